Background: an optimization exercise with open tools, aiming at small area. Do not read the settings as production practice. Only simulation tests tie the RTL to the original design; equivalence was not proved. Runs are listed by start time; runs that overlapped did not see each other's results, and the first one shown may already differ from the original design. Not every run is shown, and edits may drop behaviour that the tests do not exercise. No driver is modelled on the clock port, so clocking that relies on it looks cheaper here than on a real chip.

**design.v**
```verilog
package lcr_pkg;
  localparam int unsigned SMP_W   = 12;
  localparam int unsigned TEMP_W  = 12;
  localparam int unsigned CF_W    = 22;   
  localparam int unsigned VF_W    = 24;   
  localparam int unsigned CFG_IDX_W = 3;
  localparam int unsigned CFG_DAT_W = 14;
  localparam int unsigned MUL_W  = 26;
  localparam int unsigned PROD_W = 2 * MUL_W;
  localparam logic [22:0] RECIP10 = 23'd3355444;    
  localparam int unsigned SHIFT10 = 25;
  localparam logic [24:0] RECIP3  = 25'd22369622;   
  localparam int unsigned SHIFT3  = 26;
  typedef enum logic [CFG_IDX_W-1:0] {
    REG_SETPOINT      = 3'd0,
    REG_SENSE_OFFSET  = 3'd1,
    REG_LOOP_GAIN     = 3'd2,
    REG_VOLT_COMP     = 3'd3,
    REG_CUTOFF_LEVEL  = 3'd4,
    REG_TRIP_DELTA    = 3'd5,
    REG_RELEASE_DELTA = 3'd6,
    REG_FEATURES      = 3'd7
  } cfg_reg_e;
  typedef struct packed {
    logic load;      
    logic mul_cf;    
    logic upd_cf;    
    logic mul_vc;    
    logic mul_acc;   
    logic mul_vf;    
    logic upd_vf;    
    logic commit;    
  } lcr_cmd_t;
  typedef struct packed {
    logic stopped;
  } lcr_stat_t;
endpackage
import lcr_pkg::*;
module lcr_ctrl
(
  input  logic      clk_i,
  input  logic      rst_ni,
  input  logic      in_valid_i,
  output logic      in_ready_o,
  output logic      out_valid_o,
  input  logic      out_ready_i,
  input  lcr_pkg::lcr_stat_t stat_i,
  output lcr_pkg::lcr_cmd_t  cmd_o
);
  typedef enum logic [7:0] {
    ST_IDLE = 8'b0000_0001,
    ST_MCF  = 8'b0000_0010,
    ST_UCF  = 8'b0000_0100,
    ST_MVC  = 8'b0000_1000,
    ST_MACC = 8'b0001_0000,
    ST_MVF  = 8'b0010_0000,
    ST_UVF  = 8'b0100_0000,
    ST_FIN  = 8'b1000_0000
  } state_e;
  state_e state_q, state_d;
  logic   ovalid_q, ovalid_d;
  logic   take_in, commit;
  assign in_ready_o  = (state_q == ST_IDLE);
  assign take_in     = in_valid_i & in_ready_o;
  assign commit      = (state_q == ST_FIN) & (~ovalid_q | out_ready_i);
  assign out_valid_o = ovalid_q;
  always_comb begin
    state_d = state_q;
    unique case (state_q)
      ST_IDLE: begin
        if (take_in) begin
          state_d = stat_i.stopped ? ST_FIN : ST_MCF;
        end
      end
      ST_MCF:  state_d = ST_UCF;
      ST_UCF:  state_d = ST_MVC;
      ST_MVC:  state_d = ST_MACC;
      ST_MACC: state_d = ST_MVF;
      ST_MVF:  state_d = ST_UVF;
      ST_UVF:  state_d = ST_FIN;
      ST_FIN: begin
        if (commit) begin
          state_d = ST_IDLE;
        end
      end
      default: state_d = ST_IDLE;
    endcase
  end
  always_comb begin
    ovalid_d = ovalid_q;
    if (commit) begin
      ovalid_d = 1'b1;
    end else if (out_ready_i) begin
      ovalid_d = 1'b0;
    end
  end
  always_comb begin
    cmd_o         = '0;
    cmd_o.load    = take_in;
    cmd_o.mul_cf  = (state_q == ST_MCF);
    cmd_o.upd_cf  = (state_q == ST_UCF);
    cmd_o.mul_vc  = (state_q == ST_MVC);
    cmd_o.mul_acc = (state_q == ST_MACC);
    cmd_o.mul_vf  = (state_q == ST_MVF);
    cmd_o.upd_vf  = (state_q == ST_UVF);
    cmd_o.commit  = commit;
  end
  always_ff @(posedge clk_i or negedge rst_ni) begin
    if (!rst_ni) begin
      state_q  <= ST_IDLE;
      ovalid_q <= 1'b0;
    end else begin
      state_q  <= state_d;
      ovalid_q <= ovalid_d;
    end
  end
endmodule
import lcr_pkg::*;
module lcr_datapath
#(
  parameter int unsigned PWM_LIMIT = 4000
) (
  input  logic                    clk_i,
  input  logic                    rst_ni,
  input  lcr_pkg::lcr_cmd_t                cmd_i,
  output lcr_pkg::lcr_stat_t               stat_o,
  input  logic                    cfg_we_i,
  input  logic [CFG_IDX_W-1:0]    cfg_index_i,
  input  logic [CFG_DAT_W-1:0]    cfg_data_i,
  input  logic [SMP_W-1:0]        current_sample_i,
  input  logic [SMP_W-1:0]        voltage_sample_i,
  input  logic signed [TEMP_W-1:0] temperature_i,
  output logic [11:0]             pwm_duty_o,
  output logic                    stopped_o,
  output logic                    fan_on_o,
  output logic signed [12:0]      measured_current_o,
  output logic [13:0]             filtered_voltage_o
);
  localparam int unsigned LIMIT_Q8 = PWM_LIMIT * 256;
  localparam int unsigned ACC_BITS = $clog2(LIMIT_Q8 + 1);
  localparam int unsigned ACC_W    = (ACC_BITS > 20) ? ACC_BITS : 20;
  localparam int unsigned SUM_W    = ((ACC_W > 24) ? ACC_W : 24) + 2;
  localparam logic [ACC_W-1:0] LIMIT_ACC = ACC_W'(LIMIT_Q8);
  logic [11:0]        setpoint_q, offset_q;
  logic [9:0]         gain_q;
  logic signed [9:0]  vcomp_q;
  logic [13:0]        cutoff_q;
  logic [7:0]         trip_q, release_q;
  logic [1:0]         feat_q;
  logic [SMP_W-1:0]         si_q, sv_q;
  logic signed [TEMP_W-1:0] temp_q;
  logic signed [CF_W-1:0]   cf_q, cf_d;
  logic signed [VF_W-1:0]   vf_q, vf_d;
  logic [ACC_W-1:0]         acc_q;
  logic                     stop_q, bvalid_q, tripped_q;
  logic signed [TEMP_W-1:0] base_q;
  logic signed [PROD_W-1:0] p_q, p_d;
  logic signed [VF_W-1:0]   tgt_q, tgt_d;
  logic [ACC_W-1:0]         accs_q, accs_d;
  logic                     sgn_q, sgn_d;
  logic signed [MUL_W-1:0]  mul_a, mul_b;
  logic signed [12:0]       diff;
  logic signed [CF_W-1:0]   ecur, eacc, qcf;
  logic [20:0]              ecur_abs;
  logic [20:0]              q10;
  logic signed [VF_W:0]     dv, dv_abs;
  logic [22:0]              q3;
  logic signed [VF_W-1:0]   qvf;
  logic signed [SUM_W-1:0]  acc_sum, lim_ext;
  logic [ACC_W-1:0]         acc_n;
  logic                     stop_n, trip_n, bvalid_n, cut;
  logic signed [TEMP_W-1:0] base_n;
  logic signed [12:0]       tdiff, tabs;
  logic [7:0]               thr;
  assign stat_o.stopped = stop_q;
  assign diff     = $signed({1'b0, si_q}) - $signed({1'b0, offset_q});
  assign ecur     = $signed({diff[12], diff, 8'h00}) - cf_q;
  assign ecur_abs = ecur[CF_W-1] ? 21'(-ecur) : ecur[20:0];
  assign eacc     = $signed({2'b00, setpoint_q, 8'h00}) - cf_q;
  assign dv     = $signed({tgt_q[VF_W-1], tgt_q}) - $signed({vf_q[VF_W-1], vf_q});
  assign dv_abs = dv[VF_W] ? -dv : dv;
  always_comb begin
    mul_a = '0;
    mul_b = '0;
    sgn_d = sgn_q;
    if (cmd_i.mul_cf) begin
      mul_a = {5'b0, ecur_abs};
      mul_b = {3'b0, RECIP10};
      sgn_d = ecur[CF_W-1];
    end else if (cmd_i.mul_vc) begin
      mul_a = {{16{vcomp_q[9]}}, vcomp_q};
      mul_b = {{4{cf_q[CF_W-1]}}, cf_q};
    end else if (cmd_i.mul_acc) begin
      mul_a = {16'b0, gain_q};
      mul_b = {{4{eacc[CF_W-1]}}, eacc};
    end else if (cmd_i.mul_vf) begin
      mul_a = {1'b0, dv_abs[VF_W-1:0], 1'b0};   
      mul_b = {1'b0, RECIP3};
      sgn_d = dv[VF_W];
    end
    p_d = mul_a * mul_b;
  end
  assign q10  = p_q[SHIFT10 +: 21];
  assign qcf  = sgn_q ? -$signed({1'b0, q10}) : $signed({1'b0, q10});
  assign cf_d = cf_q + qcf;
  assign tgt_d = $signed({3'b000, sv_q, 9'h000}) + $signed(p_q[31:8]);
  assign lim_ext = $signed({{(SUM_W-ACC_W){1'b0}}, LIMIT_ACC});
  assign acc_sum = $signed({{(SUM_W-ACC_W){1'b0}}, acc_q})
                 + $signed({{(SUM_W-24){p_q[31]}}, p_q[31:8]});
  always_comb begin
    if (acc_sum[SUM_W-1] || cf_q[CF_W-1] || (setpoint_q == 12'd0)) begin
      accs_d = '0;
    end else if (acc_sum > lim_ext) begin
      accs_d = LIMIT_ACC;
    end else begin
      accs_d = acc_sum[ACC_W-1:0];
    end
  end
  assign q3   = p_q[SHIFT3 +: 23];
  assign qvf  = sgn_q ? -$signed({1'b0, q3}) : $signed({1'b0, q3});
  assign vf_d = vf_q + qvf;
  assign tdiff = $signed({base_q[TEMP_W-1], base_q}) - $signed({temp_q[TEMP_W-1], temp_q});
  assign tabs  = tdiff[12] ? -tdiff : tdiff;
  assign thr   = tripped_q ? release_q : trip_q;
  assign cut   = feat_q[0] && (setpoint_q != 12'd0)
              && (vf_q <= $signed({2'b00, cutoff_q, 8'h00}));
  always_comb begin
    acc_n    = acc_q;
    stop_n   = stop_q;
    trip_n   = tripped_q;
    bvalid_n = bvalid_q;
    base_n   = base_q;
    if (!stop_q) begin
      acc_n = accs_q;
      if (cut) begin
        acc_n  = '0;
        stop_n = 1'b1;
      end
      if (!bvalid_q) begin
        base_n   = temp_q;
        bvalid_n = 1'b1;
      end else if (feat_q[1]) begin
        if ($unsigned(tabs) > {5'b0, thr}) begin
          acc_n  = '0;
          trip_n = 1'b1;
        end else begin
          trip_n = 1'b0;
        end
      end else begin
        trip_n = 1'b0;
      end
    end
  end
  always_ff @(posedge clk_i or negedge rst_ni) begin
    if (!rst_ni) begin
      setpoint_q <= 12'd0;
      offset_q   <= 12'd0;
      gain_q     <= 10'd63;
      vcomp_q    <= 10'sd0;
      cutoff_q   <= 14'd3008;
      trip_q     <= 8'd16;
      release_q  <= 8'd8;
      feat_q     <= 2'd0;
    end else if (cfg_we_i) begin
      unique case (cfg_index_i)
        REG_SETPOINT:      setpoint_q <= cfg_data_i[11:0];
        REG_SENSE_OFFSET:  offset_q   <= cfg_data_i[11:0];
        REG_LOOP_GAIN:     gain_q     <= cfg_data_i[9:0];
        REG_VOLT_COMP:     vcomp_q    <= $signed(cfg_data_i[9:0]);
        REG_CUTOFF_LEVEL:  cutoff_q   <= cfg_data_i[13:0];
        REG_TRIP_DELTA:    trip_q     <= cfg_data_i[7:0];
        REG_RELEASE_DELTA: release_q  <= cfg_data_i[7:0];
        REG_FEATURES:      feat_q     <= cfg_data_i[1:0];
      endcase
    end
  end
  always_ff @(posedge clk_i or negedge rst_ni) begin
    if (!rst_ni) begin
      cf_q      <= '0;
      vf_q      <= '0;
      acc_q     <= '0;
      stop_q    <= 1'b0;
      bvalid_q  <= 1'b0;
      base_q    <= '0;
      tripped_q <= 1'b0;
    end else begin
      if (cmd_i.upd_cf) begin
        cf_q <= cf_d;
      end
      if (cmd_i.upd_vf) begin
        vf_q <= vf_d;
      end
      if (cmd_i.commit) begin
        acc_q     <= acc_n;
        stop_q    <= stop_n;
        bvalid_q  <= bvalid_n;
        base_q    <= base_n;
        tripped_q <= trip_n;
      end
    end
  end
  always_ff @(posedge clk_i) begin
    if (cmd_i.load) begin
      si_q   <= current_sample_i;
      sv_q   <= voltage_sample_i;
      temp_q <= temperature_i;
    end
    if (cmd_i.mul_cf || cmd_i.mul_vc || cmd_i.mul_acc || cmd_i.mul_vf) begin
      p_q   <= p_d;
      sgn_q <= sgn_d;
    end
    if (cmd_i.mul_acc) begin
      tgt_q <= tgt_d;
    end
    if (cmd_i.mul_vf) begin
      accs_q <= accs_d;
    end
    if (cmd_i.commit) begin
      pwm_duty_o         <= acc_n[19:8];
      stopped_o          <= stop_n;
      fan_on_o           <= trip_n;
      measured_current_o <= cf_q[20:8];
      if (vf_q[VF_W-1]) begin
        filtered_voltage_o <= 14'd0;
      end else if (vf_q[22]) begin
        filtered_voltage_o <= 14'h3FFF;
      end else begin
        filtered_voltage_o <= vf_q[21:8];
      end
    end
  end
endmodule
import lcr_pkg::*;
module load_current_regulator
#(
  parameter int unsigned PWM_LIMIT = 4000
) (
  input  logic                 clk_i,
  input  logic                 rst_ni,
  input  logic                 cfg_we_i,
  input  logic [CFG_IDX_W-1:0] cfg_index_i,
  input  logic [CFG_DAT_W-1:0] cfg_data_i,
  input  logic                 s_axis_tvalid_i,
  output logic                 s_axis_tready_o,
  input  logic [39:0]          s_axis_tdata_i,
  output logic                 m_axis_tvalid_o,
  input  logic                 m_axis_tready_i,
  output logic [47:0]          m_axis_tdata_o
);
  lcr_pkg::lcr_cmd_t  cmd;
  lcr_pkg::lcr_stat_t stat;
  logic [11:0]        pwm_duty;
  logic               stopped, fan_on;
  logic signed [12:0] measured_current;
  logic [13:0]        filtered_voltage;
  lcr_ctrl u_ctrl (
    .clk_i       (clk_i),
    .rst_ni      (rst_ni),
    .in_valid_i  (s_axis_tvalid_i),
    .in_ready_o  (s_axis_tready_o),
    .out_valid_o (m_axis_tvalid_o),
    .out_ready_i (m_axis_tready_i),
    .stat_i      (stat),
    .cmd_o       (cmd)
  );
  lcr_datapath #(
    .PWM_LIMIT (PWM_LIMIT)
  ) u_datapath (
    .clk_i              (clk_i),
    .rst_ni             (rst_ni),
    .cmd_i              (cmd),
    .stat_o             (stat),
    .cfg_we_i           (cfg_we_i),
    .cfg_index_i        (cfg_index_i),
    .cfg_data_i         (cfg_data_i),
    .current_sample_i   (s_axis_tdata_i[11:0]),
    .voltage_sample_i   (s_axis_tdata_i[23:12]),
    .temperature_i      ($signed(s_axis_tdata_i[35:24])),
    .pwm_duty_o         (pwm_duty),
    .stopped_o          (stopped),
    .fan_on_o           (fan_on),
    .measured_current_o (measured_current),
    .filtered_voltage_o (filtered_voltage)
  );
  assign m_axis_tdata_o = {7'b0, filtered_voltage, measured_current,
                           fan_on, stopped, pwm_duty};
endmodule
```
**constraint.sdc**
```tcl
create_clock -name core_clock -period 15.0 [get_ports {clk_i}]
set_input_delay 3.0000 -clock core_clock [delete_from_list [all_inputs] [get_ports {clk_i}]]
set_output_delay 3.0000 -clock core_clock [all_outputs]
set_load 0.01 [all_outputs]
```
**config.mk**
```make
export PLATFORM = sky130hd
export DESIGN_NAME = load_current_regulator
export DESIGN_NICKNAME = load_current_regulator
export VERILOG_FILES = /design/flow/design.v
export SDC_FILE = /design/flow/constraint.sdc
export NUM_CORES = 4
export LEC_CHECK = 0
export CAP_MARGIN = 20
export CORE_MARGIN = 2
export CORE_UTILIZATION = 40
export SLEW_MARGIN = 20
```
**run.sh**
```bash
#!/bin/bash
# synth_recipe.tcl (not shown) runs the flow's synth.tcl, then flattens the netlist and writes it again
# the make line also repeats each setting of config.mk as NAME=value (left out here)
make -C /OpenROAD-flow-scripts/flow DESIGN_CONFIG=/design/flow/config.mk WORK_HOME=/design/flow/orfs CLKGATE_MAP_FILE= SYNTH_SCRIPT=/design/flow/synth_recipe.tcl finish
```
==> out/qor.yml, run 1 <==
critPathBufInv: 3
initial_core_util_pct: 40.3
cts_sinks: 329
finalHoldViolations: 0
syn_avg_cell_area_um2: 9.34
cp_data_required_time_ns: 15.29
die-area_um2: 116000
finalSetupTns_ns: 0
overflow: 0
synth_commonest_cells: "inv_1 (908), fa_1 (687), nand2_1 (619), ha_1 (314), nor2_1 (251)"
gp_congestion: 0.940
avgRoutedWirePerCell_um: 21.2
ys_ff_latch: 329
numPortBuffers: 100
dp_hpwl_um: 108000
synthFlopType: "edfxtp_1"
syn_inst: 4852
yosysSeqAreaShare_pct: 20.0
io-pin-count: 112
clk_latency_ns: 0.56
syn_to_final_growth_pct: 8.85
clkTransAtPathRegs_ns: 0.07
cts_resized: 0
row_count: 123
drc: 0
finalNetCount: 5960
synth_top_area_share_pct: 30.4
tritoncts: "built"
synth_cell_types: 103
grt_pass1_vias: 35700
fin_skew_ns: 0.0297
drt_iter0_markers: 2432
max-slew-margin-rel_pct: 25.6
viasPerCell: 5.34
rsz0062_at_grt: "no"
hold_ws_ns: 0.466
cts_made_buffers: 35
grt_max_degree: 67
cpPeakStageDelay_ns: 0.69
status: "complete, no violations"
fp.dieW_um: 341
antenna_found_initial: 1
vias: 34300
post-route-min-period_ns: 13.04
async_flop_share_pct: 50.5
die-height_um: 341
syn-cell-area_um2: 45300
track_usage_pct: 23.8
post-cts-setup-buffer-count: 0
fin_crit_sh_pct: 86.9
slew_violations: 0
cap_violations: 0
tightest_slew_ns: 1.11
grt_pass1_wl_um: 211000
ctsHoldBuffers: 0
hp-class: "reg -> reg"
critPathKind: "reg -> reg"
synth-edff-count: 163
yosysMostFrequentCell: "inv_1"
cp-end-kind: "flip-flop"
fmaxAchievable_mhz: 76.7
cts_root_buf: "clkbuf_16"
layout-drive-gt1-share_pct: 5.73
synth_area_leaders: "fa_1 (30%), edfxtp_1 (11%), ha_1 (8.7%), dfrtp_1 (8.4%), inv_1 (7.5%)"
yosys.area.top_type: "fa_1"
crit_slowest_cell: "mux2i_1"
start_kind: "flip-flop"
ant_nets: 0
yosysWarnings: 2
cts-htree-levels: 2
path_delay_family: "compound AO/OA/AOI/OAI gates"
drt-total-wl_um: 136000
first_pass_iters: 6
clock_tree.buffer_depth: 3
crit_top_cell: "fa_1"
arrival_ns: 13.32
coreArea_um2: 112000
critPathMaxFanout: 17
setup_viol: 0
-- stage by stage --
stage	std cells	utilization (%)	area [um2]	setup slack, ns
detailed placement	6360	42.8	48200	2.16
finish	6428	43.8	49300	1.96
global route	6424	43.8	49300	1.18
CTS	6424	43.8	49300	2.09
floorplan	4858	-	45300	4.36
global placement	6360	42.8	48200	2.37
-- registers in the layout, indices dropped and copies added, names as in the netlist, 10 cells and up --
signal	flops
u_datapath.cutoff_q	14
u_datapath.vcomp_q	10
u_datapath.offset_q	12
u_datapath.tgt_q	24
u_datapath.setpoint_q	12
u_datapath.base_q	12
u_datapath.filtered_voltage_o	14
u_datapath.p_q	41
u_datapath.vf_q	24
u_datapath.si_q	12
u_datapath.sv_q	12
u_datapath.accs_q	20
u_datapath.acc_q	20
u_datapath.temp_q	12
u_datapath.cf_q	22
u_datapath.pwm_duty_o	12
u_datapath.measured_current_o	13
u_datapath.gain_q	10
-- layout by cell type (no fill, tap or decap), types with 15 or more instances in the layout --
master             n
a211oi_1          16
a21o_1            70
a21oi_1          179
a22o_1            36
a31oi_1           28
and2_1            95
and3_1            17
buf_4             75
clkbuf_16         36
clkdlybuf4s50_1   99
dfrtp_1          152
edfxtp_1         163
fa_1             687
ha_1             314
inv_1            907
mux2_2            67
nand2_1          619
nand2b_1          41
nand3_1           39
nand4_1           33
nor2_1           250
nor2b_1           62
nor3_1            50
nor4_1            17
o211ai_1          19
o21a_1            33
o21ai_0          189
o21bai_1          25
o31ai_1           20
or3_1             22
or4_1             15
xnor2_1          186
xor2_1            68
-- cell type report --
class,count,area (um2)
fillers,10900,63200
multi-input cells,3446,32300
flip-flops and latches,329,9070
inverters,910,3420
well taps,1500,1880
repair buffers,175,1570
clock buffers,43,937
clock inverters,21,191
diodes,4,10.0
-- metal layers --
layer | GRT usage (%) | up-vias | share of wire (%)
met5 | 0 | - | 0
met4 | 9.85 | 0 | 4.7
met3 | 3.74 | 242 | 6.7
met2 | 39.5 | 1086 | 47
met1 | 31.1 | 17300 | 42
li1 | - | 15700 | -
-- worst paths after layout --
path                                           start                     to  slack (ns)  cells past startpoint
worst max-delay path              u_datapath.si_q[1]     u_datapath.p_q[47]        1.96                     45
worst min-delay path            u_datapath.accs_q[3]    u_datapath.acc_q[3]        0.47                      1
worst min register to register  u_datapath.accs_q[3]    u_datapath.acc_q[3]        0.47                      1
worst max register to register    u_datapath.si_q[1]     u_datapath.p_q[47]        1.96                     45
max in group asynchronous                     rst_ni    u_datapath.vf_q[18]       10.63                      3
min in group asynchronous                     rst_ni  u_datapath.base_q[10]        2.44                      1
-- cells by family after synthesis --
family	count (synthesis)	synth area share, %
AND/OR/NAND/NOR	1331	13.7
XOR/XNOR	254	4.91
flip-flops	329	20.0
multiplexers	82	2.02
AO/OA/AOI/OAI	771	11.2
adder cells (fa/ha/maj)	1001	39.0
other	1	0.00828
buffers and inverters	1083	9.19
Power of run 1 is not shown: the default activity estimate is doubtful for this run.
==> run 2: changes to the inputs <==
==> design.v (replaced) <==
package lcr_pkg;
  localparam int unsigned CFG_IDX_W = 3;
  localparam int unsigned CFG_DAT_W = 14;
endpackage
module load_current_regulator
#(
  parameter int unsigned PWM_LIMIT = 4000
) (
  input  logic        clk_i,
  input  logic        rst_ni,
  input  logic        cfg_we_i,
  input  logic [2:0]  cfg_index_i,
  input  logic [13:0] cfg_data_i,
  input  logic        s_axis_tvalid_i,
  output logic        s_axis_tready_o,
  input  logic [39:0] s_axis_tdata_i,
  output logic        m_axis_tvalid_o,
  input  logic        m_axis_tready_i,
  output logic [47:0] m_axis_tdata_o
);
  localparam logic [19:0] LIMIT = 20'(PWM_LIMIT * 256);
  logic [11:0] setpoint_q, offset_q;
  logic [9:0]  gain_q, vcomp_q;
  logic [13:0] cutoff_q;
  logic [7:0]  trip_q, release_q;
  logic [1:0]  feat_q;
  logic [20:0] cf_q;
  logic [22:0] vf_q;
  logic [19:0] acc_q;
  logic [11:0] base_q;
  logic        stop_q, trip_q_f, bvalid_q;
  logic        busy_q, ovalid_q;
  logic [2:0]  pass_q;
  logic [5:0]  c_q;
  logic        bd_q, be_q, ct_q, bu_q, zd1_q, zd2_q, bz_q, ca_q;
  logic [2:0]  m5_q;
  logic [1:0]  m3_q;
  logic        cg_q, bdv_q, dvd_q, c3_q, bu3_q, bq_q, qd_q, cv_q, le_q;
  logic        bsp_q, p31_q, ca2_q, gt_q, nega_q;
  logic        bt_q, b1_q, b2_q, tt_q;
  logic [10:0] s_q;
  logic p0, p1, p2, p3, p4, p5, p6;
  assign p0 = busy_q & (pass_q == 3'd0);
  assign p1 = busy_q & (pass_q == 3'd1);
  assign p2 = busy_q & (pass_q == 3'd2);
  assign p3 = busy_q & (pass_q == 3'd3);
  assign p4 = busy_q & (pass_q == 3'd4);
  assign p5 = busy_q & (pass_q == 3'd5);
  assign p6 = busy_q & (pass_q == 3'd6);
  assign s_axis_tready_o = p6;
  assign m_axis_tvalid_o = ovalid_q;
  logic commit;
  assign commit = p5 & (c_q == 6'd63);
  always_ff @(posedge clk_i or negedge rst_ni) begin
    if (!rst_ni) begin
      busy_q   <= 1'b0;
      ovalid_q <= 1'b0;
      pass_q   <= 3'd0;
      c_q      <= 6'd0;
    end else begin
      if (!busy_q) begin
        c_q <= 6'd0;
        if (s_axis_tvalid_i && !ovalid_q) begin
          busy_q <= 1'b1;
          pass_q <= stop_q ? 3'd6 : 3'd0;
        end
      end else begin
        c_q <= c_q + 6'd1;
        if (c_q == 6'd63) pass_q <= pass_q + 3'd1;
        if (p6 && s_axis_tvalid_i) begin
          busy_q   <= 1'b0;
          ovalid_q <= 1'b1;
        end
      end
      if (ovalid_q && m_axis_tready_i) ovalid_q <= 1'b0;
    end
  end
  always_ff @(posedge clk_i or negedge rst_ni) begin
    if (!rst_ni) begin
      setpoint_q <= 12'd0;
      offset_q   <= 12'd0;
      gain_q     <= 10'd63;
      vcomp_q    <= 10'd0;
      cutoff_q   <= 14'd3008;
      trip_q     <= 8'd16;
      release_q  <= 8'd8;
      feat_q     <= 2'd0;
    end else if (cfg_we_i) begin
      case (cfg_index_i)
        3'd0: setpoint_q <= cfg_data_i[11:0];
        3'd1: offset_q   <= cfg_data_i[11:0];
        3'd2: gain_q     <= cfg_data_i[9:0];
        3'd3: vcomp_q    <= cfg_data_i[9:0];
        3'd4: cutoff_q   <= cfg_data_i[13:0];
        3'd5: trip_q     <= cfg_data_i[7:0];
        3'd6: release_q  <= cfg_data_i[7:0];
        default: feat_q  <= cfg_data_i[1:0];
      endcase
    end
  end
  logic [5:0] c;
  logic [5:0] tau;       
  assign c   = c_q;
  assign tau = c_q - 6'd8;
  function automatic logic bit12(input logic [11:0] v, input logic [5:0] i);
    bit12 = (i < 6'd12) ? v[i[3:0]] : 1'b0;
  endfunction
  function automatic logic bit14(input logic [13:0] v, input logic [5:0] i);
    bit14 = (i < 6'd14) ? v[i[3:0]] : 1'b0;
  endfunction
  function automatic logic bor(input logic a, input logic b, input logic bin);
    bor = (~a & (b | bin)) | (b & bin);
  endfunction
  function automatic logic cry(input logic a, input logic b, input logic cin);
    cry = (a & (b | cin)) | (b & cin);
  endfunction
  logic [11:0] si, sv, st;
  assign si = s_axis_tdata_i[11:0];
  assign sv = s_axis_tdata_i[23:12];
  assign st = s_axis_tdata_i[35:24];
  logic v;    
  assign v = bvalid_q;
  logic spnz;
  assign spnz = |setpoint_q;
  logic cf_sh, cf_in, cf0, cf1, cfv0, cfv1;
  assign cf_sh = (p0 | p1 | p2 | p3 | p4) & ((c <= 6'd19) | (c == 6'd39));
  assign cf0   = cf_q[0];
  assign cf1   = (c <= 6'd19) ? cf_q[1] : cf_q[0];
  assign cfv0  = cf0 & v;
  assign cfv1  = cf1 & v;
  logic si_b, of_b, d_b, dsh;
  assign si_b = bit12(si, c - 6'd7);
  assign of_b = bit12(offset_q, c - 6'd7);
  assign d_b  = si_b ^ of_b ^ bd_q;
  assign dsh  = (c >= 6'd7) & d_b;
  logic be_in, y_b;
  assign be_in = (c == 6'd0) ? cfv0 : be_q;
  assign y_b   = dsh ^ cfv1 ^ be_in;
  logic [2:0] w5, m5_in, m5_n;
  always_comb begin
    case (c[1:0])
      2'd0: w5 = 3'd1;
      2'd1: w5 = 3'd2;
      2'd2: w5 = 3'd4;
      default: w5 = (c == 6'd31) ? 3'd2 : 3'd3;
    endcase
    m5_in = (c == 6'd0) ? 3'd0 : m5_q;
    m5_n  = m5_in;
    if (y_b) begin
      m5_n = ({1'b0, m5_in} + {1'b0, w5} >= 4'd5) ? 3'({1'b0, m5_in} + {1'b0, w5} - 4'd5) : (m5_in + w5);
    end
  end
  logic m5b, bu_in, u_b, zd2_in, zd1_in, bz_in, z_b, ca_in, scf_b;
  assign m5b    = (c < 6'd3) ? m5_q[c[1:0]] : 1'b0;
  assign bu_in  = (c == 6'd0) ? 1'b0 : bu_q;
  assign u_b    = y_b ^ m5b ^ bu_in;
  assign zd2_in = (c <= 6'd1) ? 1'b0 : zd2_q;
  assign zd1_in = (c == 6'd0) ? 1'b0 : zd1_q;
  assign bz_in  = (c == 6'd0) ? 1'b0 : bz_q;
  assign z_b    = u_b ^ zd2_in ^ bz_in;
  assign ca_in  = (c == 6'd0) ? ct_q : ca_q;
  assign scf_b  = cfv0 ^ z_b ^ ca_in;
  assign cf_in = p1 ? scf_b : cf0;
  always_ff @(posedge clk_i) begin
    if (cf_sh) cf_q <= {cf_in, cf_q[20:1]};
    bd_q <= (c >= 6'd7) ? bor(si_b, of_b, bd_q) : 1'b0;
    be_q <= bor(dsh, cfv1, be_in);
    if (p0) begin
      if (c <= 6'd31) m5_q <= m5_n;
      if (c == 6'd0)  ct_q <= cfv0;                          
      if (c == 6'd31) ct_q <= y_b & (ct_q | (m5_n != 3'd0));  
    end
    bu_q  <= bor(y_b, m5b, bu_in);
    zd2_q <= zd1_in;
    zd1_q <= z_b;
    bz_q  <= bor(u_b, zd2_in, bz_in);
    ca_q  <= cry(cfv0, z_b, ca_in);
  end
  logic        mb;
  logic [10:0] ma;
  logic [11:0] mt;
  logic        p_b;
  logic        spb, eacc_b, bsp_in;
  assign bsp_in = (c == 6'd0) ? 1'b0 : bsp_q;
  assign spb    = bit12(setpoint_q, c - 6'd8);
  assign eacc_b = spb ^ cf0 ^ bsp_in;
  assign ma = p4 ? {1'b0, gain_q} : {vcomp_q[9], vcomp_q};
  assign mb = p4 ? eacc_b : cf0;
  assign mt = {s_q[10], s_q} + (mb ? {ma[10], ma} : 12'd0);
  assign p_b = mt[0];
  always_ff @(posedge clk_i) begin
    s_q   <= (c >= 6'd40) ? 11'd0 : mt[11:1];
    bsp_q <= bor(spb, cf0, bsp_in);
    if (c == 6'd31) p31_q <= p_b;
  end
  logic vf_sh, vfv, t0;
  assign vf_sh = (p2 | p3) & (((c >= 6'd8) & (c <= 6'd29)) | (c == 6'd39));
  assign vfv   = vf_q[0] & v;
  assign t0    = (c == 6'd8);
  logic svb, cg_in, tg_b, bdv_in, dv_b, x_b;
  assign svb    = bit12(sv, c - 6'd17);
  assign cg_in  = t0 ? 1'b0 : cg_q;
  assign tg_b   = svb ^ p_b ^ cg_in;
  assign bdv_in = t0 ? 1'b0 : bdv_q;
  assign dv_b   = tg_b ^ vfv ^ bdv_in;
  assign x_b    = t0 ? 1'b0 : dvd_q;
  logic [1:0] w3, m3_n;
  always_comb begin
    w3 = (tau[0] && tau != 6'd31) ? 2'd2 : 2'd1;
    m3_n = t0 ? 2'd0 : m3_q;
    if (x_b) begin
      m3_n = ({1'b0, m3_n} + {1'b0, w3} >= 3'd3) ? 2'({1'b0, m3_n} + {1'b0, w3} - 3'd3) : (m3_n + w3);
    end
  end
  logic m3b, bu3_in, u3_b, qd_in, bq_in, q_b, cv_in, vfn_b;
  assign m3b    = (tau < 6'd2) ? m3_q[tau[0]] : 1'b0;
  assign bu3_in = t0 ? 1'b0 : bu3_q;
  assign u3_b   = x_b ^ m3b ^ bu3_in;
  assign qd_in  = t0 ? 1'b0 : qd_q;
  assign bq_in  = t0 ? 1'b0 : bq_q;
  assign q_b    = u3_b ^ qd_in ^ bq_in;
  assign cv_in  = t0 ? c3_q : cv_q;
  assign vfn_b  = vfv ^ q_b ^ cv_in;
  logic cb, le_in;
  assign cb    = bit14(cutoff_q, c - 6'd16);
  assign le_in = t0 ? 1'b1 : le_q;
  always_ff @(posedge clk_i) begin
    if (vf_sh) vf_q <= {(p3 ? vfn_b : vf_q[0]), vf_q[22:1]};
    cg_q  <= cry(svb, p_b, cg_in);
    bdv_q <= bor(tg_b, vfv, bdv_in);
    dvd_q <= dv_b;
    if (p2 && c >= 6'd8 && c <= 6'd39) m3_q <= m3_n;
    if (p2 && c == 6'd39) c3_q <= x_b & (m3_n != 2'd0);
    bu3_q <= bor(x_b, m3b, bu3_in);
    qd_q <= q_b;
    bq_q <= bor(u3_b, qd_in, bq_in);
    cv_q <= cry(vfv, q_b, cv_in);
    if (p3 && c >= 6'd8 && c <= 6'd39) begin
      le_q <= (vfn_b != cb) ? ((c == 6'd39) ? vfn_b : cb) : le_in;
    end
  end
  logic acc_sh, accv, s_b, ca2_in, as_b, lb, gt_in, zero, acc_in;
  assign acc_sh = (p4 | p5) & (c >= 6'd8) & (c <= 6'd27);
  assign accv   = acc_q[0] & v & (c <= 6'd27);
  assign s_b    = (c <= 6'd31) ? p_b : p31_q;
  assign ca2_in = t0 ? 1'b0 : ca2_q;
  assign as_b   = accv ^ s_b ^ ca2_in;
  assign lb     = (tau < 6'd20) ? LIMIT[tau[4:0]] : 1'b0;
  assign gt_in  = t0 ? 1'b0 : gt_q;
  logic cut, ttrip;
  assign cut   = feat_q[0] & spnz & le_q;
  assign ttrip = v & feat_q[1] & tt_q;
  assign zero  = nega_q | cf_q[20] | ~spnz | cut | ttrip;
  always_comb begin
    if (p4)        acc_in = as_b;
    else if (zero) acc_in = 1'b0;
    else if (gt_q) acc_in = lb;
    else           acc_in = acc_q[0];
  end
  always_ff @(posedge clk_i) begin
    if (acc_sh) acc_q <= {acc_in, acc_q[19:1]};
    ca2_q <= cry(accv, s_b, ca2_in);
    if (p4 && c >= 6'd8 && c <= 6'd39) gt_q <= (as_b != lb) ? as_b : gt_in;
    if (p4 && c == 6'd39) nega_q <= as_b;
  end
  logic base_sh, tb_b, bt_in, td_b, thb, b1_in, b2_in, u1_b, u2_b;
  logic [7:0] thr;
  assign base_sh = p0 & ((c <= 6'd10) | (c == 6'd39));
  assign tb_b    = (c < 6'd12) ? st[c[3:0]] : st[11];
  assign thr     = trip_q_f ? release_q : trip_q;
  assign thb     = (c < 6'd8) ? thr[c[2:0]] : 1'b0;
  assign bt_in   = (c == 6'd0) ? 1'b0 : bt_q;
  assign td_b    = base_q[0] ^ tb_b ^ bt_in;
  assign b1_in   = (c == 6'd0) ? 1'b1 : b1_q;
  assign b2_in   = (c == 6'd0) ? 1'b0 : b2_q;
  assign u1_b    = td_b ^ thb ^ b1_in;
  assign u2_b    = ~td_b ^ thb ^ b2_in;
  always_ff @(posedge clk_i) begin
    if (base_sh) base_q <= {(v ? base_q[0] : tb_b), base_q[11:1]};
    bt_q <= bor(base_q[0], tb_b, bt_in);
    b1_q <= bor(td_b, thb, b1_in);
    b2_q <= bor(~td_b, thb, b2_in);
    if (p0 && c == 6'd31) tt_q <= ~(u1_b & u2_b);
  end
  always_ff @(posedge clk_i or negedge rst_ni) begin
    if (!rst_ni) begin
      stop_q   <= 1'b0;
      trip_q_f <= 1'b0;
      bvalid_q <= 1'b0;
    end else if (commit) begin
      stop_q   <= stop_q | cut;
      trip_q_f <= ttrip;
      bvalid_q <= 1'b1;
    end
  end
  logic [13:0] fv;
  assign fv = vf_q[22] ? 14'd0 : vf_q[21:8];
  assign m_axis_tdata_o = {7'b0, fv, cf_q[20:8], trip_q_f, stop_q, acc_q[19:8]};
endmodule
==> out/qor.yml, run 2 <==
status: "complete, no violations"  # unchanged
drt_iter0_markers: 428  # was 2,432
cap_violations: 0  # unchanged
placed_area_um2: 11500  # was 48,200 um2
fmaxAchievable_mhz: 148  # was 76.7 MHz
vias: 6518  # was 34,300
r2r_cells: 14  # was 45
finalNetCount: 1003  # was 5,960
layout_common_cells: "clkdlybuf4s50_1 (99), edfxtp_1 (88), mux2_2 (81), dfrtp_1 (76), nand2_1 (41)"  # was inv_1 (907), fa_1 (687), nand2_1 (619), ha_1 (314), nor2_1 (250)
gp_congestion: 0.830  # was 0.940
synth-edff-count: 88  # was 163
row_count: 58  # was 123
clk_latency_ns: 0.51  # was 0.56 ns
setup_ws_ns: 8.23  # was 1.96 ns
grt_pass1_vias: 6407  # was 35,700
ys_ff_latch: 208  # was 329
numPortBuffers: 100  # unchanged
syn_inst: 815  # was 4,852
slew_violations: 0  # unchanged
fin_crit_sh_pct: 45.1  # was 86.9%
grt_max_degree: 66  # was 67
cp-end-kind: "flip-flop"  # unchanged
rrSetupSlack_ns: 9.21  # was 1.96 ns
cts_root_buf: "clkbuf_16"  # unchanged
overflow: 0  # unchanged
avgRoutedWirePerCell_um: 17.9  # was 21.2 um
antenna_found_initial: 0  # was 1
ctsHoldBuffers: 0  # unchanged
clkTransAtPathRegs_ns: 0.06  # was 0.07 ns
grt_pass1_wl_um: 35300  # was 211,000 um
yosys.area.top_type: "edfxtp_1"  # was fa_1
post-route-min-period_ns: 6.77  # was 13.04 ns
cts-htree-levels: 1  # was 2
track_usage_pct: 16.7  # was 23.8%
synth_area_leaders: "edfxtp_1 (26%), dfrtp_1 (19%), mux2_2 (8.8%), dfxtp_1 (5.8%), mux4_2 (4.1%)"  # was fa_1 (30%), edfxtp_1 (11%), ha_1 (8.7%), dfrtp_1 (8.4%), inv_1 (7.5%)
top_regs: "vf_q x23, cf_q x21, acc_q x20"  # was u_datapath.p_q x41, u_datapath.tgt_q x24, u_datapath.vf_q x24
max-slew-margin-rel_pct: 30.2  # was 25.6%
mostFrequentLayoutCell: "clkdlybuf4s50_1"  # was inv_1
async_flop_share_pct: 43.3  # was 50.5%
initial_core_util_pct: 40.9  # was 40.3%
dp_slack_ns: 7.67  # was 2.16 ns
cts_sinks: 208  # was 329
setup_viol: 0  # unchanged
hp-class: "reg -> reg"  # unchanged
die-area_um2: 27100  # was 116,000 um2
yosysMostFrequentCell: "edfxtp_1"  # was inv_1
synth_commonest_cells: "edfxtp_1 (88), mux2_2 (81), dfrtp_1 (77), nand2_1 (41), buf_4 (35)"  # was inv_1 (908), fa_1 (687), nand2_1 (619), ha_1 (314), nor2_1 (251)
stdcell_area_um2: 12300  # was 49,300 um2
clock_tree.buffer_depth: 3  # unchanged
synth_top_area_share_pct: 25.6  # was 30.4%
io-pin-count: 112  # unchanged
cp_data_required_time_ns: 15.35  # was 15.29 ns
drc: 0  # unchanged
synth_cell_types: 62  # was 103
cts_made_buffers: 25  # was 35
viasPerCell: 5.26  # was 5.34
syn-cell-area_um2: 10300  # was 45,300 um2
synthFlopType: "edfxtp_1"  # unchanged
arrival_ns: 7.12  # was 13.32 ns
diodes: 0  # was 4
yosysSeqAreaShare_pct: 53.4  # was 20.0%
ant_nets: 0  # unchanged
finalHoldViolations: 0  # unchanged
layout-drive-gt1-share_pct: 19.8  # was 5.73%
fp.dieW_um: 165  # was 341 um
finalSetupTns_ns: 0  # unchanged
tightest_slew_ns: 1.05  # was 1.11 ns
coreArea_um2: 25300  # was 112,000 um2
fin_skew_ns: 0.0134  # was 0.0297 ns
yosysWarnings: 1  # was 2
cts_resized: 0  # unchanged
syn_avg_cell_area_um2: 12.7  # was 9.34 um2
tritoncts: "built"  # unchanged
first_pass_iters: 5  # was 6
min_path_cells: 0  # was 1
largest_reg_flops: 23  # was 41
syn_to_final_growth_pct: 19.1  # was 8.85%
critPathMaxFanout: 6  # was 17
start_kind: "input pin"  # was flip-flop
critPathKind: "in -> reg"  # was reg -> reg
rsz0062_at_grt: "no"  # unchanged
dp_hpwl_um: 15800  # was 108,000 um
fillCellCount: 2272  # was 10,900
post-cts-setup-buffer-count: 0  # unchanged
die-height_um: 165  # was 341 um
top_register: "vf_q"  # was u_datapath.p_q
drt-total-wl_um: 22200  # was 136,000 um
[run 2: kinds of logic after synthesis]
| family | share of synthesized area [%] |
|---|---|
| flops | 53.4 |
| mux | 15.2 |
| compound gates | 6.45 |
| fa+ha+maj | 7.40 |
| simple gates | 10.8 |
| xor+xnor | 1.53 |
| other cells | 0.0363 |
| buf+inv | 5.19 |
[run 2: stage by stage]
| step | hold slack [ns] | std cells | utilization (%) |
|---|---|---|---|
| final | 0.416 | 1239 | 48.7 |
| after global routing | 0.427 | 1239 | 48.7 |
| after CTS | 0.415 | 1239 | 48.7 |
| after detailed placement | 0.405 | 1194 | 45.3 |
| after global placement | 0.401 | 1194 | 45.3 |
| after floorplan | 0.400 | 821 | - |
[run 2: worst paths after layout]
path                                        start            to
worst min register to register           acc_q[7]      acc_q[6]
worst min-delay path                     acc_q[7]      acc_q[6]
min in group asynchronous                  rst_ni  cutoff_q[12]
worst max register to register             c_q[0]      cf_q[20]
max in group asynchronous                  rst_ni  release_q[5]
worst max-delay path            s_axis_tdata_i[6]      cf_q[20]
[run 2: cell type report]
cell class | instances | area [um2] | area share, %
Clock buffer | 40 | 783 | 6.37
Sequential cell | 208 | 5510 | 44.9
Timing Repair Buffer | 111 | 1080 | 8.80
Clock inverter | 5 | 53.8 | 0.438
Tap cell | 330 | 413 | 3.36
Multi-Input combinational cell | 509 | 4310 | 35.1
Inverter | 36 | 135 | 1.10
[run 2: layer usage]
metal,global-route usage (%),wire length (um),vias up
li1,-,-,3062
met1,24.2,10400,3250
met2,25.8,10100,170
met3,2.61,1110,36
met4,5.42,563,0
met5,0,0,-
[run 2: worst max-delay path, cell delays in order]
cell             delay (ns)
clkdlybuf4s50_1        0.39
mux4_2                 0.46
mux2i_1                0.20
a211o_1                0.19
fa_1                   0.42
a21oi_1                0.30
fa_1                   0.56
inv_1                  0.19
fa_1                   0.44
fa_1                   0.54
xnor2_1                0.22
mux2i_1                0.20
Power of run 2 is not shown: the default activity estimate is doubtful for this run.
==> run 3: changes to the inputs <==
==> flow/run.sh (new file) <==
#!/bin/bash
# Standard ORFS layout (standard.sh, standard synthesis unchanged) with
# smaller port buffers and a clock tree without dummy balancing loads.
set -euo pipefail
cp standard.sh standard_copy.sh
bash standard.sh \
  BUFFER_PORTS_ARGS="-buffer_cell sky130_fd_sc_hd__buf_1" \
  CTS_ARGS="-sink_clustering_enable -repair_clock_nets -dont_use_dummy_load -buf_list sky130_fd_sc_hd__clkbuf_4 sky130_fd_sc_hd__clkbuf_8" \
  finish > flow_make.log 2>&1
==> standard.sh (new file) <==
#!/bin/bash
# synth_recipe.tcl (not shown) runs the flow's synth.tcl, then flattens the netlist and writes it again
# the make line also repeats each setting of config.mk as NAME=value (left out here)
make -C /OpenROAD-flow-scripts/flow DESIGN_CONFIG=/design/flow/config.mk WORK_HOME=/design/flow/orfs CLKGATE_MAP_FILE= SYNTH_SCRIPT=/design/flow/synth_recipe.tcl "${@:-finish}"
--- a/config.mk
+++ b/config.mk
@@ -5,6 +5,7 @@
 export SDC_FILE = /design/flow/constraint.sdc
 export NUM_CORES = 4
 export LEC_CHECK = 0
+export ABC_AREA = 1
 export CAP_MARGIN = 20
 export CORE_MARGIN = 2
 export CORE_UTILIZATION = 40
removed: run.sh
==> out/qor.yml, run 3 <==
status: "aborted with a tool error"  # was complete, no violations
lastStage: "4_1_cts"
firstError: "[ERROR STA-0564] clock_tree_synthesis positional arguments not supported."
yosysWarnings: 1  # unchanged
async_flop_share_pct: 43.3  # unchanged
synth-edff-count: 88  # unchanged
synth_cell_types: 59  # was 62
yosysMostFrequentCell: "nand2_1"  # was edfxtp_1
fp.dieW_um: 167  # was 165 um
synthFlopType: "edfxtp_1"  # unchanged
ys_ff_latch: 208  # unchanged
synth_area_leaders: "edfxtp_1 (25%), dfrtp_1 (18%), nand2_1 (9.6%), o21ai_0 (5.7%), dfxtp_1 (5.6%)"  # was edfxtp_1 (26%), dfrtp_1 (19%), mux2_2 (8.8%), dfxtp_1 (5.8%), mux4_2 (4.1%)
yosys.area.top_type: "edfxtp_1"  # unchanged
syn_inst: 1170  # was 815
dp_hpwl_um: 16200  # was 15,800 um
syn_avg_cell_area_um2: 9.12  # was 12.7 um2
synth_commonest_cells: "nand2_1 (273), inv_1 (142), o21ai_0 (121), nor2_1 (103), edfxtp_1 (88)"  # was edfxtp_1 (88), mux2_2 (81), dfrtp_1 (77), nand2_1 (41), buf_4 (35)
initial_core_util_pct: 40.8  # was 40.9%
synth_top_area_share_pct: 24.8  # was 25.6%
row_count: 59  # was 58
syn-cell-area_um2: 10700  # was 10,300 um2
numPortBuffers: 100  # unchanged
yosysSeqAreaShare_pct: 51.6  # was 53.4%
io-pin-count: 112  # unchanged
die-height_um: 167  # was 165 um
gp_congestion: 0.838  # was 0.830
## run 3: stage by stage
step	std cells	util [%]	hold WS [ns]	area [um2]	worst slack (ns)
floorplan	1176	-	0.390	10700	8.50
detailed placement	1544	42.2	0.405	11000	8.04
global placement	1544	42.2	0.405	11000	8.05
## run 3: how the worst min path moves through the flow
| stage | start | end | slack [ns] | cells past startpoint |
|---|---|---|---|---|
| after detailed placement | base_q[2] | base_q[1] | 0.40 | 0 |
| after floorplan | zd1_q | zd2_q | 0.39 | 2 |
| after global placement | vf_q[5] | vf_q[4] | 0.40 | 0 |
## run 3: logic make-up after synthesis
family	Yosys count	synth area share, %
AOI/OAI and AO/OA	210	11.0
muxes	2	0.188
buffers and inverters	223	10.1
xor gates and xnor gates	12	1.06
adders and majority gates	50	7.06
and+or+nand+nor	464	18.9
DFF	208	51.6
other	1	0.0351
==> run 4: changes to the inputs <==
==> flow/run.sh (replaced) <==
#!/bin/bash
# Standard ORFS layout (standard.sh, standard synthesis unchanged) with
# smaller port buffers and a clock tree without dummy balancing loads.
set -euo pipefail
cp standard.sh standard_copy.sh
bash standard.sh \
  BUFFER_PORTS_ARGS="-buffer_cell sky130_fd_sc_hd__buf_1" \
  CTS_ARGS="-sink_clustering_enable -repair_clock_nets -dont_use_dummy_load -buf_list {sky130_fd_sc_hd__clkbuf_4 sky130_fd_sc_hd__clkbuf_8}" \
  finish > flow_make.log 2>&1
==> out/qor.yml, run 4 <==
status: "complete, no violations"  # was aborted with a tool error
clkTransAtPathRegs_ns: 0.05
layout-drive-gt1-share_pct: 8.65
yosys.area.top_type: "edfxtp_1"  # unchanged
yosysMostFrequentCell: "nand2_1"  # unchanged
drc: 0
rsz0062_at_grt: "no"
start_kind: "input pin"
initial_core_util_pct: 40.8  # unchanged
yosysSeqAreaShare_pct: 51.6  # unchanged
ant_nets: 0
finalNetCount: 1362
clk_latency_ns: 0.53
finalSetupTns_ns: 0
async_flop_share_pct: 43.3  # unchanged
drt_iter0_markers: 548
drt-total-wl_um: 23500
numPortBuffers: 100  # unchanged
gp_congestion: 0.838  # unchanged
viasPerCell: 4.87
yosysWarnings: 1  # unchanged
vias: 7715
synth_cell_types: 59  # unchanged
syn-cell-area_um2: 10700  # unchanged
synth_commonest_cells: "nand2_1 (273), inv_1 (142), o21ai_0 (121), nor2_1 (103), edfxtp_1 (88)"  # unchanged
fin_crit_sh_pct: 43.1
clock_tree.buffer_depth: 3
cts_made_buffers: 39
coreArea_um2: 26100
fin_skew_ns: 0.0502
finalHoldViolations: 0
track_usage_pct: 17.0
slew_violations: 0
arrival_ns: 6.71
cts_sinks: 208
antenna_found_initial: 0
post-route-min-period_ns: 6.47
cts_resized: 0
diodes: 0
critPathMaxFanout: 5
ys_ff_latch: 208  # unchanged
largest_reg_flops: 23
setup_viol: 0
synth-edff-count: 88  # unchanged
overflow: 0
synth_area_leaders: "edfxtp_1 (25%), dfrtp_1 (18%), nand2_1 (9.6%), o21ai_0 (5.7%), dfxtp_1 (5.6%)"  # unchanged
synthFlopType: "edfxtp_1"  # unchanged
fmaxAchievable_mhz: 155
die-height_um: 167  # unchanged
hp-class: "reg -> reg"
grt_pass1_vias: 7441
post-cts-setup-buffer-count: 0
critPathKind: "in -> reg"
max-slew-margin-rel_pct: 26.6
fp.dieW_um: 167  # unchanged
top_regs: "vf_q x23, cf_q x21, acc_q x20"
first_pass_iters: 16
grt_pass1_wl_um: 38300
ctsHoldBuffers: 0
syn_inst: 1170  # unchanged
syn_avg_cell_area_um2: 9.12  # unchanged
final_core_utilization_pct: 44.3
cap_violations: 0
mostFrequentLayoutCell: "nand2_1"
die-area_um2: 28000
cp_data_required_time_ns: 15.24
tightest_slew_ns: 1.10
syn_to_final_growth_pct: 8.48
io-pin-count: 112  # unchanged
layout.cells.non_filler: 1583
synth_top_area_share_pct: 24.8  # unchanged
cp-end-kind: "flip-flop"
cts_root_buf: "clkbuf_8"
layout_common_cells: "nand2_1 (273), inv_1 (142), o21ai_0 (121), nor2_1 (103), buf_1 (99)"
place_inst: 1544  # unchanged
tritoncts: "built"
avgRoutedWirePerCell_um: 14.8
row_count: 59  # unchanged
top_register: "vf_q"
grt_max_degree: 57
dp_hpwl_um: 16200  # unchanged
cts-htree-levels: 2
==> run 4: cell type report <==
class | instances | area (um2)
fillers | 2607 | 14600
flip-flops and latches | 208 | 5510
multi-input cells | 745 | 4120
inverters | 153 | 589
clock buffers | 39 | 537
well taps | 335 | 419
repair buffers | 103 | 402
==> run 4: routing by layer <==
metal,vias up,GRT usage [%],part of all wire (%)
met2,196,26.4,44
met4,0,5.37,2.2
met5,-,0,0
met1,3584,24.4,49
met3,40,2.93,4.8
li1,3895,-,-
==> run 4: cell families (layout without fill, tap and decap cells) <==
kind of cell    Yosys count  count (layout)  synth area share (%)
fa+ha+maj                50              50                  7.06
mux                       2               2                 0.188
buf+inv                 223             295                  10.1
compound gates          210             210                  11.0
other cells               1               7                0.0351
xor+xnor                 12              12                  1.06
simple gates            464             464                  18.9
flops                   208             208                  51.6
==> run 4: through the flow <==
step | worst slack (ns) | area [um2] | hold WS (ns)
floorplan | 8.50 | 10700 | 0.390
global placement | 8.05 | 11000 | 0.405
detailed placement | 8.04 | 11000 | 0.405
CTS | 8.58 | 11600 | 0.418
global route | 8.31 | 11600 | 0.420
finish | 8.53 | 11600 | 0.416
==> run 4: worst max-delay path: stages <==
cell	delay [ns]
buf_1	0.07
a21oi_1	0.06
a22oi_1	0.23
nand2_1	0.08
nand3b_1	0.08
nand3_1	0.13
fa_1	0.53
o21bai_1	0.11
inv_1	0.11
fa_1	0.63
inv_1	0.14
fa_1	0.54
fa_1	0.54
inv_1	0.06
nor2_1	0.12
inv_1	0.05
nand2_1	0.07
nand2_1	0.05
nand2_1	0.06
o22ai_1	0.06
==> run 4: final timing paths <==
check,from,to,slack [ns],depth (start not counted)
max,s_axis_tdata_i[6],cf_q[20],8.53,20
min,cf_q[4],cf_q[3],0.42,0
max reg2reg,c_q[0],cf_q[20],8.98,23
min reg2reg,cf_q[4],cf_q[3],0.42,0
max in group asynchronous,rst_ni,vcomp_q[8],11.43,2
min in group asynchronous,rst_ni,offset_q[3],2.48,1
Power of run 4 is not shown: the default activity estimate is doubtful for this run.
==> run 5: changes to the inputs <==
==> design.v (replaced) <==
package lcr_pkg;
  localparam int unsigned CFG_IDX_W = 3;
  localparam int unsigned CFG_DAT_W = 14;
endpackage
module load_current_regulator
#(
  parameter int unsigned PWM_LIMIT = 4000
) (
  input  logic        clk_i,
  input  logic        rst_ni,
  input  logic        cfg_we_i,
  input  logic [2:0]  cfg_index_i,
  input  logic [13:0] cfg_data_i,
  input  logic        s_axis_tvalid_i,
  output logic        s_axis_tready_o,
  input  logic [39:0] s_axis_tdata_i,
  output logic        m_axis_tvalid_o,
  input  logic        m_axis_tready_i,
  output logic [47:0] m_axis_tdata_o
);
  localparam logic [19:0] LIMIT = 20'(PWM_LIMIT * 256);
  function automatic logic c_ge(input logic [5:0] a, input logic [5:0] k);
    logic r;
    r = 1'b1;
    for (int i = 0; i < 6; i++) begin
      if (a[i] != k[i]) r = a[i];
    end
    c_ge = r;
  endfunction
  function automatic logic c_le(input logic [5:0] a, input logic [5:0] k);
    logic r;
    r = 1'b1;
    for (int i = 0; i < 6; i++) begin
      if (a[i] != k[i]) r = k[i];
    end
    c_le = r;
  endfunction
  function automatic logic [3:0] add4(input logic [5:0] a, input logic [3:0] k);
    logic cy;
    logic [3:0] s;
    cy = 1'b0;
    for (int i = 0; i < 4; i++) begin
      s[i] = a[i] ^ k[i] ^ cy;
      cy   = (a[i] & k[i]) | (cy & (a[i] ^ k[i]));
    end
    add4 = s;
  endfunction
  function automatic logic bor(input logic a, input logic b, input logic bin);
    bor = (~a & (b | bin)) | (b & bin);
  endfunction
  function automatic logic cry(input logic a, input logic b, input logic cin);
    cry = (a & (b | cin)) | (b & cin);
  endfunction
  logic [11:0] setpoint_q, offset_q;
  logic [9:0]  gain_q, vcomp_q;
  logic [13:0] cutoff_q;
  logic [7:0]  trip_q, release_q;
  logic [1:0]  feat_q;
  logic        sp_w_q, off_w_q, vc_w_q, cut_w_q;
  logic [7:0]  cfl_q, vfl_q, accl_q;    
  logic [12:0] cfu_q;                   
  logic [14:0] vfu_q;                   
  logic [11:0] accu_q;                  
  logic [15:0] base_q;                  
  logic        stop_q, fan_q, bvalid_q;
  logic        busy_q, ovalid_q;
  logic [2:0]  pass_q;
  logic [5:0]  c_q;
  logic        f1_q, f2_q, f3_q, f4_q, f5_q, f6_q, f7_q;
  logic [2:0]  mr_q;      
  logic        rc_q;      
  logic        le_q, gt_q, nega_q, tt_q;
  logic [10:0] s_q;       
  logic p0, p1, p2, p3, p4, p5, p6, p01, p23;
  assign p0  = busy_q & (pass_q == 3'd0);
  assign p1  = busy_q & (pass_q == 3'd1);
  assign p2  = busy_q & (pass_q == 3'd2);
  assign p3  = busy_q & (pass_q == 3'd3);
  assign p4  = busy_q & (pass_q == 3'd4);
  assign p5  = busy_q & (pass_q == 3'd5);
  assign p6  = busy_q & (pass_q == 3'd6);
  assign p01 = p0 | p1;
  assign p23 = p2 | p3;
  assign s_axis_tready_o = p6;
  assign m_axis_tvalid_o = ovalid_q;
  logic [5:0] c;
  assign c = c_q;
  logic commit;
  assign commit = p5 & (c == 6'd63);
  always_ff @(posedge clk_i or negedge rst_ni) begin
    if (!rst_ni) begin
      busy_q   <= 1'b0;
      ovalid_q <= 1'b0;
      pass_q   <= 3'd0;
      c_q      <= 6'd0;
    end else begin
      c_q <= c_q + 6'd1;
      if (!busy_q) begin
        if (s_axis_tvalid_i && !ovalid_q && (stop_q || c == 6'd63)) begin
          busy_q <= 1'b1;
          pass_q <= stop_q ? 3'd6 : 3'd0;
        end
      end else begin
        if (c == 6'd63) pass_q <= pass_q + 3'd1;
        if (p6 && s_axis_tvalid_i) begin
          busy_q   <= 1'b0;
          ovalid_q <= 1'b1;
        end
      end
      if (ovalid_q && m_axis_tready_i) ovalid_q <= 1'b0;
    end
  end
  always_ff @(posedge clk_i or negedge rst_ni) begin
    if (!rst_ni) begin
      gain_q     <= 10'd63;
      trip_q     <= 8'd16;
      release_q  <= 8'd8;
      feat_q     <= 2'd0;
    end else if (cfg_we_i) begin
      case (cfg_index_i)
        3'd2: gain_q     <= cfg_data_i[9:0];
        3'd5: trip_q     <= cfg_data_i[7:0];
        3'd6: release_q  <= cfg_data_i[7:0];
        3'd7: feat_q     <= cfg_data_i[1:0];
        default: ;
      endcase
    end
  end
  always_ff @(posedge clk_i) begin
    if (cfg_we_i) begin
      case (cfg_index_i)
        3'd0: setpoint_q <= cfg_data_i[11:0];
        3'd1: offset_q   <= cfg_data_i[11:0];
        3'd3: vcomp_q    <= cfg_data_i[9:0];
        3'd4: cutoff_q   <= cfg_data_i[13:0];
        default: ;
      endcase
    end
  end
  always_ff @(posedge clk_i or negedge rst_ni) begin
    if (!rst_ni) begin
      sp_w_q  <= 1'b0;
      off_w_q <= 1'b0;
      vc_w_q  <= 1'b0;
      cut_w_q <= 1'b0;
    end else if (cfg_we_i) begin
      if (cfg_index_i == 3'd0) sp_w_q  <= 1'b1;
      if (cfg_index_i == 3'd1) off_w_q <= 1'b1;
      if (cfg_index_i == 3'd3) vc_w_q  <= 1'b1;
      if (cfg_index_i == 3'd4) cut_w_q <= 1'b1;
    end
  end
  logic t0, c0, c31, c39;
  assign c0  = (c == 6'd0);
  assign t0  = (c == 6'd8);
  assign c31 = (c == 6'd31);
  assign c39 = (c == 6'd39);
  logic [11:0] si, sv, st;
  assign si = s_axis_tdata_i[11:0];
  assign sv = s_axis_tdata_i[23:12];
  assign st = s_axis_tdata_i[35:24];
  logic [3:0] i7;
  logic       w7;
  assign i7 = add4(c, 4'd9);
  assign w7 = c_ge(c, 6'd7) & c_le(c, 6'd18);
  logic [3:0] i17;
  logic       w17;
  assign i17 = add4(c, 4'd15);
  assign w17 = c_ge(c, 6'd17) & c_le(c, 6'd28);
  logic [3:0] i8;
  logic       w8, w16;
  assign i8  = add4(c, 4'd8);
  assign w8  = c_ge(c, 6'd8) & c_le(c, 6'd19);
  assign w16 = (c[5:4] == 2'b01) & c_le(c, 6'd29);
  logic v;    
  assign v = bvalid_q;
  logic spnz;
  assign spnz = sp_w_q & (|setpoint_q);
  logic cflo, cf_in, cf0, cf1, cfv0, cfv1;
  assign cflo = c_le(c, 6'd19);
  assign cf0  = c_le(c, 6'd7) ? cfl_q[0] : cfu_q[0];
  assign cf1  = c_le(c, 6'd6) ? cfl_q[1] :
                ((c == 6'd7) | ~cflo) ? cfu_q[0] : cfu_q[1];
  assign cfv0 = cf0 & v;
  assign cfv1 = cf1 & v;
  logic si_b, of_b, d_b, dsh;
  assign si_b = w7 & si[i7];
  assign of_b = w7 & off_w_q & offset_q[i7];
  assign d_b  = si_b ^ of_b ^ f1_q;
  assign dsh  = c_ge(c, 6'd7) & d_b;
  logic be_in, y_b;
  assign be_in = c0 ? cfv0 : f2_q;
  assign y_b   = dsh ^ cfv1 ^ be_in;
  logic [2:0] m5_in, m5_n;
  localparam logic [23:0] MOD5_ADD1 = {3'd0, 3'd0, 3'd0, 3'd0, 3'd4, 3'd3, 3'd2, 3'd1};
  localparam logic [23:0] MOD5_ADD2 = {3'd0, 3'd0, 3'd0, 3'd1, 3'd0, 3'd4, 3'd3, 3'd2};
  localparam logic [23:0] MOD5_ADD3 = {3'd0, 3'd0, 3'd0, 3'd2, 3'd1, 3'd0, 3'd4, 3'd3};
  localparam logic [23:0] MOD5_ADD4 = {3'd0, 3'd0, 3'd0, 3'd3, 3'd2, 3'd1, 3'd0, 3'd4};
  always_comb begin
    m5_in = c0 ? 3'd0 : mr_q;
    m5_n  = m5_in;
    if (y_b) begin
      case ({c31, c[1:0]})
        3'b000, 3'b100: m5_n = MOD5_ADD1[3 * m5_in +: 3];
        3'b001, 3'b101,
        3'b111:         m5_n = MOD5_ADD2[3 * m5_in +: 3];
        3'b010, 3'b110: m5_n = MOD5_ADD4[3 * m5_in +: 3];
        default:        m5_n = MOD5_ADD3[3 * m5_in +: 3];
      endcase
    end
  end
  logic m5b, bu_in, u_b, zd1_in, zd2_in, bz_in, z_b, ca_in, scf_b;
  assign m5b    = (c[5:2] == 4'd0) & (c[1:0] != 2'd3) & mr_q[c[1:0]];
  assign bu_in  = c0 ? 1'b0 : f3_q;
  assign u_b    = y_b ^ m5b ^ bu_in;
  assign zd1_in = c0 ? 1'b0 : f4_q;
  assign zd2_in = c0 ? 1'b0 : f5_q;
  assign bz_in  = c0 ? 1'b0 : f6_q;
  assign z_b    = u_b ^ zd2_in ^ bz_in;
  assign ca_in  = c0 ? rc_q : f7_q;
  assign scf_b  = cfv0 ^ z_b ^ ca_in;
  assign cf_in = p1 ? scf_b : cf0;
  always_ff @(posedge clk_i) begin
    cfl_q <= {((p1 & c_le(c, 6'd7)) ? scf_b : cfl_q[0]), cfl_q[7:1]};
    if ((p01 | p23 | p4) & ((c_ge(c, 6'd8) & cflo) | c39)) cfu_q <= {cf_in, cfu_q[12:1]};
  end
  logic [3:0] ic;
  logic       tb_b, bt_in, td_b, thb, b1_in, b2_in, u1_b, u2_b;
  logic [7:0] thr;
  assign ic    = c_le(c, 6'd11) ? c[3:0] : 4'd11;
  assign tb_b  = st[ic];
  assign thr   = fan_q ? release_q : trip_q;
  assign thb   = (c[5:3] == 3'd0) & thr[c[2:0]];
  assign bt_in = c0 ? 1'b0 : f3_q;
  assign td_b  = base_q[0] ^ tb_b ^ bt_in;
  assign b1_in = c0 ? 1'b1 : f4_q;
  assign b2_in = c0 ? 1'b0 : f5_q;
  assign u1_b  = td_b ^ thb ^ b1_in;
  assign u2_b  = ~td_b ^ thb ^ b2_in;
  always_ff @(posedge clk_i) begin
    base_q <= {((p0 & ~c[5] & ~c[4] & ~v) ? tb_b : base_q[0]), base_q[15:1]};
  end
  logic        mb;
  logic [10:0] ma;
  logic [11:0] mt;
  logic        p_b;
  logic        spb, eacc_b, bsp_in;
  assign bsp_in = c0 ? 1'b0 : f1_q;
  assign spb    = w8 & sp_w_q & setpoint_q[i8];
  assign eacc_b = spb ^ cf0 ^ bsp_in;
  logic [11:0] mcy;
  logic [10:0] pp;
  assign ma  = p4 ? {1'b0, gain_q} : {vcomp_q[9], vcomp_q};
  assign mb  = p4 ? eacc_b : (cf0 & vc_w_q);
  assign pp  = mb ? ma : 11'd0;
  always_comb begin
    mcy[0] = 1'b0;
    for (int i = 0; i < 11; i++) begin
      mt[i]    = s_q[i] ^ pp[i] ^ mcy[i];
      mcy[i+1] = cry(s_q[i], pp[i], mcy[i]);
    end
    mt[11] = s_q[10] ^ pp[10] ^ mcy[11];
  end
  assign p_b = mt[0];
  always_ff @(posedge clk_i) begin
    s_q <= c[5] & (c[4] | c[3]) ? 11'd0 : mt[11:1];
  end
  logic vfv;
  assign vfv = (c_le(c, 6'd15) ? vfl_q[0] : vfu_q[0]) & v;
  logic svb, cg_in, tg_b, bdv_in, dv_b, x_b;
  assign svb    = w17 & sv[i17];
  assign cg_in  = t0 ? 1'b0 : f1_q;
  assign tg_b   = svb ^ p_b ^ cg_in;
  assign bdv_in = t0 ? 1'b0 : f2_q;
  assign dv_b   = tg_b ^ vfv ^ bdv_in;
  assign x_b    = t0 ? 1'b0 : f3_q;
  logic [1:0] m3_in, m3_n;
  always_comb begin
    m3_in = t0 ? 2'd0 : mr_q[1:0];
    m3_n  = m3_in;
    if (x_b) begin
      if (c[0] && !c39) m3_n = {~m3_in[1] & ~m3_in[0], m3_in[1]};    
      else              m3_n = {m3_in[0], ~m3_in[1] & ~m3_in[0]};    
    end
  end
  logic m3b, bu3_in, u3_b, qd_in, bq_in, q_b, cv_in, vfn_b;
  assign m3b    = (c[5:1] == 5'd4) & mr_q[c[0]];
  assign bu3_in = t0 ? 1'b0 : f4_q;
  assign u3_b   = x_b ^ m3b ^ bu3_in;
  assign qd_in  = t0 ? 1'b0 : f5_q;
  assign bq_in  = t0 ? 1'b0 : f6_q;
  assign q_b    = u3_b ^ qd_in ^ bq_in;
  assign cv_in  = t0 ? rc_q : f7_q;
  assign vfn_b  = vfv ^ q_b ^ cv_in;
  logic cb, le_in;
  localparam logic [13:0] CUTOFF_RST = 14'd3008;
  assign cb    = w16 & (cut_w_q ? cutoff_q[c[3:0]] : CUTOFF_RST[c[3:0]]);
  assign le_in = t0 ? 1'b1 : le_q;
  always_ff @(posedge clk_i) begin
    vfl_q <= {((p3 & (c[5:3] == 3'd1)) ? vfn_b : vfl_q[0]), vfl_q[7:1]};
    if (p23 & ((c_ge(c, 6'd16) & c_le(c, 6'd29)) | c39)) begin
      vfu_q <= {(p3 ? vfn_b : vfu_q[0]), vfu_q[14:1]};
    end
  end
  logic accv, s_b, ca2_in, as_b, lb, gt_in, zero, acc_in;
  assign accv   = (c_le(c, 6'd15) ? accl_q[0] : accu_q[0]) & v & c_le(c, 6'd27);
  assign s_b    = c_le(c, 6'd31) ? p_b : f3_q;
  assign ca2_in = t0 ? 1'b0 : f2_q;
  assign as_b   = accv ^ s_b ^ ca2_in;
  assign gt_in  = t0 ? 1'b0 : gt_q;
  always_comb begin
    lb = 1'b0;
    for (int i = 0; i < 20; i++) begin
      if (c == 6'(i + 8)) lb = LIMIT[i];
    end
  end
  logic cut, ttrip;
  assign cut   = feat_q[0] & spnz & le_q;
  assign ttrip = v & feat_q[1] & tt_q;
  assign zero  = nega_q | cfu_q[12] | ~spnz | cut | ttrip;
  logic acco;
  assign acco = c_le(c, 6'd15) ? accl_q[0] : accu_q[0];
  always_comb begin
    if (p4)        acc_in = as_b;
    else if (zero) acc_in = 1'b0;
    else if (gt_q) acc_in = lb;
    else           acc_in = acco;
  end
  always_ff @(posedge clk_i) begin
    accl_q <= {(((p4 | p5) & (c[5:3] == 3'd1)) ? acc_in : accl_q[0]), accl_q[7:1]};
    if ((p4 | p5) & c_ge(c, 6'd16) & c_le(c, 6'd27)) accu_q <= {acc_in, accu_q[11:1]};
  end
  always_ff @(posedge clk_i) begin
    if (p01) begin
      f1_q <= c_ge(c, 6'd7) ? bor(si_b, of_b, f1_q) : 1'b0;
      f2_q <= bor(dsh, cfv1, be_in);
    end else if (p23) begin
      f1_q <= cry(svb, p_b, cg_in);
      f2_q <= bor(tg_b, vfv, bdv_in);
    end else begin
      f1_q <= bor(spb, cf0, bsp_in);
      f2_q <= cry(accv, s_b, ca2_in);
    end
    if (p0) begin
      f3_q <= bor(base_q[0], tb_b, bt_in);
      f4_q <= bor(td_b, thb, b1_in);
      f5_q <= bor(~td_b, thb, b2_in);
    end else if (p1) begin
      f3_q <= bor(y_b, m5b, bu_in);
      f4_q <= z_b;
      f5_q <= zd1_in;
    end else if (p23) begin
      f3_q <= dv_b;
      f4_q <= bor(x_b, m3b, bu3_in);
      f5_q <= q_b;
    end else begin
      if (c31) f3_q <= p_b;
    end
    if (p1) begin
      f6_q <= bor(u_b, zd2_in, bz_in);
      f7_q <= cry(cfv0, z_b, ca_in);
    end else begin
      f6_q <= bor(u3_b, qd_in, bq_in);
      f7_q <= cry(vfv, q_b, cv_in);
    end
    if (p0) begin
      if (c_le(c, 6'd31)) mr_q <= m5_n;
      if (c0)  rc_q <= cfv0;                              
      if (c31) rc_q <= y_b & (rc_q | (m5_n != 3'd0));     
      if (c == 6'd15) tt_q <= ~(u1_b & u2_b);
    end
    if (p2) begin
      if (c_ge(c, 6'd8) & c_le(c, 6'd39)) mr_q <= {1'b0, m3_n};
      if (c39) rc_q <= x_b & (m3_n != 2'd0);
    end
    if (p3 & c_ge(c, 6'd8) & c_le(c, 6'd39)) begin
      le_q <= (vfn_b != cb) ? (c39 ? vfn_b : cb) : le_in;
    end
    if (p4 & c_ge(c, 6'd8) & c_le(c, 6'd39)) begin
      gt_q <= (as_b != lb) ? as_b : gt_in;
    end
    if (p4 & c39) nega_q <= as_b;
  end
  always_ff @(posedge clk_i or negedge rst_ni) begin
    if (!rst_ni) begin
      stop_q   <= 1'b0;
      fan_q    <= 1'b0;
      bvalid_q <= 1'b0;
    end else if (commit) begin
      stop_q   <= stop_q | cut;
      fan_q    <= ttrip;
      bvalid_q <= 1'b1;
    end
  end
  logic [13:0] fv;
  assign fv = vfu_q[14] ? 14'd0 : vfu_q[13:0];
  assign m_axis_tdata_o = {7'b0, fv, cfu_q, fan_q, stop_q, accu_q};
endmodule
==> flow/run.sh (replaced) <==
#!/bin/bash
# Layout: the standard flow (standard.sh, standard synthesis unchanged) with
# two changes: the port buffers are sky130_fd_sc_hd__buf_1 instead of the
# default clkdlybuf4s50_1, and the clock tree is built from clkbuf_8 without
# dummy balancing loads. Each tool's full log stays under orfs/logs; make's
# output goes to flow_make.log in this folder.
set -euo pipefail
bash standard.sh \
  BUFFER_PORTS_ARGS="-buffer_cell sky130_fd_sc_hd__buf_1" \
  CTS_ARGS="-sink_clustering_enable -repair_clock_nets -dont_use_dummy_load -buf_list {sky130_fd_sc_hd__clkbuf_8}" \
  finish > flow_make.log 2>&1
--- a/config.mk
+++ b/config.mk
@@ -5,7 +5,6 @@
 export SDC_FILE = /design/flow/constraint.sdc
 export NUM_CORES = 4
 export LEC_CHECK = 0
-export ABC_AREA = 1
 export CAP_MARGIN = 20
 export CORE_MARGIN = 2
 export CORE_UTILIZATION = 40
==> out/qor.yml, run 5 <==
crit_slowest_cell: "a31oi_1"  # was fa_1
yosysWarnings: 1  # unchanged
cpPeakStageDelay_ns: 0.74  # was 0.63 ns
vias: 5962  # was 7,715
yosys.area.top_type: "edfxtp_1"  # unchanged
hp-class: "reg -> reg"  # unchanged
stdcell_area_um2: 10100  # was 11,600 um2
tightest_slew_ns: 0.973  # was 1.10 ns
drc: 0  # unchanged
grt_max_degree: 47  # was 57
synth-edff-count: 95  # was 88
overflow: 0  # unchanged
clock_tree.buffer_depth: 2  # was 3
track_usage_pct: 17.4  # was 17.0%
top_register: "base_q"  # was vf_q
syn-cell-area_um2: 9260  # was 10,700 um2
ant_nets: 0  # unchanged
fin_skew_ns: 0.0584  # was 0.0502 ns
synth_top_area_share_pct: 30.8  # was 24.8%
critPathMaxFanout: 19  # was 5
async_flop_share_pct: 23.0  # was 43.3%
fmaxAchievable_mhz: 126  # was 155 MHz
crit_top_cell: "fa_1"
initial_core_util_pct: 40.8  # about the same
fin_crit_sh_pct: 53.0  # was 43.1%
post-cts-setup-buffer-count: 0  # unchanged
tritoncts: "built"  # unchanged
syn_inst: 731  # was 1,170
io-pin-count: 112  # unchanged
cts_root_buf: "clkbuf_8"  # unchanged
syn_avg_cell_area_um2: 12.7  # was 9.12 um2
layout-drive-gt1-share_pct: 13.2  # was 8.65%
grt_use_met1_pct: 23.3  # was 24.4%
diodes: 0  # unchanged
top_regs: "base_q x16, vfu_q x15, cutoff_q x14"  # was vf_q x23, cf_q x21, acc_q x20
cp-end-kind: "flip-flop"  # unchanged
rsz0062_at_grt: "no"  # unchanged
cts_sinks: 200  # was 208
grt_pass1_vias: 5879  # was 7,441
die-area_um2: 24400  # was 28,000 um2
finalHoldViolations: 0  # unchanged
fillCellCount: 2121  # was 2,607
critPathKind: "reg -> reg"  # was in -> reg
antenna_found_initial: 0  # unchanged
hold_ws_ns: 0.310  # was 0.416 ns
max-slew-margin-rel_pct: 34.9  # was 26.6%
layout_common_cells: "buf_1 (99), edfxtp_1 (95), dfxtp_1 (59), nand2_1 (55), mux2_2 (39)"  # was nand2_1 (273), inv_1 (142), o21ai_0 (121), nor2_1 (103), buf_1 (99)
viasPerCell: 5.40  # was 4.87
cts_resized: 0  # unchanged
grt_pass1_wl_um: 32500  # was 38,300 um
synthFlopType: "edfxtp_1"  # unchanged
finalSetupTns_ns: 0  # unchanged
path_delay_family: "adder cells"  # unchanged
first_pass_iters: 5  # was 16
grt_use_met3_pct: 3.78  # was 2.93%
crit_chain: "inv_2 > ha_1 > nand2_1 > and2_1 > fa_1 > nor2_1 > a31oi_1 > a21oi_1 > ha_1 > fa_1 > inv_1 > fa_1 > inv_1 > fa_1 > fa_1 > fa_1 > fa_1 > fa_1 > fa_1 > fa_1 > fa_1 > nor2b_1"  # was buf_1 > a21oi_1 > a22oi_1 > nand2_1 > nand3b_1 > nand3_1 > fa_1 > o21bai_1 > inv_1 > fa_1 > inv_1 > fa_1 > fa_1 > inv_1 > nor2_1 > inv_1 > nand2_1 > nand2_1 > nand2_1 > o22ai_1
drt-total-wl_um: 20200  # was 23,500 um
yosysSeqAreaShare_pct: 56.1  # was 51.6%
ys_ff_latch: 200  # was 208
clk_latency_ns: 0.48  # was 0.53 ns
cp_data_required_time_ns: 15.35  # was 15.24 ns
cts-htree-levels: 4  # was 2
gp_congestion: 0.886  # was 0.838
arrival_ns: 8.30  # was 6.71 ns
start_kind: "flip-flop"  # was input pin
mostFrequentLayoutCell: "buf_1"  # was nand2_1
slew_violations: 0  # unchanged
ctsHoldBuffers: 0  # unchanged
yosysMostFrequentCell: "edfxtp_1"  # was nand2_1
setup_viol: 0  # unchanged
clkTransAtPathRegs_ns: 0.11  # was 0.05 ns
met2_usage_pct: 28.0  # was 26.4%
synth_area_leaders: "edfxtp_1 (31%), dfxtp_1 (13%), dfrtp_1 (10%), fa_1 (5.6%), mux2_2 (4.7%)"  # was edfxtp_1 (25%), dfrtp_1 (18%), nand2_1 (9.6%), o21ai_0 (5.7%), dfxtp_1 (5.6%)
dp_hpwl_um: 14500  # was 16,200 um
die-height_um: 156  # was 167 um
drt_iter0_markers: 357  # was 548
syn_to_final_growth_pct: 9.23  # was 8.48%
post-route-min-period_ns: 7.95  # was 6.47 ns
fp.dieW_um: 156  # was 167 um
synth_commonest_cells: "edfxtp_1 (95), dfxtp_1 (59), nand2_1 (55), mux2_2 (39), dfrtp_1 (38)"  # was nand2_1 (273), inv_1 (142), o21ai_0 (121), nor2_1 (103), edfxtp_1 (88)
numPortBuffers: 100  # unchanged
cap_violations: 0  # unchanged
status: "complete, no violations"  # unchanged
cts_made_buffers: 17  # was 39
avgRoutedWirePerCell_um: 18.3  # was 14.8 um
busiest_layer: "met2"  # unchanged
critPathBufInv: 3  # was 5
placed_area_um2: 9870  # was 11,000 um2
coreArea_um2: 22700  # was 26,100 um2
synth_cell_types: 65  # was 59
finalNetCount: 929  # was 1,362
largest_reg_flops: 16  # was 23
row_count: 55  # was 59
[run 5: worst register-to-register path, cell delays in order, from the launching register on]
cell	delay [ns]
dfrtp_1	0.67
inv_2	0.33
ha_1	0.45
nand2_1	0.43
and2_1	0.33
fa_1	0.53
nor2_1	0.05
a31oi_1	0.74
a21oi_1	0.10
ha_1	0.25
fa_1	0.36
inv_1	0.07
fa_1	0.16
inv_1	0.05
fa_1	0.37
fa_1	0.39
fa_1	0.39
fa_1	0.38
fa_1	0.40
fa_1	0.42
fa_1	0.43
fa_1	0.44
nor2b_1	0.14
[run 5: area by class of cell]
| type | instances | area, um2 | area share (%) |
|---|---|---|---|
| repair buffers | 106 | 422 | 4.17 |
| inverters | 32 | 120 | 1.19 |
| clock buffers | 17 | 234 | 2.31 |
| well taps | 285 | 357 | 3.53 |
| multi-input cells | 464 | 3780 | 37.4 |
| flip-flops and latches | 200 | 5190 | 51.4 |
[run 5: metal layers]
| metal | vias up | routed length (um) |
|---|---|---|
| met3 | 35 | 1010 |
| li1 | 2802 | - |
| met1 | 2970 | 9220 |
| met5 | - | 0 |
| met4 | 0 | 490 |
| met2 | 155 | 9470 |
[run 5: cells by family after synthesis]
| group | after synthesis | synth area share (%) |
|---|---|---|
| simple gates | 205 | 11.7 |
| other cells | 1 | 0.0405 |
| mux | 78 | 11.5 |
| compound gates | 122 | 8.15 |
| flops | 200 | 56.1 |
| buf+inv | 73 | 3.53 |
| xor+xnor | 6 | 0.568 |
| fa+ha+maj | 46 | 8.33 |
[run 5: final timing paths]
path / from / endpoint / slack (ns) / cells past startpoint
setup reg to reg: c_q[1] / s_q[9] / 7.05 / 22
hold / removal: base_q[15] / base_q[14] / 0.31 / 0
hold reg to reg: base_q[15] / base_q[14] / 0.31 / 0
max in group asynchronous: rst_ni / c_q[4] / 11.91 / 2
min in group asynchronous: rst_ni / off_w_q / 2.63 / 2
setup / recovery: c_q[1] / s_q[9] / 7.05 / 22
[run 5: stage by stage]
| step | cells | setup WS (ns) | util (%) |
|---|---|---|---|
| final | 1104 | 7.05 | 44.5 |
| after global routing | 1104 | 6.62 | 44.5 |
| after CTS | 1104 | 6.97 | 44.5 |
| after detailed placement | 1087 | 6.99 | 43.5 |
| after global placement | 1087 | 7.03 | 43.5 |
| after floorplan | 737 | 7.92 | - |
Power of run 5 is not shown: the default activity estimate is doubtful for this run.
==> run 6: changes to the inputs <==
==> flow/run.sh (replaced) <==
#!/bin/bash
# Layout: the standard flow (standard.sh, standard synthesis unchanged) with
# three changes: the port buffers are sky130_fd_sc_hd__buf_1 instead of the
# default clkdlybuf4s50_1; the clock tree is built from clkbuf_8 (root
# clkbuf_16) without dummy balancing loads; after CTS the clock buffers with a
# large fanout are upsized (flow/post_cts.tcl). Each tool's full log stays under
# orfs/logs; make's output goes to flow_make.log in this folder.
set -euo pipefail
bash standard.sh \
  BUFFER_PORTS_ARGS="-buffer_cell sky130_fd_sc_hd__buf_1" \
  CTS_ARGS="-sink_clustering_enable -repair_clock_nets -dont_use_dummy_load -root_buf sky130_fd_sc_hd__clkbuf_16 -buf_list {sky130_fd_sc_hd__clkbuf_8}" \
  POST_CTS_TCL="$PWD/flow/post_cts.tcl" \
  finish > flow_make.log 2>&1
==> flow/post_cts.tcl (new file) <==
# After clock tree synthesis: upsize the clock buffers that drive many sinks
# (sky130_fd_sc_hd__clkbuf_8 -> clkbuf_16) so that every flip-flop clock pin
# keeps a low slew, then legalize the placement again.
set block [ord::get_db_block]
set changed 0
foreach inst [$block getInsts] {
  if {[[$inst getMaster] getName] ne "sky130_fd_sc_hd__clkbuf_8"} { continue }
  set fo 0
  foreach it [$inst getITerms] {
    if {[$it isOutputSignal]} {
      set net [$it getNet]
      if {$net ne "NULL"} { set fo [expr {[llength [$net getITerms]] - 1}] }
    }
  }
  if {$fo > 14} {
    replace_cell [$inst getName] sky130_fd_sc_hd__clkbuf_16
    incr changed
  }
}
puts "post_cts: upsized $changed clock buffers"
if {$changed > 0} {
  detailed_placement
  check_placement -verbose
  estimate_parasitics -placement
}
==> out/qor.yml, run 6 <==
start_kind: "flip-flop"  # unchanged
finalNetCount: 929  # unchanged
arrival_ns: 8.25  # was 8.30 ns
die-height_um: 156  # unchanged
syn_inst: 731  # unchanged
syn-cell-area_um2: 9260  # unchanged
fp.dieW_um: 156  # unchanged
clk_latency_ns: 0.40  # was 0.48 ns
gp_congestion: 0.886  # unchanged
yosysMostFrequentCell: "edfxtp_1"  # unchanged
yosysSeqAreaShare_pct: 56.1  # unchanged
cp_data_required_time_ns: 15.26  # was 15.35 ns
overflow: 0  # unchanged
grt_pass1_wl_um: 32600  # was 32,500 um
rsz0062_at_grt: "no"  # unchanged
top_regs: "base_q x16, vfu_q x15, cutoff_q x14"  # unchanged
grt_max_degree: 47  # unchanged
synthFlopType: "edfxtp_1"  # unchanged
layout_common_cells: "buf_1 (99), edfxtp_1 (95), dfxtp_1 (59), nand2_1 (55), mux2_2 (39)"  # unchanged
top_register: "base_q"  # unchanged
finalHoldViolations: 0  # unchanged
layout-drive-gt1-share_pct: 13.2  # unchanged
row_count: 55  # unchanged
setup_ws_ns: 7.01  # was 7.05 ns
ant_nets: 0  # unchanged
crit_chain: "inv_2 > ha_1 > nand2_1 > and2_1 > fa_1 > nor2_1 > a31oi_1 > a21oi_1 > ha_1 > fa_1 > inv_1 > fa_1 > inv_1 > fa_1 > fa_1 > fa_1 > fa_1 > fa_1 > fa_1 > fa_1 > fa_1 > nor2b_1"  # unchanged
numPortBuffers: 100  # unchanged
grt_pass1_vias: 5868  # was 5,879
yosysWarnings: 1  # unchanged
initial_core_util_pct: 40.8  # unchanged
fin_crit_sh_pct: 53.2  # was 53.0%
ys_ff_latch: 200  # unchanged
diodes: 0  # unchanged
clkTransAtPathRegs_ns: 0.09  # was 0.11 ns
dp_slack_ns: 6.99  # unchanged
grt_use_met3_pct: 4.19  # was 3.78%
cts_sinks: 200  # unchanged
viasPerCell: 5.46  # was 5.40
first_pass_iters: 8  # was 5
cpPeakStageDelay_ns: 0.73  # was 0.74 ns
synth_area_leaders: "edfxtp_1 (31%), dfxtp_1 (13%), dfrtp_1 (10%), fa_1 (5.6%), mux2_2 (4.7%)"  # unchanged
crit_top_cell: "fa_1"  # unchanged
synth-edff-count: 95  # unchanged
vias: 6023  # was 5,962
io-pin-count: 112  # unchanged
track_usage_pct: 17.5  # was 17.4%
status: "complete, no violations"  # unchanged
crit_slowest_cell: "a31oi_1"  # unchanged
drt-total-wl_um: 20400  # was 20,200 um
syn_avg_cell_area_um2: 12.7  # unchanged
cp-end-kind: "flip-flop"  # unchanged
post-route-min-period_ns: 7.99  # was 7.95 ns
critPathMaxFanout: 19  # unchanged
grt_use_met1_pct: 23.4  # was 23.3%
drc: 0  # unchanged
hold_ws_ns: 0.311  # was 0.310 ns
finalSetupTns_ns: 0  # unchanged
mostFrequentLayoutCell: "buf_1"  # unchanged
dp_hpwl_um: 14500  # unchanged
tritoncts: "built"  # unchanged
largest_reg_flops: 16  # unchanged
setup_viol: 0  # unchanged
async_flop_share_pct: 23.0  # unchanged
die-area_um2: 24400  # unchanged
synth_top_area_share_pct: 30.8  # unchanged
coreArea_um2: 22700  # unchanged
cap_violations: 0  # unchanged
avgRoutedWirePerCell_um: 18.5  # was 18.3 um
synth_cell_types: 65  # unchanged
fillCellCount: 2110  # was 2,121
syn_to_final_growth_pct: 9.84  # was 9.23%
antenna_found_initial: 0  # unchanged
met2_usage_pct: 28.0  # unchanged
critPathBufInv: 3  # unchanged
busiest_layer: "met2"  # unchanged
max-slew-margin-rel_pct: 36.1  # was 34.9%
path_delay_family: "adder cells"  # unchanged
final_core_utilization_pct: 44.8  # was 44.5%
fin_skew_ns: 0.0335  # was 0.0584 ns
tightest_slew_ns: 0.954  # was 0.973 ns
slew_violations: 0  # unchanged
synth_commonest_cells: "edfxtp_1 (95), dfxtp_1 (59), nand2_1 (55), mux2_2 (39), dfrtp_1 (38)"  # unchanged
hp-class: "reg -> reg"  # unchanged
critPathKind: "reg -> reg"  # unchanged
yosys.area.top_type: "edfxtp_1"  # unchanged
fmaxAchievable_mhz: 125  # was 126 MHz
drt_iter0_markers: 380  # was 357
[run 6: cell counts after synthesis]
No cell type changed its count.
[run 6: per-layer routing]
layer	up-vias	wire [um]
met5	-	0
met4	0	524
met3	39	1060
met2	189	9560
met1	2993	9230
li1	2802	-
[run 6: kinds of logic (layout without fill, tap and decap cells)]
kind of cell | after synthesis | in the layout | share of synthesized area (%)
multiplexers | 78 | 78 | 11.5
XOR/XNOR | 6 | 6 | 0.568
AO/OA/AOI/OAI | 122 | 122 | 8.15
adder cells (fa/ha/maj) | 46 | 46 | 8.33
buffers and inverters | 73 | 155 | 3.53
flip-flops | 200 | 200 | 56.1
other | 1 | 7 | 0.0405
AND/OR/NAND/NOR | 205 | 205 | 11.7
[run 6: final cells by class]
class                           count  area (um2)  share of cell area [%]
Multi-Input combinational cell    464        3780                    37.2
Sequential cell                   200        5190                    51.1
Timing Repair Buffer              106         422                    4.15
Clock buffer                       17         290                    2.85
Tap cell                          285         357                    3.51
Inverter                           32         120                    1.18
[run 6: metrics by stage]
step                      area, um2  cells
after floorplan                9280    737
after global placement         9870   1087
after detailed placement       9870   1087
after global routing          10200   1104
final                         10200   1104
[run 6: worst register-to-register path, stage by stage (launching register included)]
cell	delay [ns]
dfrtp_1	0.67
inv_2	0.33
ha_1	0.44
nand2_1	0.44
and2_1	0.33
fa_1	0.53
nor2_1	0.05
a31oi_1	0.73
a21oi_1	0.10
ha_1	0.25
fa_1	0.36
inv_1	0.07
fa_1	0.16
inv_1	0.05
fa_1	0.37
fa_1	0.39
fa_1	0.39
fa_1	0.38
fa_1	0.40
fa_1	0.42
fa_1	0.43
fa_1	0.44
nor2b_1	0.14
[run 6: worst paths after layout]
| check | endpoint | cells after the start | from | slack [ns] |
|---|---|---|---|---|
| min in group asynchronous | gain_q[7] | 2 | rst_ni | 2.71 |
| hold reg to reg | base_q[14] | 0 | base_q[15] | 0.31 |
| max in group asynchronous | trip_q[3] | 2 | rst_ni | 11.85 |
| setup reg to reg | s_q[9] | 22 | c_q[1] | 7.01 |
| setup / recovery | s_q[9] | 22 | c_q[1] | 7.01 |
| hold / removal | base_q[14] | 0 | base_q[15] | 0.31 |
Power of run 6 is not shown: the default activity estimate is doubtful for this run.
==> run 7: changes to the inputs <==
--- a/design.v
+++ b/design.v
@@ -56,7 +56,7 @@
   logic [13:0] cutoff_q;
   logic [7:0]  trip_q, release_q;
   logic [1:0]  feat_q;
-  logic        sp_w_q, off_w_q, vc_w_q, cut_w_q;
+  logic        sp_w_q, off_w_q, gain_w_q, vc_w_q, cut_w_q, trip_w_q, rel_w_q, feat_w_q;
   logic [7:0]  cfl_q, vfl_q, accl_q;    
   logic [12:0] cfu_q;                   
   logic [14:0] vfu_q;                   
@@ -85,23 +85,24 @@
   assign m_axis_tvalid_o = ovalid_q;
   logic [5:0] c;
   assign c = c_q;
+  always_ff @(posedge clk_i) begin
+    if (!busy_q) pass_q <= stop_q ? 3'd6 : 3'd0;
+    else if (c == 6'd63) pass_q <= pass_q + 3'd1;
+  end
   logic commit;
   assign commit = p5 & (c == 6'd63);
   always_ff @(posedge clk_i or negedge rst_ni) begin
     if (!rst_ni) begin
       busy_q   <= 1'b0;
       ovalid_q <= 1'b0;
-      pass_q   <= 3'd0;
       c_q      <= 6'd0;
     end else begin
       c_q <= c_q + 6'd1;
       if (!busy_q) begin
         if (s_axis_tvalid_i && !ovalid_q && (stop_q || c == 6'd63)) begin
           busy_q <= 1'b1;
-          pass_q <= stop_q ? 3'd6 : 3'd0;
         end
       end else begin
-        if (c == 6'd63) pass_q <= pass_q + 3'd1;
         if (p6 && s_axis_tvalid_i) begin
           busy_q   <= 1'b0;
           ovalid_q <= 1'b1;
@@ -112,16 +113,12 @@
   end
   always_ff @(posedge clk_i or negedge rst_ni) begin
     if (!rst_ni) begin
-      gain_q     <= 10'd63;
-      trip_q     <= 8'd16;
-      release_q  <= 8'd8;
-      feat_q     <= 2'd0;
+      gain_q <= 10'd63;
+      feat_q <= 2'd0;
     end else if (cfg_we_i) begin
       case (cfg_index_i)
-        3'd2: gain_q     <= cfg_data_i[9:0];
-        3'd5: trip_q     <= cfg_data_i[7:0];
-        3'd6: release_q  <= cfg_data_i[7:0];
-        3'd7: feat_q     <= cfg_data_i[1:0];
+        3'd2: gain_q <= cfg_data_i[9:0];
+        3'd7: feat_q <= cfg_data_i[1:0];
         default: ;
       endcase
     end
@@ -133,21 +130,31 @@
         3'd1: offset_q   <= cfg_data_i[11:0];
         3'd3: vcomp_q    <= cfg_data_i[9:0];
         3'd4: cutoff_q   <= cfg_data_i[13:0];
+        3'd5: trip_q     <= cfg_data_i[7:0];
+        3'd6: release_q  <= cfg_data_i[7:0];
         default: ;
       endcase
     end
   end
   always_ff @(posedge clk_i or negedge rst_ni) begin
     if (!rst_ni) begin
-      sp_w_q  <= 1'b0;
-      off_w_q <= 1'b0;
-      vc_w_q  <= 1'b0;
-      cut_w_q <= 1'b0;
+      sp_w_q   <= 1'b0;
+      off_w_q  <= 1'b0;
+      gain_w_q <= 1'b0;
+      vc_w_q   <= 1'b0;
+      cut_w_q  <= 1'b0;
+      trip_w_q <= 1'b0;
+      rel_w_q  <= 1'b0;
+      feat_w_q <= 1'b0;
     end else if (cfg_we_i) begin
-      if (cfg_index_i == 3'd0) sp_w_q  <= 1'b1;
-      if (cfg_index_i == 3'd1) off_w_q <= 1'b1;
-      if (cfg_index_i == 3'd3) vc_w_q  <= 1'b1;
-      if (cfg_index_i == 3'd4) cut_w_q <= 1'b1;
+      if (cfg_index_i == 3'd0) sp_w_q   <= 1'b1;
+      if (cfg_index_i == 3'd1) off_w_q  <= 1'b1;
+      if (cfg_index_i == 3'd2) gain_w_q <= 1'b1;
+      if (cfg_index_i == 3'd3) vc_w_q   <= 1'b1;
+      if (cfg_index_i == 3'd4) cut_w_q  <= 1'b1;
+      if (cfg_index_i == 3'd5) trip_w_q <= 1'b1;
+      if (cfg_index_i == 3'd6) rel_w_q  <= 1'b1;
+      if (cfg_index_i == 3'd7) feat_w_q <= 1'b1;
     end
   end
   logic t0, c0, c31, c39;
@@ -226,11 +233,14 @@
   end
   logic [3:0] ic;
   logic       tb_b, bt_in, td_b, thb, b1_in, b2_in, u1_b, u2_b;
-  logic [7:0] thr;
+  localparam logic [7:0] TRIP_RST = 8'd16;
+  localparam logic [7:0] REL_RST  = 8'd8;
+  logic       rel_b, trip_b;
   assign ic    = c_le(c, 6'd11) ? c[3:0] : 4'd11;
   assign tb_b  = st[ic];
-  assign thr   = fan_q ? release_q : trip_q;
-  assign thb   = (c[5:3] == 3'd0) & thr[c[2:0]];
+  assign rel_b  = rel_w_q ? release_q[c[2:0]] : REL_RST[c[2:0]];
+  assign trip_b = trip_w_q ? trip_q[c[2:0]] : TRIP_RST[c[2:0]];
+  assign thb    = (c[5:3] == 3'd0) & (fan_q ? rel_b : trip_b);
   assign bt_in = c0 ? 1'b0 : f3_q;
   assign td_b  = base_q[0] ^ tb_b ^ bt_in;
   assign b1_in = c0 ? 1'b1 : f4_q;
@@ -250,8 +260,12 @@
   assign eacc_b = spb ^ cf0 ^ bsp_in;
   logic [11:0] mcy;
   logic [10:0] pp;
-  assign ma  = p4 ? {1'b0, gain_q} : {vcomp_q[9], vcomp_q};
-  assign mb  = p4 ? eacc_b : (cf0 & vc_w_q);
+  logic [9:0] gain;
+  assign gain = gain_q;
+  assign ma  = p4 ? {1'b0, gain} : {vcomp_q[9], vcomp_q};
+  logic mclr;
+  assign mclr = c[5] & (c[4] | c[3]);
+  assign mb  = ~mclr & (p4 ? eacc_b : (cf0 & vc_w_q));
   assign pp  = mb ? ma : 11'd0;
   always_comb begin
     mcy[0] = 1'b0;
@@ -263,7 +277,7 @@
   end
   assign p_b = mt[0];
   always_ff @(posedge clk_i) begin
-    s_q <= c[5] & (c[4] | c[3]) ? 11'd0 : mt[11:1];
+    s_q <= {mt[11] & ~mclr, mt[10:1]};
   end
   logic vfv;
   assign vfv = (c_le(c, 6'd15) ? vfl_q[0] : vfu_q[0]) & v;
==> out/qor.yml, run 7 <==
status: "complete, no violations"  # unchanged
syn_avg_cell_area_um2: 13.2  # was 12.7 um2
vias: 5760  # was 6,023
crit_slowest_cell: "dfrtp_1"  # was a31oi_1
die-area_um2: 24100  # was 24,400 um2
finalNetCount: 913  # was 929
syn_to_final_growth_pct: 12.5  # was 9.84%
top_regs: "base_q x16, vfu_q x15, cutoff_q x14"  # unchanged
initial_core_util_pct: 40.6  # was 40.8%
grt_pass1_wl_um: 32400  # was 32,600 um
layout-drive-gt1-share_pct: 14.4  # was 13.2%
layout_common_cells: "edfxtp_1 (114), buf_1 (99), dfxtp_1 (59), nand2_1 (51), nor2_1 (34)"  # was buf_1 (99), edfxtp_1 (95), dfxtp_1 (59), nand2_1 (55), mux2_2 (39)
worstHoldEndpoint: "base_q[1]"  # was base_q[14]
diodes: 0  # unchanged
rrSetupSlack_ns: 7.40  # was 7.01 ns
avgRoutedWirePerCell_um: 18.7  # was 18.5 um
first_pass_iters: 5  # was 8
crit_chain: "clkinv_1 > nor2_1 > nand2_1 > o21ai_0 > nand4_1 > fa_1 > o21ai_0 > nand2b_1 > a21oi_1 > ha_1 > fa_1 > fa_1 > fa_1 > fa_1 > fa_1 > fa_1 > fa_1 > fa_1 > fa_1 > inv_1 > fa_1 > inv_1"  # was inv_2 > ha_1 > nand2_1 > and2_1 > fa_1 > nor2_1 > a31oi_1 > a21oi_1 > ha_1 > fa_1 > inv_1 > fa_1 > inv_1 > fa_1 > fa_1 > fa_1 > fa_1 > fa_1 > fa_1 > fa_1 > fa_1 > nor2b_1
synth_top_area_share_pct: 37.3  # was 30.8%
mostFrequentLayoutCell: "edfxtp_1"  # was buf_1
final_core_utilization_pct: 45.7  # was 44.8%
dp_hpwl_um: 14100  # was 14,500 um
critPathMaxFanout: 18  # was 19
syn_inst: 694  # was 731
tritoncts: "built"  # unchanged
numPortBuffers: 100  # unchanged
async_flop_share_pct: 14.4  # was 23.0%
grt_pass1_vias: 5838  # was 5,868
syn-cell-area_um2: 9170  # was 9260 um2
hp-class: "reg -> reg"  # unchanged
startpoint: "c_q[3]"  # was c_q[1]
top_register: "base_q"  # unchanged
worstReg2RegEnd: "s_q[9]"  # unchanged
setup_viol: 0  # unchanged
min_path_cells: 0  # unchanged
finalSetupTns_ns: 0  # unchanged
synth-edff-count: 114  # was 95
finalHoldViolations: 0  # unchanged
cpPeakStageDelay_ns: 0.81  # was 0.73 ns
coreArea_um2: 22600  # was 22,700 um2
drt_iter0_markers: 388  # was 380
synthFlopType: "edfxtp_1"  # unchanged
tightest_slew_ns: 0.994  # was 0.954 ns
rsz0062_at_grt: "no"  # unchanged
yosysMostFrequentCell: "edfxtp_1"  # unchanged
critPathKind: "reg -> reg"  # unchanged
synth_commonest_cells: "edfxtp_1 (114), dfxtp_1 (59), nand2_1 (51), nor2_1 (34), inv_1 (30)"  # was edfxtp_1 (95), dfxtp_1 (59), nand2_1 (55), mux2_2 (39), dfrtp_1 (38)
fillCellCount: 2090  # was 2,110
rr_startpoint: "c_q[3]"  # was c_q[1]
die-height_um: 155  # was 156 um
drt-total-wl_um: 20400  # about the same
arrival_ns: 7.99  # was 8.25 ns
track_usage_pct: 17.2  # was 17.5%
post-route-min-period_ns: 7.60  # was 7.99 ns
gp_congestion: 0.832  # was 0.886
row_count: 55  # unchanged
yosysSeqAreaShare_pct: 58.2  # was 56.1%
cp-end-kind: "flip-flop"  # unchanged
start_kind: "flip-flop"  # unchanged
crit_top_cell: "fa_1"  # unchanged
viasPerCell: 5.29  # was 5.46
r2r_cells: 22  # unchanged
ant_nets: 0  # unchanged
ys_ff_latch: 202  # was 200
synth_area_leaders: "edfxtp_1 (37%), dfxtp_1 (13%), dfrtp_1 (6.3%), fa_1 (5.5%), mux2_2 (3.6%)"  # was edfxtp_1 (31%), dfxtp_1 (13%), dfrtp_1 (10%), fa_1 (5.6%), mux2_2 (4.7%)
antenna_found_initial: 0  # unchanged
fp.dieW_um: 155  # was 156 um
cap_violations: 0  # unchanged
drc: 0  # unchanged
yosys.area.top_type: "edfxtp_1"  # unchanged
fmaxAchievable_mhz: 132  # was 125 MHz
fin_crit_sh_pct: 50.6  # was 53.2%
overflow: 0  # unchanged
clk_latency_ns: 0.46  # was 0.40 ns
io-pin-count: 112  # unchanged
synth_cell_types: 68  # was 65
cp_data_required_time_ns: 15.39  # was 15.26 ns
critPathBufInv: 3  # unchanged
cts_sinks: 202  # was 200
slew_violations: 0  # unchanged
min-delay-start: "base_q[2]"  # was base_q[15]
max-slew-margin-rel_pct: 33.5  # was 36.1%
path_delay_family: "adder cells"  # unchanged
grt_max_degree: 34  # was 47
fin_skew_ns: 0.0143  # was 0.0335 ns
clkTransAtPathRegs_ns: 0.05  # was 0.09 ns
yosysWarnings: 1  # unchanged
largest_reg_flops: 16  # unchanged
run 7: worst register-to-register path, cell delays in order (launching register included):
cell      delay [ns]
dfrtp_1         0.81
clkinv_1        0.47
nor2_1          0.46
nand2_1         0.08
o21ai_0         0.11
nand4_1         0.18
fa_1            0.58
o21ai_0         0.09
nand2b_1        0.36
a21oi_1         0.10
ha_1            0.22
fa_1            0.38
fa_1            0.39
fa_1            0.40
fa_1            0.39
fa_1            0.39
fa_1            0.38
fa_1            0.42
fa_1            0.42
fa_1            0.38
inv_1           0.08
fa_1            0.40
inv_1           0.07
run 7: cell type report:
type	count	area, um2	area share (%)
inverter	31	116	1.13
clock buffer	35	538	5.21
timing repair buffer	106	422	4.09
tap	285	357	3.46
sequential	202	5340	51.7
multi-input combinational	429	3550	34.4
run 7: cells by family after synthesis:
kind of cell    Yosys count  synth area share, %
compound gates          109                 8.62
simple gates            196                 11.3
other cells               1               0.0409
fa+ha+maj                46                 8.32
flops                   202                 58.2
mux                      67                 9.62
xor+xnor                  4                0.382
buf+inv                  69                 3.53
run 7: how the worst max path moves through the flow:
stage / end / slack [ns] / cells past startpoint
2_1_floorplan: cfu_q[12] / 7.97 / 14
3_5_place_dp: cfu_q[12] / 7.43 / 14
6_report: s_q[9] / 7.40 / 22
5_1_grt: s_q[9] / 6.99 / 22
3_3_place_gp: cfu_q[12] / 7.42 / 14
run 7: through the flow:
step | cells | instance area, um2 | hold WS, ns | worst slack (ns)
final | 1088 | 10300 | 0.320 | 7.40
after global routing | 1088 | 10300 | 0.331 | 6.99
after detailed placement | 1053 | 9770 | 0.312 | 7.43
after global placement | 1053 | 9770 | 0.310 | 7.42
after floorplan | 700 | 9190 | 0.310 | 7.97
run 7: routing by layer:
layer	part of all wire (%)	global-route usage [%]
met1	45	23.8
met2	46	27.5
met3	6.2	3.34
met4	2.3	5.59
met5	0	0
Power of run 7 is not shown: the default activity estimate is doubtful for this run.
==> run 8: changes to the inputs <==
==> flow/run.sh (replaced) <==
#!/bin/bash
# Layout: the standard flow (standard.sh, standard synthesis unchanged) with
# three changes: the port buffers are sky130_fd_sc_hd__buf_1 instead of the
# default clkdlybuf4s50_1; the clock tree is built from clkbuf_8 (root
# clkbuf_16) as a plain H-tree without sink clustering or dummy balancing loads; after CTS the clock buffers with a
# large fanout are upsized (flow/post_cts.tcl). Each tool's full log stays under
# orfs/logs; make's output goes to flow_make.log in this folder.
set -euo pipefail
bash standard.sh \
  BUFFER_PORTS_ARGS="-buffer_cell sky130_fd_sc_hd__buf_1" \
  CTS_ARGS="-repair_clock_nets -dont_use_dummy_load -root_buf sky130_fd_sc_hd__clkbuf_16 -buf_list {sky130_fd_sc_hd__clkbuf_8}" \
  POST_CTS_TCL="$PWD/flow/post_cts.tcl" \
  finish > flow_make.log 2>&1
==> out/qor.yml, run 8 <==
arrival_ns: 7.93  # was 7.99 ns
cp-end-kind: "flip-flop"  # unchanged
syn_avg_cell_area_um2: 13.2  # unchanged
die-height_um: 155  # unchanged
layout.cells.non_filler: 1070  # was 1,088
clkTransAtPathRegs_ns: 0.08  # was 0.05 ns
cts_sinks: 202  # unchanged
status: "complete, no violations"  # unchanged
rr_startpoint: "c_q[3]"  # unchanged
top_register: "base_q"  # unchanged
synth_area_leaders: "edfxtp_1 (37%), dfxtp_1 (13%), dfrtp_1 (6.3%), fa_1 (5.5%), mux2_2 (3.6%)"  # unchanged
grt_use_met1_pct: 23.8  # about the same
synth-edff-count: 114  # unchanged
min-delay-start: "base_q[12]"  # was base_q[2]
io-pin-count: 112  # unchanged
grt_pass1_wl_um: 31700  # was 32,400 um
cp_data_required_time_ns: 15.34  # was 15.39 ns
viasPerCell: 5.31  # was 5.29
max-slew-margin-rel_pct: 34.0  # was 33.5%
busiest_layer: "met2"  # unchanged
place_inst: 1053  # unchanged
async_flop_share_pct: 14.4  # unchanged
initial_core_util_pct: 40.6  # unchanged
slew_violations: 0  # unchanged
syn_inst: 694  # unchanged
met2_usage_pct: 27.6  # was 27.5%
finalHoldViolations: 0  # unchanged
coreArea_um2: 22600  # unchanged
layout-drive-gt1-share_pct: 12.5  # was 14.4%
diodes: 0  # unchanged
fp.dieW_um: 155  # unchanged
drc: 0  # unchanged
hp-class: "reg -> reg"  # unchanged
clk_latency_ns: 0.40  # was 0.46 ns
fin_skew_ns: 0.0299  # was 0.0143 ns
synth_top_area_share_pct: 37.3  # unchanged
cap_violations: 0  # unchanged
synth_commonest_cells: "edfxtp_1 (114), dfxtp_1 (59), nand2_1 (51), nor2_1 (34), inv_1 (30)"  # unchanged
post-route-min-period_ns: 7.59  # was 7.60 ns
track_usage_pct: 17.2  # about the same
ant_nets: 0  # unchanged
layout_common_cells: "edfxtp_1 (114), buf_1 (99), dfxtp_1 (59), nand2_1 (51), nor2_1 (34)"  # unchanged
fin_crit_sh_pct: 50.6  # about the same
grt_pass1_vias: 5593  # was 5,838
critPathMaxFanout: 18  # unchanged
first_pass_iters: 4  # was 5
yosysSeqAreaShare_pct: 58.2  # unchanged
finalSetupTns_ns: 0  # unchanged
tightest_slew_ns: 0.987  # was 0.994 ns
largest_reg_flops: 16  # unchanged
rsz0062_at_grt: "no"  # unchanged
dp_hpwl_um: 14100  # unchanged
critPathKind: "reg -> reg"  # unchanged
fillCellCount: 2099  # was 2,090
finalNetCount: 895  # was 913
avgRoutedWirePerCell_um: 18.6  # was 18.7 um
top_regs: "base_q x16, vfu_q x15, cutoff_q x14"  # unchanged
startpoint: "c_q[3]"  # unchanged
yosys.area.top_type: "edfxtp_1"  # unchanged
synth_cell_types: 68  # unchanged
ys_ff_latch: 202  # unchanged
syn_to_final_growth_pct: 9.95  # was 12.5%
overflow: 0  # unchanged
synthFlopType: "edfxtp_1"  # unchanged
numPortBuffers: 100  # unchanged
antenna_found_initial: 0  # unchanged
start_kind: "flip-flop"  # unchanged
row_count: 55  # unchanged
vias: 5684  # was 5,760
die-area_um2: 24100  # unchanged
grt_max_degree: 34  # unchanged
fmaxAchievable_mhz: 132  # about the same
mostFrequentLayoutCell: "edfxtp_1"  # unchanged
grt_use_met3_pct: 3.37  # was 3.34%
tritoncts: "built"  # unchanged
drt_iter0_markers: 461  # was 388
yosysWarnings: 1  # unchanged
setup_viol: 0  # unchanged
gp_congestion: 0.832  # unchanged
yosysMostFrequentCell: "edfxtp_1"  # unchanged
syn-cell-area_um2: 9170  # unchanged
drt-total-wl_um: 19900  # was 20,400 um
-- run 8: changes by cell type in the layout (fill, tap and decap cells not counted), sizes merged --
cell | previous run | this run
clkbuf | 36 | 18
-- run 8: worst paths after layout --
path,slack [ns],cells after the start,endpoint
worst max-delay path,7.41,22,s_q[9]
worst max register to register,7.41,22,s_q[9]
max in group asynchronous,11.67,1,c_q[0]
worst min-delay path,0.31,0,base_q[11]
min in group asynchronous,2.72,1,gain_q[7]
worst min register to register,0.31,0,base_q[11]
-- run 8: worst max-delay path, cell delays in order (launching register included) --
cell      delay [ns]
dfrtp_1         0.83
clkinv_1        0.47
nor2_1          0.45
nand2_1         0.08
o21ai_0         0.11
nand4_1         0.18
fa_1            0.58
o21ai_0         0.09
nand2b_1        0.37
a21oi_1         0.08
ha_1            0.21
fa_1            0.38
fa_1            0.39
fa_1            0.40
fa_1            0.39
fa_1            0.39
fa_1            0.38
fa_1            0.42
fa_1            0.42
fa_1            0.38
inv_1           0.08
fa_1            0.40
inv_1           0.07
-- run 8: through the flow --
step	utilization, %	hold slack (ns)	setup slack (ns)	cell area [um2]
global route	44.7	0.325	7.01	10100
global placement	43.3	0.310	7.42	9770
floorplan	-	0.310	7.97	9190
finish	44.7	0.314	7.41	10100
detailed placement	43.3	0.312	7.43	9770
-- run 8: kinds of logic after synthesis --
group / after synthesis / synth area share (%)
AOI/OAI and AO/OA: 109 / 8.62
xor gates and xnor gates: 4 / 0.382
adders and majority gates: 46 / 8.32
buffers and inverters: 69 / 3.53
DFF: 202 / 58.2
muxes: 67 / 9.62
other: 1 / 0.0409
and+or+nand+nor: 196 / 11.3
-- run 8: area by class of cell --
class / count / area, um2 / share of cell area [%]
clock buffers: 17 / 302 / 2.99
well taps: 285 / 357 / 3.54
flip-flops and latches: 202 / 5340 / 53.0
multi-input cells: 429 / 3550 / 35.2
inverters: 31 / 116 / 1.15
repair buffers: 106 / 422 / 4.18
-- run 8: routing by layer --
| metal | up-vias | wire, um |
|---|---|---|
| met5 | - | 0 |
| met4 | 0 | 344 |
| met3 | 23 | 827 |
| met2 | 150 | 9340 |
| met1 | 2825 | 9420 |
| li1 | 2686 | - |
Power of run 8 is not shown: the default activity estimate is doubtful for this run.
==> run 9: changes to the inputs <==
--- a/design.v
+++ b/design.v
@@ -56,7 +56,7 @@
   logic [13:0] cutoff_q;
   logic [7:0]  trip_q, release_q;
   logic [1:0]  feat_q;
-  logic        sp_w_q, off_w_q, gain_w_q, vc_w_q, cut_w_q, trip_w_q, rel_w_q, feat_w_q;
+  logic        sp_w_q, off_w_q, vc_w_q, cut_w_q, trip_w_q, rel_w_q;
   logic [7:0]  cfl_q, vfl_q, accl_q;    
   logic [12:0] cfu_q;                   
   logic [14:0] vfu_q;                   
@@ -140,21 +140,17 @@
     if (!rst_ni) begin
       sp_w_q   <= 1'b0;
       off_w_q  <= 1'b0;
-      gain_w_q <= 1'b0;
       vc_w_q   <= 1'b0;
       cut_w_q  <= 1'b0;
       trip_w_q <= 1'b0;
       rel_w_q  <= 1'b0;
-      feat_w_q <= 1'b0;
     end else if (cfg_we_i) begin
       if (cfg_index_i == 3'd0) sp_w_q   <= 1'b1;
       if (cfg_index_i == 3'd1) off_w_q  <= 1'b1;
-      if (cfg_index_i == 3'd2) gain_w_q <= 1'b1;
       if (cfg_index_i == 3'd3) vc_w_q   <= 1'b1;
       if (cfg_index_i == 3'd4) cut_w_q  <= 1'b1;
       if (cfg_index_i == 3'd5) trip_w_q <= 1'b1;
       if (cfg_index_i == 3'd6) rel_w_q  <= 1'b1;
-      if (cfg_index_i == 3'd7) feat_w_q <= 1'b1;
     end
   end
   logic t0, c0, c31, c39;
@@ -170,10 +166,8 @@
   logic       w7;
   assign i7 = add4(c, 4'd9);
   assign w7 = c_ge(c, 6'd7) & c_le(c, 6'd18);
-  logic [3:0] i17;
-  logic       w17;
-  assign i17 = add4(c, 4'd15);
-  assign w17 = c_ge(c, 6'd17) & c_le(c, 6'd28);
+  logic       w16v;
+  assign w16v = (c[5:4] == 2'b01) & c_le(c, 6'd27);
   logic [3:0] i8;
   logic       w8, w16;
   assign i8  = add4(c, 4'd8);
@@ -258,6 +252,10 @@
   assign bsp_in = c0 ? 1'b0 : f1_q;
   assign spb    = w8 & sp_w_q & setpoint_q[i8];
   assign eacc_b = spb ^ cf0 ^ bsp_in;
+  logic        svd_q;
+  always_ff @(posedge clk_i) begin
+    svd_q <= p23 & w16v & sv[c[3:0]];
+  end
   logic [11:0] mcy;
   logic [10:0] pp;
   logic [9:0] gain;
@@ -268,7 +266,7 @@
   assign mb  = ~mclr & (p4 ? eacc_b : (cf0 & vc_w_q));
   assign pp  = mb ? ma : 11'd0;
   always_comb begin
-    mcy[0] = 1'b0;
+    mcy[0] = svd_q;
     for (int i = 0; i < 11; i++) begin
       mt[i]    = s_q[i] ^ pp[i] ^ mcy[i];
       mcy[i+1] = cry(s_q[i], pp[i], mcy[i]);
@@ -281,10 +279,8 @@
   end
   logic vfv;
   assign vfv = (c_le(c, 6'd15) ? vfl_q[0] : vfu_q[0]) & v;
-  logic svb, cg_in, tg_b, bdv_in, dv_b, x_b;
-  assign svb    = w17 & sv[i17];
-  assign cg_in  = t0 ? 1'b0 : f1_q;
-  assign tg_b   = svb ^ p_b ^ cg_in;
+  logic tg_b, bdv_in, dv_b, x_b;
+  assign tg_b   = p_b;
   assign bdv_in = t0 ? 1'b0 : f2_q;
   assign dv_b   = tg_b ^ vfv ^ bdv_in;
   assign x_b    = t0 ? 1'b0 : f3_q;
@@ -349,7 +345,7 @@
       f1_q <= c_ge(c, 6'd7) ? bor(si_b, of_b, f1_q) : 1'b0;
       f2_q <= bor(dsh, cfv1, be_in);
     end else if (p23) begin
-      f1_q <= cry(svb, p_b, cg_in);
+      f1_q <= 1'b0;
       f2_q <= bor(tg_b, vfv, bdv_in);
     end else begin
       f1_q <= bor(spb, cf0, bsp_in);
==> out/qor.yml, run 9 <==
status: "complete, no violations"  # unchanged
fp.dieW_um: 154  # was 155 um
ant_nets: 0  # unchanged
cp_data_required_time_ns: 15.34  # about the same
coreArea_um2: 22400  # was 22,600 um2
start_kind: "flip-flop"  # unchanged
cts_sinks: 203  # was 202
finalNetCount: 894  # was 895
arrival_ns: 7.67  # was 7.93 ns
largest_reg_flops: 16  # unchanged
syn_avg_cell_area_um2: 13.0  # was 13.2 um2
startpoint: "c_q[5]"  # was c_q[3]
synthMuxAreaShare_pct: 8.91  # was 9.62%
synth_compound_area_share_pct: 8.43  # was 8.62%
yosysSeqAreaShare_pct: 59.3  # was 58.2%
syn_to_final_growth_pct: 9.98  # was 9.95%
diodes: 0  # unchanged
io-pin-count: 112  # unchanged
viasPerCell: 5.33  # was 5.31
rsz0062_at_grt: "no"  # unchanged
gp_congestion: 0.846  # was 0.832
synth_top_area_share_pct: 37.9  # was 37.3%
fmaxAchievable_mhz: 136  # was 132 MHz
vias: 5727  # was 5,684
tightest_slew_ns: 0.980  # was 0.987 ns
drt-total-wl_um: 20600  # was 19,900 um
overflow: 0  # unchanged
layout-drive-gt1-share_pct: 11.3  # was 12.5%
mostFrequentLayoutCell: "edfxtp_1"  # unchanged
synth-adder-area-share_pct: 7.75  # was 8.32%
initial_core_util_pct: 40.3  # was 40.6%
track_usage_pct: 18.0  # was 17.2%
synth-edff-count: 114  # unchanged
crit_chain: "inv_1 > ha_1 > mux2_2 > inv_1 > fa_1 > nand2_1 > a21o_1 > a21o_1 > fa_1 > inv_1 > fa_1 > fa_1 > fa_1 > fa_1 > fa_1 > fa_1 > fa_1 > fa_1 > fa_1 > inv_1 > fa_1 > inv_1"  # was clkinv_1 > nor2_1 > nand2_1 > o21ai_0 > nand4_1 > fa_1 > o21ai_0 > nand2b_1 > a21oi_1 > ha_1 > fa_1 > fa_1 > fa_1 > fa_1 > fa_1 > fa_1 > fa_1 > fa_1 > fa_1 > inv_1 > fa_1 > inv_1
hp-class: "reg -> reg"  # unchanged
finalSetupTns_ns: 0  # unchanged
clkTransAtPathRegs_ns: 0.09  # was 0.08 ns
finalHoldViolations: 0  # unchanged
cpPeakStageDelay_ns: 0.81  # was 0.83 ns
dp_hpwl_um: 14500  # was 14,100 um
post-route-min-period_ns: 7.33  # was 7.59 ns
clk_latency_ns: 0.41  # was 0.40 ns
cp-end-kind: "flip-flop"  # unchanged
yosys.area.top_type: "edfxtp_1"  # unchanged
drc: 0  # unchanged
yosysWarnings: 1  # unchanged
antenna_found_initial: 0  # unchanged
synth_comb_area_leader: "simple AND/OR/NAND/NOR gates"  # unchanged
layout_common_cells: "edfxtp_1 (114), buf_1 (99), dfxtp_1 (60), nand2_1 (58), nor2_1 (39)"  # was edfxtp_1 (114), buf_1 (99), dfxtp_1 (59), nand2_1 (51), nor2_1 (34)
ys_ff_latch: 203  # was 202
critPathMaxFanout: 16  # was 18
grt_pass1_vias: 5686  # was 5,593
row_count: 55  # unchanged
first_pass_iters: 5  # was 4
final_core_utilization_pct: 44.3  # was 44.7%
drt_iter0_markers: 426  # was 461
synthFlopType: "edfxtp_1"  # unchanged
place_inst: 1056  # was 1,053
yosysMostFrequentCell: "edfxtp_1"  # unchanged
layout.cells.non_filler: 1074  # was 1,070
fin_crit_sh_pct: 48.9  # was 50.6%
async_flop_share_pct: 14.3  # was 14.4%
critPathKind: "reg -> reg"  # unchanged
top_regs: "base_q x16, vfu_q x15, cutoff_q x14"  # unchanged
rr_startpoint: "c_q[5]"  # was c_q[3]
synth_area_leaders: "edfxtp_1 (38%), dfxtp_1 (13%), dfrtp_1 (6.4%), fa_1 (5.5%), mux4_2 (3.5%)"  # was edfxtp_1 (37%), dfxtp_1 (13%), dfrtp_1 (6.3%), fa_1 (5.5%), mux2_2 (3.6%)
grt_max_degree: 37  # was 34
fillCellCount: 2083  # was 2,099
min-delay-start: "base_q[10]"  # was base_q[12]
max-slew-margin-rel_pct: 34.3  # was 34.0%
crit_slowest_cell: "dfrtp_1"  # unchanged
synth_commonest_cells: "edfxtp_1 (114), dfxtp_1 (60), nand2_1 (58), nor2_1 (39), inv_1 (35)"  # was edfxtp_1 (114), dfxtp_1 (59), nand2_1 (51), nor2_1 (34), inv_1 (30)
syn-cell-area_um2: 9040  # was 9170 um2
die-area_um2: 23800  # was 24,100 um2
dp_slack_ns: 7.68  # was 7.43 ns
top_register: "base_q"  # unchanged
cap_violations: 0  # unchanged
synthSimpleGateAreaFrac_pct: 11.5  # was 11.3%
setup_ws_ns: 7.67  # was 7.41 ns
numPortBuffers: 100  # unchanged
setup_viol: 0  # unchanged
synth_xor_area_share_pct: 0.291  # was 0.382%
fin_skew_ns: 0.0251  # was 0.0299 ns
avgRoutedWirePerCell_um: 19.1  # was 18.6 um
tritoncts: "built"  # unchanged
grt_pass1_wl_um: 32500  # was 31,700 um
synth_cell_types: 73  # was 68
die-height_um: 154  # was 155 um
syn_inst: 696  # was 694
slew_violations: 0  # unchanged
crit_top_cell: "fa_1"  # unchanged
## run 9: cell count changes after synthesis, moves of 5 or more
| cell | change |
|---|---|
| nor2_1 | +5 |
| mux2_2 | -6 |
| o211ai_1 | -6 |
| nand2_1 | +7 |
| ha_1 | -5 |
| buf_2 | +5 |
| inv_1 | +5 |
| and3_1 | -5 |
## run 9: cell families (layout without fill, tap and decap cells)
| group | count (synthesis) | in the layout |
|---|---|---|
| AO/OA/AOI/OAI | 108 | 108 |
| other | 1 | 7 |
| multiplexers | 60 | 60 |
| buffers and inverters | 74 | 161 |
| AND/OR/NAND/NOR | 206 | 206 |
| flip-flops | 203 | 203 |
| XOR/XNOR | 3 | 3 |
| adder cells (fa/ha/maj) | 41 | 41 |
## run 9: through the flow
step                instance area (um2)  hold slack [ns]
floorplan                          9060            0.310
global placement                   9640            0.310
detailed placement                 9640            0.312
global route                       9940            0.302
finish                             9940            0.303
## run 9: worst paths after layout
| check | endpoint | slack [ns] | depth (start not counted) |
|---|---|---|---|
| setup / recovery | s_q[9] | 7.67 | 22 |
| min in group asynchronous | gain_q[7] | 2.73 | 1 |
| hold / removal | base_q[9] | 0.30 | 0 |
| setup reg to reg | s_q[9] | 7.67 | 22 |
| max in group asynchronous | c_q[0] | 11.64 | 1 |
| hold reg to reg | base_q[9] | 0.30 | 0 |
## run 9: area by class of cell
type	count	area [um2]	area share, %
Timing Repair Buffer	108	437	4.39
Multi-Input combinational cell	425	3360	33.8
Inverter	36	135	1.36
Clock buffer	17	290	2.92
Tap cell	285	357	3.59
Sequential cell	203	5360	53.9
## run 9: routing by layer
metal | wire, um | GRT usage (%) | vias to the layer above
li1 | - | - | 2686
met1 | 9300 | 24.4 | 2864
met2 | 9940 | 29.4 | 148
met3 | 857 | 3.56 | 29
met4 | 456 | 6.17 | 0
met5 | 0 | 0 | -
## run 9: critical path, delay by kind of cell (launching register included)
family	cells	cell delay, ns
fa+ha+maj	13	4.91
flops	1	0.81
buf+inv	5	0.62
compound gates	2	0.48
mux	1	0.36
simple gates	1	0.08
Power of run 9 is not shown: the default activity estimate is doubtful for this run.
==> run 10: changes to the inputs <==
--- a/flow/post_cts.tcl
+++ b/flow/post_cts.tcl
@@ -12,7 +12,7 @@
       if {$net ne "NULL"} { set fo [expr {[llength [$net getITerms]] - 1}] }
     }
   }
-  if {$fo > 14} {
+  if {$fo > 17} {
     replace_cell [$inst getName] sky130_fd_sc_hd__clkbuf_16
     incr changed
   }
==> out/qor.yml, run 10 <==
status: "complete, no violations"  # unchanged
diodes: 0  # unchanged
max-slew-margin-rel_pct: 34.5  # was 34.3%
syn-cell-area_um2: 9040  # unchanged
syn_avg_cell_area_um2: 13.0  # unchanged
synth_cell_types: 73  # unchanged
yosysMostFrequentCell: "edfxtp_1"  # unchanged
fillCellCount: 2085  # was 2,083
grt_pass1_vias: 5682  # was 5,686
drt_iter0_markers: 435  # was 426
numPortBuffers: 100  # unchanged
async_flop_share_pct: 14.3  # unchanged
rsz0062_at_grt: "no"  # unchanged
hp-class: "reg -> reg"  # unchanged
slew_violations: 0  # unchanged
ant_nets: 0  # unchanged
initial_core_util_pct: 40.3  # unchanged
drc: 0  # unchanged
grt_max_degree: 37  # unchanged
cp_data_required_time_ns: 15.34  # about the same
crit_chain: "inv_1 > ha_1 > mux2_2 > inv_1 > fa_1 > nand2_1 > a21o_1 > a21o_1 > fa_1 > inv_1 > fa_1 > fa_1 > fa_1 > fa_1 > fa_1 > fa_1 > fa_1 > fa_1 > fa_1 > inv_1 > fa_1 > inv_1"  # unchanged
dp_hpwl_um: 14500  # unchanged
cap_violations: 0  # unchanged
fp.dieW_um: 154  # unchanged
arrival_ns: 7.65  # was 7.67 ns
post-route-min-period_ns: 7.31  # was 7.33 ns
tightest_slew_ns: 0.977  # was 0.980 ns
critPathMaxFanout: 16  # unchanged
top_regs: "base_q x16, vfu_q x15, cutoff_q x14"  # unchanged
io-pin-count: 112  # unchanged
antenna_found_initial: 0  # unchanged
largest_reg_flops: 16  # unchanged
fin_skew_ns: 0.0299  # was 0.0251 ns
row_count: 55  # unchanged
rr_startpoint: "c_q[5]"  # unchanged
viasPerCell: 5.32  # was 5.33
gp_congestion: 0.846  # unchanged
grt_pass1_wl_um: 32500  # about the same
first_pass_iters: 5  # unchanged
min-delay-start: "base_q[10]"  # unchanged
coreArea_um2: 22400  # unchanged
cpPeakStageDelay_ns: 0.81  # about the same
startpoint: "c_q[5]"  # unchanged
layout-drive-gt1-share_pct: 11.3  # unchanged
die-height_um: 154  # unchanged
yosysSeqAreaShare_pct: 59.3  # unchanged
synth-edff-count: 114  # unchanged
synthFlopType: "edfxtp_1"  # unchanged
syn_to_final_growth_pct: 9.61  # was 9.98%
fmaxAchievable_mhz: 137  # was 136 MHz
synth_commonest_cells: "edfxtp_1 (114), dfxtp_1 (60), nand2_1 (58), nor2_1 (39), inv_1 (35)"  # unchanged
vias: 5712  # was 5,727
top_register: "base_q"  # unchanged
ys_ff_latch: 203  # unchanged
clkTransAtPathRegs_ns: 0.09  # about the same
finalSetupTns_ns: 0  # unchanged
setup_viol: 0  # unchanged
crit_slowest_cell: "dfrtp_1"  # unchanged
finalNetCount: 894  # unchanged
drt-total-wl_um: 20500  # was 20,600 um
mostFrequentLayoutCell: "edfxtp_1"  # unchanged
yosysWarnings: 1  # unchanged
start_kind: "flip-flop"  # unchanged
track_usage_pct: 18.0  # about the same
layout_common_cells: "edfxtp_1 (114), buf_1 (99), dfxtp_1 (60), nand2_1 (58), nor2_1 (39)"  # unchanged
avgRoutedWirePerCell_um: 19.1  # about the same
clk_latency_ns: 0.40  # was 0.41 ns
finalHoldViolations: 0  # unchanged
cp-end-kind: "flip-flop"  # unchanged
overflow: 0  # unchanged
crit_top_cell: "fa_1"  # unchanged
syn_inst: 696  # unchanged
critPathKind: "reg -> reg"  # unchanged
yosys.area.top_type: "edfxtp_1"  # unchanged
fin_crit_sh_pct: 48.7  # was 48.9%
cts_sinks: 203  # unchanged
synth_area_leaders: "edfxtp_1 (38%), dfxtp_1 (13%), dfrtp_1 (6.4%), fa_1 (5.5%), mux4_2 (3.5%)"  # unchanged
tritoncts: "built"  # unchanged
die-area_um2: 23800  # unchanged
synth_top_area_share_pct: 37.9  # unchanged
-- run 10: changes by cell type in the layout (fill, tap and decap cells not counted) --
cell,delta
clkbuf_16,-3
clkbuf_8,+3
-- run 10: metal layers --
metal  up-vias  global-route usage [%]  wire, um
met1      2851                    24.4      9400
li1       2679                       -         -
met4         0                    6.17       433
met5         -                       0         0
met2       156                    29.3      9850
met3        26                    3.47       811
-- run 10: logic make-up (layout without fill, tap and decap cells) --
group | after synthesis | count (layout) | synth area share (%)
adder cells (fa/ha/maj) | 41 | 41 | 7.75
XOR/XNOR | 3 | 3 | 0.291
other | 1 | 7 | 0.0415
AO/OA/AOI/OAI | 108 | 108 | 8.43
buffers and inverters | 74 | 161 | 3.82
AND/OR/NAND/NOR | 206 | 206 | 11.5
flip-flops | 203 | 203 | 59.3
multiplexers | 60 | 60 | 8.91
-- run 10: metrics by stage --
step | std cells | worst slack, ns | utilization (%) | hold WS [ns] | cell area (um2)
2_1_floorplan | 702 | 8.14 | - | 0.310 | 9060
3_3_place_gp | 1056 | 7.73 | 43.0 | 0.310 | 9640
3_5_place_dp | 1056 | 7.68 | 43.0 | 0.312 | 9640
5_1_grt | 1074 | 7.35 | 44.2 | 0.302 | 9910
6_report | 1074 | 7.69 | 44.2 | 0.304 | 9910
-- run 10: worst max-delay path: cells and delay by family (launching register included) --
kind / cells / cell delay, ns
AND/OR/NAND/NOR: 1 / 0.08
adder cells (fa/ha/maj): 13 / 4.91
multiplexers: 1 / 0.36
flip-flops: 1 / 0.81
buffers and inverters: 5 / 0.61
AO/OA/AOI/OAI: 2 / 0.49
-- run 10: cell type report --
type | instances | area [um2] | share of cell area (%)
timing repair buffer | 108 | 437 | 4.41
inverter | 36 | 135 | 1.36
sequential | 203 | 5360 | 54.1
multi-input combinational | 425 | 3360 | 33.9
tap | 285 | 357 | 3.60
clock buffer | 17 | 256 | 2.59
-- run 10: path summary, 6_finish.rpt --
kind                       cells after the start   endpoint  slack, ns
setup / recovery                              22     s_q[9]       7.69
hold / removal                                 0  base_q[9]       0.30
setup reg to reg                              22     s_q[9]       7.69
hold reg to reg                                0  base_q[9]       0.30
max in group asynchronous                      1     c_q[0]      11.61
min in group asynchronous                      1  gain_q[6]       2.74
Power of run 10 is not shown: the default activity estimate is doubtful for this run.
==> run 11: changes to the inputs <==
==> flow/run.sh (replaced) <==
#!/bin/bash
# Layout: the standard flow (standard.sh, standard synthesis unchanged) with
# three changes: the port buffers are sky130_fd_sc_hd__buf_1 instead of the
# default clkdlybuf4s50_1; the clock tree is built from clkbuf_8 as a
# plain H-tree without sink clustering or dummy balancing loads; after CTS the clock buffers with a
# large fanout are upsized (flow/post_cts.tcl). Each tool's full log stays under
# orfs/logs; make's output goes to flow_make.log in this folder.
set -euo pipefail
bash standard.sh \
  BUFFER_PORTS_ARGS="-buffer_cell sky130_fd_sc_hd__buf_1" \
  CTS_ARGS="-repair_clock_nets -dont_use_dummy_load -root_buf sky130_fd_sc_hd__clkbuf_8 -buf_list {sky130_fd_sc_hd__clkbuf_8}" \
  POST_CTS_TCL="$PWD/flow/post_cts.tcl" \
  finish > flow_make.log 2>&1
==> out/qor.yml, run 11 <==
dp_slack_ns: 7.68  # unchanged
grt_pass1_vias: 5690  # was 5,682
yosys.area.top_type: "edfxtp_1"  # unchanged
post-route-min-period_ns: 7.30  # was 7.31 ns
grt_pass1_wl_um: 32400  # was 32,500 um
overflow: 0  # unchanged
cp-end-kind: "flip-flop"  # unchanged
grt_max_degree: 37  # unchanged
drt_iter0_markers: 412  # was 435
avgRoutedWirePerCell_um: 19.1  # about the same
initial_core_util_pct: 40.3  # unchanged
top_regs: "base_q x16, vfu_q x15, cutoff_q x14"  # unchanged
yosysWarnings: 1  # unchanged
critPathMaxFanout: 36  # was 16
synth_cell_types: 73  # unchanged
r2r_cells: 24  # was 22
async_flop_share_pct: 14.3  # unchanged
rr_startpoint: "c_q[0]"  # was c_q[5]
tritoncts: "built"  # unchanged
dp_hpwl_um: 14500  # unchanged
max-slew-margin-rel_pct: 34.7  # was 34.5%
antenna_found_initial: 0  # unchanged
yosysMostFrequentCell: "edfxtp_1"  # unchanged
fmaxAchievable_mhz: 137  # about the same
largest_reg_flops: 16  # unchanged
vias: 5730  # was 5,712
worstReg2RegEnd: "s_q[9]"  # unchanged
finalSetupTns_ns: 0  # unchanged
finalHoldViolations: 0  # unchanged
setup_ws_ns: 7.70  # was 7.69 ns
mostFrequentLayoutCell: "edfxtp_1"  # unchanged
min-delay-start: "base_q[10]"  # unchanged
syn_to_final_growth_pct: 9.48  # was 9.61%
cp_data_required_time_ns: 15.42  # was 15.34 ns
clk_latency_ns: 0.48  # was 0.40 ns
die-area_um2: 23800  # unchanged
slew_violations: 0  # unchanged
critPathKind: "reg -> reg"  # unchanged
row_count: 55  # unchanged
arrival_ns: 7.72  # was 7.65 ns
cap_violations: 0  # unchanged
fp.dieW_um: 154  # unchanged
setup_viol: 0  # unchanged
top_register: "base_q"  # unchanged
synth_area_leaders: "edfxtp_1 (38%), dfxtp_1 (13%), dfrtp_1 (6.4%), fa_1 (5.5%), mux4_2 (3.5%)"  # unchanged
final_core_utilization_pct: 44.1  # was 44.2%
viasPerCell: 5.34  # was 5.32
gp_congestion: 0.846  # unchanged
diodes: 0  # unchanged
drt-total-wl_um: 20500  # about the same
start_kind: "flip-flop"  # unchanged
die-height_um: 154  # unchanged
io-pin-count: 112  # unchanged
finalNetCount: 894  # unchanged
yosysSeqAreaShare_pct: 59.3  # unchanged
numPortBuffers: 100  # unchanged
startpoint: "c_q[0]"  # was c_q[5]
drc: 0  # unchanged
layout_common_cells: "edfxtp_1 (114), buf_1 (99), dfxtp_1 (60), nand2_1 (58), nor2_1 (39)"  # unchanged
cts_sinks: 203  # unchanged
ys_ff_latch: 203  # unchanged
clkTransAtPathRegs_ns: 0.09  # about the same
fin_crit_sh_pct: 48.6  # was 48.7%
rsz0062_at_grt: "no"  # unchanged
track_usage_pct: 18.0  # about the same
synth_commonest_cells: "edfxtp_1 (114), dfxtp_1 (60), nand2_1 (58), nor2_1 (39), inv_1 (35)"  # unchanged
ant_nets: 0  # unchanged
syn-cell-area_um2: 9040  # unchanged
synthFlopType: "edfxtp_1"  # unchanged
rrSetupSlack_ns: 7.70  # was 7.69 ns
first_pass_iters: 5  # unchanged
syn_avg_cell_area_um2: 13.0  # unchanged
layout-drive-gt1-share_pct: 11.3  # unchanged
syn_inst: 696  # unchanged
tightest_slew_ns: 0.975  # was 0.977 ns
synth-edff-count: 114  # unchanged
coreArea_um2: 22400  # unchanged
status: "complete, no violations"  # unchanged
fin_skew_ns: 0.0290  # was 0.0299 ns
hp-class: "reg -> reg"  # unchanged
crit_path_end: "s_q[9]"  # unchanged
synth_top_area_share_pct: 37.9  # unchanged
[run 11: cell counts after synthesis]
Identical to the previous run, type by type.
[run 11: area by class of cell]
| cell class | count | area (um2) |
|---|---|---|
| Multi-Input combinational cell | 425 | 3360 |
| Clock buffer | 17 | 245 |
| Sequential cell | 203 | 5360 |
| Timing Repair Buffer | 108 | 437 |
| Tap cell | 285 | 357 |
| Fill cell | 2087 | 12500 |
| Inverter | 36 | 135 |
[run 11: through the flow]
| step | hold WS (ns) | instances | instance area, um2 |
|---|---|---|---|
| 6_report | 0.305 | 1074 | 9900 |
| 5_1_grt | 0.303 | 1074 | 9900 |
| 3_5_place_dp | 0.312 | 1056 | 9640 |
| 3_3_place_gp | 0.310 | 1056 | 9640 |
| 2_1_floorplan | 0.310 | 702 | 9060 |
[run 11: logic make-up after synthesis]
group | share of synthesized area, %
AND/OR/NAND/NOR | 11.5
other | 0.0415
adder cells (fa/ha/maj) | 7.75
AO/OA/AOI/OAI | 8.43
multiplexers | 8.91
buffers and inverters | 3.82
XOR/XNOR | 0.291
flip-flops | 59.3
[run 11: worst min-delay path by stage]
stage,endpoint,slack [ns],cells after the start
after detailed placement,accl_q[3],0.31,0
after global routing,base_q[9],0.30,0
final,base_q[9],0.30,0
after floorplan,accl_q[0],0.31,0
after global placement,cfl_q[5],0.31,0
[run 11: critical path, cell delays in order (launching register included)]
cell,delay [ns]
dfrtp_2,0.36
buf_4,0.48
mux4_2,0.57
mux2i_1,0.16
nor2_1,0.06
a21oi_1,0.17
nor3_1,0.09
fa_1,0.50
nand2_1,0.08
a21o_1,0.34
a21o_1,0.15
fa_1,0.17
inv_1,0.05
fa_1,0.37
fa_1,0.39
fa_1,0.39
fa_1,0.39
fa_1,0.39
fa_1,0.39
fa_1,0.41
fa_1,0.40
fa_1,0.36
inv_1,0.09
fa_1,0.41
inv_1,0.06
[run 11: routing by layer]
metal	wire length, um	global-route usage, %	vias to the layer above
met4	445	6.39	0
li1	-	-	2682
met3	802	3.67	27
met2	9980	29.1	144
met5	0	0	-
met1	9270	24.3	2877
Power of run 11 is not shown: the default activity estimate is doubtful for this run.

[what the ideal ports hide]
The flow's constraints put no driver on any port. The routed layouts listed below were extracted and timed again, unchanged, in two steps.
Step 1: set_driving_cell puts a clkbuf_16 on clk_i and a buf_2 on each other input, an assumption about the parent block.
Step 2 adds t to the input delays and takes it off the output delays; t is the mean of the earliest and latest rising clock arrival at the registers after step 1. Input paths then give back, and output paths get back, about the clock's delay inside the block.
Slacks: ideal ports / drivers / drivers and shift; pairs: ideal ports / drivers.
run | t (ns) | slack for setup (ns) | clock arrival spread, ns | worst register clock-pin slew, ns | pins driven straight from the clock port
run 1 | 0.601 | 1.964 / 1.964 / 1.964 | 0.030 / 0.030 | 0.07 / 0.07 | 1
run 2 | 0.548 | 8.229 / 8.248 / 7.700 | 0.014 / 0.014 | 0.06 / 0.06 | 1
run 4 | 0.545 | 8.529 / 8.546 / 8.001 | 0.055 / 0.055 | 0.06 / 0.06 | 1
run 5 | 0.488 | 7.047 / 7.047 / 7.047 | 0.059 / 0.058 | 0.12 / 0.12 | 1
run 6 | 0.424 | 7.013 / 7.013 / 7.013 | 0.033 / 0.033 | 0.09 / 0.09 | 1
run 7 | 0.492 | 7.405 / 7.405 / 7.405 | 0.014 / 0.015 | 0.06 / 0.06 | 1
run 8 | 0.433 | 7.411 / 7.411 / 7.375 | 0.030 / 0.030 | 0.08 / 0.08 | 1
run 9 | 0.443 | 7.672 / 7.672 / 7.672 | 0.025 / 0.026 | 0.09 / 0.09 | 1
run 10 | 0.426 | 7.693 / 7.693 / 7.669 | 0.032 / 0.031 | 0.10 / 0.10 | 1
run 11 | 0.508 | 7.703 / 7.703 / 7.699 | 0.031 / 0.031 | 0.10 / 0.10 | 1
After both steps setup and hold are still met in every run listed. For run 2, which loses most, drivers alone change the setup slack by +0.019 ns; drivers and shift together by -0.529 ns.
